This is an optimization exercise on Yosys and OpenROAD, whose aim is small area, a short achievable clock period and few clock cycles per item, not a production implementation.
The RTL was checked by simulation tests, not by an equivalence proof against the original design.
Runs are listed by start time; runs that overlapped did not see each other's results, and the first one shown may already differ from the original design.
The series may have gaps, and a smaller design here may also do less where the tests do not look.

==> design.v <==
package cpmt_pkg;
  localparam int MAX_MARKS_DEF  = 64;
  localparam int COORD_BITS     = 11;
  localparam int SCORE_BITS     = 16;
  localparam int SLOT_BITS      = 6;
  localparam int COUNT_BITS     = 7;
  localparam int REQ_BITS       = 2;
  localparam int MD_BITS        = 8;
  localparam int CFG_IDX_BITS   = 3;
  localparam int CFG_DATA_BITS  = COORD_BITS + 1;
  localparam int CMDQ_DEPTH     = 2;
  localparam int CMD_BITS       = 2 + 2 * COORD_BITS + SCORE_BITS + SLOT_BITS;
  localparam int MARK_BITS      = 2 * COORD_BITS + SCORE_BITS;
  localparam int REGION_END_RST = 1 << COORD_BITS;
  localparam int MERGE_DIST_RST = 10;
  typedef enum logic [REQ_BITS-1:0] {
    REQ_OFFER = 2'd0,
    REQ_READ  = 2'd1,
    REQ_CLEAR = 2'd2,
    REQ_RSVD  = 2'd3
  } req_t;
  typedef enum logic [CFG_IDX_BITS-1:0] {
    CFG_X_START    = 3'd0,
    CFG_X_END      = 3'd1,
    CFG_Y_START    = 3'd2,
    CFG_Y_END      = 3'd3,
    CFG_MERGE_DIST = 3'd4
  } cfg_idx_t;
  typedef enum logic [1:0] {
    CMD_OFFER,
    CMD_READ,
    CMD_CLEAR,
    CMD_IGNORE
  } cmd_kind_t;
  typedef enum logic [2:0] {
    ACT_INSERTED = 3'd0,
    ACT_REPLACED = 3'd1,
    ACT_KEPT     = 3'd2,
    ACT_DROPPED  = 3'd3,
    ACT_OUTSIDE  = 3'd4,
    ACT_READ     = 3'd5,
    ACT_CLEARED  = 3'd6
  } action_t;
  typedef enum logic [1:0] {
    B_IDLE,
    B_FETCH,
    B_SCAN,
    B_OUT
  } back_state_t;
  typedef struct packed {
    cmd_kind_t               kind;
    logic [COORD_BITS-1:0]   x;
    logic [COORD_BITS-1:0]   y;
    logic [SCORE_BITS-1:0]   score;
    logic [SLOT_BITS-1:0]    slot;
  } cmd_t;
  typedef struct packed {
    logic [COORD_BITS-1:0]   x;
    logic [COORD_BITS-1:0]   y;
    logic [SCORE_BITS-1:0]   score;
  } mark_t;
  typedef struct packed {
    action_t                 action;
    logic [SLOT_BITS-1:0]    slot;
    logic [COORD_BITS-1:0]   x;
    logic [COORD_BITS-1:0]   y;
    logic                    valid;
    logic [COUNT_BITS-1:0]   count;
  } result_t;
endpackage
import cpmt_pkg::*;
module cpmt_cmd_fifo
(
  input  logic clk,
  input  logic rst_n,
  input  logic push,
  input  cpmt_pkg::cmd_t din,
  output logic full,
  input  logic pop,
  output cpmt_pkg::cmd_t dout,
  output logic empty
);
  localparam int PW = (CMDQ_DEPTH > 1) ? $clog2(CMDQ_DEPTH) : 1;
  localparam int NW = $clog2(CMDQ_DEPTH + 1);
  logic [CMD_BITS-1:0] buf_r [0:CMDQ_DEPTH-1];
  logic [PW-1:0] wp_r, wp_nxt;
  logic [PW-1:0] rp_r, rp_nxt;
  logic [NW-1:0] cnt_r, cnt_nxt;
  logic          do_push, do_pop;
  assign full    = (32'(cnt_r) == CMDQ_DEPTH);
  assign empty   = (cnt_r == '0);
  assign do_push = push && !full;
  assign do_pop  = pop && !empty;
  assign dout    = buf_r[rp_r];
  always_comb begin
    wp_nxt  = wp_r;
    rp_nxt  = rp_r;
    cnt_nxt = cnt_r;
    if (do_push) begin
      wp_nxt = (32'(wp_r) == CMDQ_DEPTH - 1) ? '0 : wp_r + 1'b1;
    end
    if (do_pop) begin
      rp_nxt = (32'(rp_r) == CMDQ_DEPTH - 1) ? '0 : rp_r + 1'b1;
    end
    if (do_push && !do_pop) begin
      cnt_nxt = cnt_r + 1'b1;
    end else if (do_pop && !do_push) begin
      cnt_nxt = cnt_r - 1'b1;
    end
  end
  always_ff @(posedge clk) begin
    if (!rst_n) begin
      wp_r  <= '0;
      rp_r  <= '0;
      cnt_r <= '0;
    end else begin
      wp_r  <= wp_nxt;
      rp_r  <= rp_nxt;
      cnt_r <= cnt_nxt;
    end
  end
  always_ff @(posedge clk) begin
    if (do_push) begin
      buf_r[wp_r] <= din;
    end
  end
endmodule
import cpmt_pkg::*;
module cpmt_front
(
  input  logic                      clk,
  input  logic                      rst_n,
  input  logic                      in_push,
  input  logic [REQ_BITS-1:0]       in_req_type,
  input  logic [COORD_BITS-1:0]     in_point_x,
  input  logic [COORD_BITS-1:0]     in_point_y,
  input  logic [SCORE_BITS-1:0]     in_point_score,
  input  logic [SLOT_BITS-1:0]      in_read_slot,
  input  logic                      cfg_we,
  input  logic [CFG_IDX_BITS-1:0]   cfg_index,
  input  logic [CFG_DATA_BITS-1:0]  cfg_data,
  input  logic                      q_full,
  output logic                      q_push,
  output cpmt_pkg::cmd_t                      q_cmd,
  output logic [MD_BITS-1:0]        merge_dist
);
  logic [COORD_BITS-1:0] x_start_r;
  logic [COORD_BITS:0]   x_end_r;
  logic [COORD_BITS-1:0] y_start_r;
  logic [COORD_BITS:0]   y_end_r;
  logic [MD_BITS-1:0]    merge_dist_r;
  logic                  outside;
  always_ff @(posedge clk) begin
    if (!rst_n) begin
      x_start_r    <= '0;
      x_end_r      <= (COORD_BITS+1)'(REGION_END_RST);
      y_start_r    <= '0;
      y_end_r      <= (COORD_BITS+1)'(REGION_END_RST);
      merge_dist_r <= MD_BITS'(MERGE_DIST_RST);
    end else if (cfg_we) begin
      unique case (cfg_index)
        CFG_X_START:    x_start_r    <= cfg_data[COORD_BITS-1:0];
        CFG_X_END:      x_end_r      <= cfg_data[COORD_BITS:0];
        CFG_Y_START:    y_start_r    <= cfg_data[COORD_BITS-1:0];
        CFG_Y_END:      y_end_r      <= cfg_data[COORD_BITS:0];
        CFG_MERGE_DIST: merge_dist_r <= cfg_data[MD_BITS-1:0];
        default: ;
      endcase
    end
  end
  assign outside = (in_point_x < x_start_r) || ({1'b0, in_point_x} >= x_end_r) ||
                   (in_point_y < y_start_r) || ({1'b0, in_point_y} >= y_end_r);
  always_comb begin
    q_cmd.x     = in_point_x;
    q_cmd.y     = in_point_y;
    q_cmd.score = in_point_score;
    q_cmd.slot  = in_read_slot;
    unique case (in_req_type)
      REQ_OFFER: q_cmd.kind = outside ? CMD_IGNORE : CMD_OFFER;
      REQ_READ:  q_cmd.kind = CMD_READ;
      REQ_CLEAR: q_cmd.kind = CMD_CLEAR;
      default:   q_cmd.kind = CMD_IGNORE;
    endcase
  end
  assign q_push     = in_push && !q_full;
  assign merge_dist = merge_dist_r;
endmodule
import cpmt_pkg::*;
module cpmt_back
#(
  parameter int MAX_MARKS = MAX_MARKS_DEF
) (
  input  logic               clk,
  input  logic               rst_n,
  input  logic               q_empty,
  input  cpmt_pkg::cmd_t               q_cmd,
  output logic               q_pop,
  input  logic [MD_BITS-1:0] merge_dist,
  output logic               out_empty,
  input  logic               out_pop,
  output cpmt_pkg::result_t            out_res
);
  localparam int IW = (MAX_MARKS > 1) ? $clog2(MAX_MARKS) : 1;
  localparam int CW = $clog2(MAX_MARKS + 1);
  cpmt_pkg::back_state_t     state_r, state_nxt;
  cpmt_pkg::cmd_t            cmd_r, cmd_nxt;
  logic [IW-1:0]   idx_r, idx_nxt;
  logic [CW-1:0]   fill_r, fill_nxt;
  cpmt_pkg::result_t         res_r, res_nxt;
  cpmt_pkg::result_t         out_r, out_nxt;
  logic            out_valid_r, out_valid_nxt;
  logic [MARK_BITS-1:0] mem [0:MAX_MARKS-1];
  cpmt_pkg::mark_t           rd_data_r;
  cpmt_pkg::mark_t           mem_wd;
  logic            mem_we;
  logic [IW-1:0]   mem_wa;
  logic [IW-1:0]   rd_addr;
  logic [COORD_BITS-1:0] dx, dy;
  logic            hit, higher, last, has_room, read_hit, fill_zero, out_free;
  assign rd_addr = (state_r == B_SCAN) ? idx_r + 1'b1 : idx_r;
  always_ff @(posedge clk) begin
    if (mem_we) begin
      mem[mem_wa] <= mem_wd;
    end
    rd_data_r <= mem[rd_addr];
  end
  assign dx = (cmd_r.x > rd_data_r.x) ? cmd_r.x - rd_data_r.x : rd_data_r.x - cmd_r.x;
  assign dy = (cmd_r.y > rd_data_r.y) ? cmd_r.y - rd_data_r.y : rd_data_r.y - cmd_r.y;
  assign hit = (dx < {{(COORD_BITS-MD_BITS){1'b0}}, merge_dist}) &&
               (dy < {{(COORD_BITS-MD_BITS){1'b0}}, merge_dist});
  assign higher    = cmd_r.score > rd_data_r.score;
  assign last      = (32'(idx_r) + 32'd1) >= 32'(fill_r);
  assign has_room  = 32'(fill_r) < MAX_MARKS;
  assign read_hit  = 32'(q_cmd.slot) < 32'(fill_r);
  assign fill_zero = (fill_r == '0);
  assign out_free  = !out_valid_r || out_pop;
  always_comb begin
    state_nxt = state_r;
    unique case (state_r)
      B_IDLE: begin
        if (!q_empty) begin
          case (q_cmd.kind)
            CMD_OFFER: state_nxt = fill_zero ? B_OUT : B_FETCH;
            CMD_READ:  state_nxt = read_hit ? B_FETCH : B_OUT;
            default:   state_nxt = B_OUT;
          endcase
        end
      end
      B_FETCH: state_nxt = B_SCAN;
      B_SCAN: begin
        if (cmd_r.kind == CMD_READ || hit || last) begin
          state_nxt = B_OUT;
        end
      end
      B_OUT: begin
        if (out_free) begin
          state_nxt = B_IDLE;
        end
      end
    endcase
  end
  always_comb begin
    cmd_nxt       = cmd_r;
    idx_nxt       = idx_r;
    fill_nxt      = fill_r;
    res_nxt       = res_r;
    out_nxt       = out_r;
    out_valid_nxt = out_valid_r && !out_pop;
    q_pop         = 1'b0;
    mem_we        = 1'b0;
    mem_wa        = idx_r;
    mem_wd.x      = cmd_r.x;
    mem_wd.y      = cmd_r.y;
    mem_wd.score  = cmd_r.score;
    unique case (state_r)
      B_IDLE: begin
        if (!q_empty) begin
          q_pop         = 1'b1;
          cmd_nxt       = q_cmd;
          res_nxt       = '0;
          res_nxt.count = COUNT_BITS'(fill_r);
          case (q_cmd.kind)
            CMD_OFFER: begin
              idx_nxt = '0;
              res_nxt.action = ACT_INSERTED;
              if (fill_zero) begin
                mem_we        = 1'b1;
                mem_wa        = '0;
                mem_wd.x      = q_cmd.x;
                mem_wd.y      = q_cmd.y;
                mem_wd.score  = q_cmd.score;
                fill_nxt      = CW'(1);
                res_nxt.x     = q_cmd.x;
                res_nxt.y     = q_cmd.y;
                res_nxt.valid = 1'b1;
                res_nxt.count = COUNT_BITS'(1);
              end
            end
            CMD_READ: begin
              idx_nxt        = IW'(q_cmd.slot);
              res_nxt.action = ACT_READ;
              res_nxt.slot   = q_cmd.slot;
            end
            CMD_CLEAR: begin
              fill_nxt       = '0;
              res_nxt.action = ACT_CLEARED;
              res_nxt.count  = '0;
            end
            default: begin
              res_nxt.action = ACT_OUTSIDE;
            end
          endcase
        end
      end
      B_FETCH: ;
      B_SCAN: begin
        if (cmd_r.kind == CMD_READ) begin
          res_nxt.x     = rd_data_r.x;
          res_nxt.y     = rd_data_r.y;
          res_nxt.valid = 1'b1;
        end else if (hit) begin
          res_nxt.slot  = SLOT_BITS'(idx_r);
          res_nxt.valid = 1'b1;
          if (higher) begin
            mem_we         = 1'b1;
            mem_wa         = idx_r;
            res_nxt.action = ACT_REPLACED;
            res_nxt.x      = cmd_r.x;
            res_nxt.y      = cmd_r.y;
          end else begin
            res_nxt.action = ACT_KEPT;
            res_nxt.x      = rd_data_r.x;
            res_nxt.y      = rd_data_r.y;
          end
        end else if (!last) begin
          idx_nxt = idx_r + 1'b1;
        end else if (has_room) begin
          mem_we         = 1'b1;
          mem_wa         = IW'(fill_r);
          fill_nxt       = fill_r + 1'b1;
          res_nxt.action = ACT_INSERTED;
          res_nxt.slot   = SLOT_BITS'(fill_r);
          res_nxt.x      = cmd_r.x;
          res_nxt.y      = cmd_r.y;
          res_nxt.valid  = 1'b1;
          res_nxt.count  = COUNT_BITS'(fill_r + 1'b1);
        end else begin
          res_nxt.action = ACT_DROPPED;
        end
      end
      B_OUT: begin
        if (out_free) begin
          out_nxt       = res_r;
          out_valid_nxt = 1'b1;
        end
      end
    endcase
  end
  always_ff @(posedge clk) begin
    if (!rst_n) begin
      state_r     <= B_IDLE;
      fill_r      <= '0;
      out_valid_r <= 1'b0;
    end else begin
      state_r     <= state_nxt;
      fill_r      <= fill_nxt;
      out_valid_r <= out_valid_nxt;
    end
  end
  always_ff @(posedge clk) begin
    cmd_r <= cmd_nxt;
    idx_r <= idx_nxt;
    res_r <= res_nxt;
    out_r <= out_nxt;
  end
  assign out_empty = !out_valid_r;
  assign out_res   = out_r;
endmodule
import cpmt_pkg::*;
module corner_point_merge_table
#(
  parameter int MAX_MARKS = MAX_MARKS_DEF
) (
  input  logic                      clk,
  input  logic                      rst_n,
  input  logic                      in_push,
  output logic                      in_full,
  input  logic [REQ_BITS-1:0]       in_req_type,
  input  logic [COORD_BITS-1:0]     in_point_x,
  input  logic [COORD_BITS-1:0]     in_point_y,
  input  logic [SCORE_BITS-1:0]     in_point_score,
  input  logic [SLOT_BITS-1:0]      in_read_slot,
  output logic                      out_empty,
  input  logic                      out_pop,
  output logic [2:0]                out_action,
  output logic [SLOT_BITS-1:0]      out_slot_index,
  output logic [COORD_BITS-1:0]     out_entry_x,
  output logic [COORD_BITS-1:0]     out_entry_y,
  output logic                      out_entry_valid,
  output logic [COUNT_BITS-1:0]     out_mark_count,
  input  logic                      cfg_we,
  input  logic [CFG_IDX_BITS-1:0]   cfg_index,
  input  logic [CFG_DATA_BITS-1:0]  cfg_data
);
  logic               q_push, q_full, q_pop, q_empty;
  cpmt_pkg::cmd_t               q_in, q_out;
  logic [MD_BITS-1:0] merge_dist;
  cpmt_pkg::result_t            res;
  cpmt_front u_front (
    .clk            (clk),
    .rst_n          (rst_n),
    .in_push        (in_push),
    .in_req_type    (in_req_type),
    .in_point_x     (in_point_x),
    .in_point_y     (in_point_y),
    .in_point_score (in_point_score),
    .in_read_slot   (in_read_slot),
    .cfg_we         (cfg_we),
    .cfg_index      (cfg_index),
    .cfg_data       (cfg_data),
    .q_full         (q_full),
    .q_push         (q_push),
    .q_cmd          (q_in),
    .merge_dist     (merge_dist)
  );
  cpmt_cmd_fifo u_cmd_fifo (
    .clk   (clk),
    .rst_n (rst_n),
    .push  (q_push),
    .din   (q_in),
    .full  (q_full),
    .pop   (q_pop),
    .dout  (q_out),
    .empty (q_empty)
  );
  cpmt_back #(
    .MAX_MARKS (MAX_MARKS)
  ) u_back (
    .clk        (clk),
    .rst_n      (rst_n),
    .q_empty    (q_empty),
    .q_cmd      (q_out),
    .q_pop      (q_pop),
    .merge_dist (merge_dist),
    .out_empty  (out_empty),
    .out_pop    (out_pop),
    .out_res    (res)
  );
  assign in_full         = q_full;
  assign out_action      = res.action;
  assign out_slot_index  = res.slot;
  assign out_entry_x     = res.x;
  assign out_entry_y     = res.y;
  assign out_entry_valid = res.valid;
  assign out_mark_count  = res.count;
endmodule
==> run.sh <==
#!/bin/bash
# synth_recipe.tcl (not shown) runs the flow's synth.tcl, then flattens the netlist and writes it again
# the make line also repeats each setting of config.mk as NAME=value (left out here)
make -C /OpenROAD-flow-scripts/flow DESIGN_CONFIG=/design/flow/config.mk WORK_HOME=/design/flow/orfs CLKGATE_MAP_FILE= SYNTH_SCRIPT=/design/flow/synth_recipe.tcl finish
==> config.mk <==
export PLATFORM = sky130hd
export DESIGN_NAME = corner_point_merge_table
export DESIGN_NICKNAME = corner_point_merge_table
export VERILOG_FILES = /design/flow/design.v
export SDC_FILE = /design/flow/constraint.sdc
export NUM_CORES = 4
export LEC_CHECK = 0
export CAP_MARGIN = 20
export CORE_MARGIN = 2
export CORE_UTILIZATION = 30
export SLEW_MARGIN = 20
==> constraint.sdc <==
create_clock -name core_clock -period 15.0 [get_ports {clk}]
set_input_delay 3.0000 -clock core_clock [delete_from_list [all_inputs] [get_ports {clk}]]
set_output_delay 3.0000 -clock core_clock [all_outputs]
set_load 0.01 [all_outputs]
==> run notes, run 1 <==
outcome timing/DRC/antenna clean; Crit path arrival time 8.58 ns; post-synthesis compound-gate area fraction 2.53%; max_cap viols 0; clock latency (worst-skew pair) 0.86 ns; synth warn 3; first-pass detailed-route iteration total 5; Yosys reg bits 2755; Req. time, crit path 15.50 ns; clock skew 0.0554 ns; Core Region 0.362 mm²; largest family of logic cells by synthesized area multiplexers; CTS tree done; final core utilization 34.7%; initial antenna violation count 36; GP Congestion 0.845; filler instances 33376; CTS max path bufs 4; count of final hold-check violations 0; worst min-delay path class reg -> reg; CP max FO 23; Mapped Cells 5294; worst slew pin tran 1.18 ns; # resized after CTS 0; Finished Cell Area 0.126 mm²; gr ovfl total 0; CP Launch Type flop; width of the die 607 µm; GRT Resource Usage Total 15.8%; Setup TNS 0 ns; Finish-stage setup viols 0; period utilisation layout 53.9%; max-slew violations 0; Hold WS 0.418 ns; H-tree Lvls 5; synthesized area per cell 20.6 µm²; wire length of the first global-routing pass 416000 µm; CP Buf/Inv Count 2; adder-cell share of the synthesized area 1.62%; CP peak stage delay 0.88 ns; critical path's slowest cell nor2_4; post-synthesis xor/xnor area fraction 0.273%; initial core utilization 30.1%; Post-CTS Setup Inserts 0; Synth Flop Type edfxtp_1; Final min period 8.08 ns; dpl hpwl 182000 µm; Worst setup EP type flop; Buffers on Ports 106; sequential area share after synthesis 74.8%; unrepaired setup endpoints after global routing false; clk root buf clkbuf_16; Vias 54676; Setup CP Type reg -> reg; Max-slew headroom 21.1%; area grow syn2layout 15.2%; number of flops mapped to enable cells by yosys 2648; multiplexer share of the synthesized area 16.2%; Die Span Y 607 µm; DRC viols 0; total CTS buffers 283; count of boundary I/O pins 107; simple-gate share of the synthesized area 2.94%; final net count 5765; vias per cell 5.18; largest net degree at the start of global routing 123; cell family with most CP delay simple AND/OR/NAND/NOR gates; share of post-route cells with drive strength above 1 24.9%; overall routed net length 296000 µm; row count 221; clk sinks 2755; number of global-route vias before repair 53540; crit-path cells ha_1, nand4_2, or4_4, nand3_1, nand2_1, a31oi_4, mux2i_1, xor2_1, ha_1, and3_1, o2111ai_1, o21ai_0, a221o_1, or4b_1, o22ai_1, o21ai_2, buf_4, a311o_1, nor2_2, nand3_1, nor2_4, buf_4; achievable clock frequency 0.124 GHz; DIE AREA 0.369 mm²; Starting DRT DRC Count 7895; Post-Syn Nets 5499; hold_buf cts 0; instance area at placement 0.117 mm²; Detail Route Antenna Nets 0; Post-Syn Area 0.109 mm²; Reg clk slew, reported paths 0.06 ns; FFs w/ async S/R, synth 0%; Netlist cell types 79; WL/cell 28.1 µm
## per-stage QoR
step	setup WS [ns]	cells
2_1_floorplan	7.78	5294
3_3_place_gp	6.96	10066
3_5_place_dp	7.00	10068
4_1_cts	6.93	10556
5_1_grt	6.49	10557
6_report	6.92	10565
## metal layers
layer  vias to the layer above  GRT usage [%]  routed length [µm]  part of all wire (%)
met2                      2724           24.2              135000                    46
met3                       421           3.29               29300                   9.9
li1                      22246              -                   -                     -
met5                         -              0                  61                 0.021
met1                     29275           22.9              124000                    42
met4                        10           3.95                7670                   2.6
## flip-flops by register name, indices dropped and copies added, names as in the netlist, named ones only
register,flops
u_cmd_fifo.rp_r,1
u_back.cmd_r,40
u_back.out_r,39
u_back.fill_r,7
u_cmd_fifo.cnt_r,2
u_front.x_start_r,11
u_back.mem,2432
u_back.res_r,39
u_front.y_end_r,12
u_front.merge_dist_r,8
u_front.x_end_r,12
u_back.rd_data_r,38
u_front.y_start_r,11
u_back.state_r,2
u_back.idx_r,6
u_cmd_fifo.wp_r,1
u_cmd_fifo.buf_r,92
u_back.out_valid_r,1
## cell families (layout without fill, tap and decap cells)
kind of cell | count (synthesis) | after routing
and+or+nand+nor | 694 | 694
adders and majority gates | 139 | 139
buffers and inverters | 428 | 897
DFF | 2755 | 2755
AOI/OAI and AO/OA | 412 | 412
muxes | 832 | 832
other | 0 | 8
xor gates and xnor gates | 34 | 34
## area by class of cell
| type | instances | area [µm²] | share of cell area, % |
|---|---|---|---|
| Timing Repair Buffer | 252 | 2300 | 1.83 |
| Inverter | 157 | 589 | 0.469 |
| Tap cell | 4794 | 6000 | 4.77 |
| Multi-Input combinational cell | 2111 | 26700 | 21.2 |
| Clock buffer | 359 | 7590 | 6.03 |
| Clock inverter | 129 | 910 | 0.723 |
| Antenna cell | 8 | 20.0 | 0.0159 |
| Sequential cell | 2755 | 81700 | 64.9 |
## cell usage after synthesis, types with 6 or more instances
master       n  share of area [%]
ha_1       135                1.5
or3_1       32               0.18
and3_1      33               0.19
a31oi_1     27               0.15
nand2_1    327                1.1
nor2b_1     24               0.14
inv_1      157               0.54
nand4_1      8              0.046
buf_2       39               0.18
nor2_1     133               0.46
a21oi_1    103               0.47
a211oi_1     9              0.062
buf_1       67               0.23
o22ai_1      6              0.034
nand2b_1    14              0.080
nor3_1       9              0.041
o21a_1      13              0.089
and2_1      12              0.069
xnor2_1     18               0.14
a311oi_1    33               0.26
nand3_1     58               0.27
a21boi_0    55               0.38
xor2_1      16               0.13
nand3b_1     6              0.041
clkbuf_1   158               0.54
o211a_1      6              0.055
edfxtp_1  2648                 73
a21o_1      33               0.23
nand3_2      8              0.073
o21bai_1     7              0.048
nor2_2       9              0.052
mux2_2      40               0.41
mux2i_1     45               0.41
dfxtp_1    107                2.0
mux4_2     746                 15
o211ai_1     8              0.055
o21ai_1     26               0.12
o21ai_0     51               0.23
## final timing paths
kind / start / end / slack, ns / cells past startpoint
setup / recovery: u_back.cmd_r[41] / u_back.mem[63][4] / 6.92 / 22
hold / removal: u_back.res_r[18] / u_back.out_r[18] / 0.42 / 0
setup reg to reg: u_back.cmd_r[41] / u_back.mem[63][4] / 6.92 / 22
hold reg to reg: u_back.res_r[18] / u_back.out_r[18] / 0.42 / 0
## placed cells by master, fill, tap and decap left out, types with 22 or more instances in the layout
cell type and instances:
o21ai_1 24, mux2i_1 45, edfxtp_1 2648, buf_4 135, dfxtp_1 106, or3_1 32, a21oi_1 80, a31oi_1 27
inv_1 156, nor2_4 58, clkbuf_16 290, a21o_1 33, a21boi_0 55, clkinv_1 55, a21oi_4 22, ha_1 134
nand3_1 58, nor2_1 82, clkdlybuf4s50_1 105, o21ai_0 50, a311oi_1 33, mux4_2 746, clkbuf_1 62, mux2_2 27
nand2_1 327, clkinv_2 47, and3_1 32
Testbench counts, summed over its fixed seeds: cycles 156,007, items 6,360.
Power of run 1 is not shown: the default activity estimate is doubtful for this run.
==> run 2: changes to the inputs <==
==> design.v (replaced) <==
package cpmt_pkg;
  localparam int MAX_MARKS_DEF  = 64;
  localparam int COORD_BITS     = 11;
  localparam int SCORE_BITS     = 16;
  localparam int SLOT_BITS      = 6;
  localparam int COUNT_BITS     = 7;
  localparam int REQ_BITS       = 2;
  localparam int MD_BITS        = 8;
  localparam int CFG_IDX_BITS   = 3;
  localparam int CFG_DATA_BITS  = COORD_BITS + 1;
  localparam int RES_BITS       = 3 + SLOT_BITS + 2 * COORD_BITS + 1 + COUNT_BITS;
  localparam int RESQ_DEPTH     = 4;
  localparam int REGION_END_RST = 1 << COORD_BITS;
  localparam int MERGE_DIST_RST = 10;
  localparam logic [1:0] REQ_OFFER = 2'd0;
  localparam logic [1:0] REQ_READ  = 2'd1;
  localparam logic [1:0] REQ_CLEAR = 2'd2;
  localparam logic [2:0] ACT_INSERTED = 3'd0;
  localparam logic [2:0] ACT_REPLACED = 3'd1;
  localparam logic [2:0] ACT_KEPT     = 3'd2;
  localparam logic [2:0] ACT_DROPPED  = 3'd3;
  localparam logic [2:0] ACT_OUTSIDE  = 3'd4;
  localparam logic [2:0] ACT_READ     = 3'd5;
  localparam logic [2:0] ACT_CLEARED  = 3'd6;
endpackage
import cpmt_pkg::*;
module cpmt_cmd_fifo
(
  input  logic                clk,
  input  logic                rst_n,
  input  logic                push,
  input  logic [RES_BITS-1:0] din,
  input  logic                pop,
  output logic [RES_BITS-1:0] dout,
  output logic                empty
);
  logic [RES_BITS-1:0] q_r [0:RESQ_DEPTH-1];
  logic [RESQ_DEPTH-1:0] occ_r, occ_nxt;
  logic                  do_pop;
  assign do_pop = pop && occ_r[0];
  always_comb begin
    occ_nxt = occ_r;
    if (push && !do_pop)      occ_nxt = {occ_r[RESQ_DEPTH-2:0], 1'b1};
    else if (do_pop && !push) occ_nxt = {1'b0, occ_r[RESQ_DEPTH-1:1]};
  end
  always_ff @(posedge clk) begin
    if (!rst_n) begin
      occ_r <= '0;
      empty <= 1'b1;
    end else begin
      occ_r <= occ_nxt;
      empty <= !occ_nxt[0];
    end
  end
  for (genvar i = 0; i < RESQ_DEPTH; i++) begin : g_q
    logic held, held_next;
    assign held      = occ_r[i];
    assign held_next = (i + 1 < RESQ_DEPTH) ? occ_r[(i + 1) % RESQ_DEPTH] : 1'b0;
    always_ff @(posedge clk) begin
      if (do_pop) begin
        if (held_next)       q_r[i] <= q_r[(i + 1) % RESQ_DEPTH];
        else if (held)       q_r[i] <= din;
      end else if (!held && (i == 0 || occ_r[(i + RESQ_DEPTH - 1) % RESQ_DEPTH])) begin
        q_r[i] <= din;
      end
    end
  end
  assign dout = q_r[0];
endmodule
import cpmt_pkg::*;
module cpmt_front
(
  input  logic                      clk,
  input  logic                      rst_n,
  input  logic                      cfg_we,
  input  logic [CFG_IDX_BITS-1:0]   cfg_index,
  input  logic [CFG_DATA_BITS-1:0]  cfg_data,
  output logic [COORD_BITS-1:0]     x_start,
  output logic [COORD_BITS:0]       x_end,
  output logic [COORD_BITS-1:0]     y_start,
  output logic [COORD_BITS:0]       y_end,
  output logic [MD_BITS-1:0]        md_m1,     
  output logic                      md_zero    
);
  logic [MD_BITS-1:0] merge_dist_r;
  always_ff @(posedge clk) begin
    if (!rst_n) begin
      x_start      <= '0;
      x_end        <= (COORD_BITS+1)'(REGION_END_RST);
      y_start      <= '0;
      y_end        <= (COORD_BITS+1)'(REGION_END_RST);
      merge_dist_r <= MD_BITS'(MERGE_DIST_RST);
    end else if (cfg_we) begin
      case (cfg_index)
        3'd0: x_start      <= cfg_data[COORD_BITS-1:0];
        3'd1: x_end        <= cfg_data[COORD_BITS:0];
        3'd2: y_start      <= cfg_data[COORD_BITS-1:0];
        3'd3: y_end        <= cfg_data[COORD_BITS:0];
        3'd4: merge_dist_r <= cfg_data[MD_BITS-1:0];
        default: ;
      endcase
    end
  end
  always_ff @(posedge clk) begin
    if (!rst_n) begin
      md_m1   <= MD_BITS'(MERGE_DIST_RST - 1);
      md_zero <= 1'b0;
    end else begin
      md_m1   <= merge_dist_r - 1'b1;
      md_zero <= (merge_dist_r == '0);
    end
  end
endmodule
import cpmt_pkg::*;
module cpmt_back
#(
  parameter int N = MAX_MARKS_DEF
) (
  input  logic                    clk,
  input  logic                    rst_n,
  input  logic                    c_v,
  input  logic [REQ_BITS-1:0]     c_req,
  input  logic [COORD_BITS-1:0]   c_x,
  input  logic [COORD_BITS-1:0]   c_y,
  input  logic [SCORE_BITS-1:0]   c_score,
  input  logic [SLOT_BITS-1:0]    c_slot,
  input  logic [COORD_BITS-1:0]   x_start,
  input  logic [COORD_BITS:0]     x_end,
  input  logic [COORD_BITS-1:0]   y_start,
  input  logic [COORD_BITS:0]     y_end,
  input  logic [MD_BITS-1:0]      md_m1,
  input  logic                    md_zero,
  output logic                    res_v,
  output logic [RES_BITS-1:0]     res
);
  localparam int CW = COORD_BITS;
  function automatic logic ge_c(input logic [COORD_BITS-1:0] a, input logic [COORD_BITS-1:0] b);
    logic c;
    c = 1'b1;
    for (int i = 0; i < COORD_BITS; i++) c = (a[i] & ~b[i]) | ((a[i] | ~b[i]) & c);
    ge_c = c;
  endfunction
  function automatic logic gt_s(input logic [SCORE_BITS-1:0] a, input logic [SCORE_BITS-1:0] b);
    logic c;
    c = 1'b0;
    for (int i = 0; i < SCORE_BITS; i++) c = (a[i] & ~b[i]) | ((a[i] | ~b[i]) & c);
    gt_s = c;
  endfunction
  logic [CW-1:0]         mx [0:N-1];
  logic [CW-1:0]         my [0:N-1];
  logic [SCORE_BITS-1:0] ms [0:N-1];
  logic [N-1:0]          held_r;      
  logic [COUNT_BITS-1:0] count_r;
  logic                  r_v;
  logic [1:0]            r_kind;      
  logic [CW-1:0]         r_x, r_y;
  logic [SCORE_BITS-1:0] r_score;
  logic [SLOT_BITS-1:0]  r_slot;
  logic [N-1:0]          r_hit, r_higher;
  logic                  r_fhit, r_fhigher;
  logic [N-1:0]          wl_r;        
  logic          outside;
  logic [1:0]    c_kind;
  logic [CW:0]   xlo_s, ylo_s;        
  logic [CW:0]   xhi_s, yhi_s;        
  logic [CW-1:0] xlo, xhi, ylo, yhi;
  logic [N-1:0]  c_hit, c_higher;
  logic          c_fhit, c_fhigher;
  assign outside = (c_x < x_start) || ({1'b0, c_x} >= x_end) ||
                   (c_y < y_start) || ({1'b0, c_y} >= y_end);
  always_comb begin
    unique case (c_req)
      REQ_OFFER: c_kind = outside ? 2'd3 : 2'd0;
      REQ_READ:  c_kind = 2'd1;
      REQ_CLEAR: c_kind = 2'd2;
      default:   c_kind = 2'd3;
    endcase
  end
  assign xlo_s = {1'b0, c_x} - {4'b0, md_m1};
  assign ylo_s = {1'b0, c_y} - {4'b0, md_m1};
  assign xhi_s = {1'b0, c_x} + {4'b0, md_m1};
  assign yhi_s = {1'b0, c_y} + {4'b0, md_m1};
  assign xlo   = xlo_s[CW] ? '0 : xlo_s[CW-1:0];
  assign ylo   = ylo_s[CW] ? '0 : ylo_s[CW-1:0];
  assign xhi   = xhi_s[CW] ? '1 : xhi_s[CW-1:0];
  assign yhi   = yhi_s[CW] ? '1 : yhi_s[CW-1:0];
  for (genvar k = 0; k < N; k++) begin : g_cmp
    assign c_hit[k]    = !md_zero && ge_c(mx[k], xlo) && ge_c(xhi, mx[k]) &&
                                     ge_c(my[k], ylo) && ge_c(yhi, my[k]);
    assign c_higher[k] = gt_s(c_score, ms[k]);
  end
  assign c_fhit    = !md_zero && ge_c(r_x, xlo) && ge_c(xhi, r_x) &&
                                 ge_c(r_y, ylo) && ge_c(yhi, r_y);
  assign c_fhigher = gt_s(c_score, r_score);
  always_ff @(posedge clk) begin
    if (!rst_n) r_v <= 1'b0;
    else        r_v <= c_v;
  end
  always_ff @(posedge clk) begin
    r_kind    <= c_kind;
    r_x       <= c_x;
    r_y       <= c_y;
    r_score   <= c_score;
    r_slot    <= c_slot;
    r_hit     <= c_hit;
    r_higher  <= c_higher;
    r_fhit    <= c_fhit;
    r_fhigher <= c_fhigher;
  end
  logic [N-1:0] hit, higher, prior, first, ins_slot, wmask, sel, rd_dec;
  logic         is_offer, is_read, is_clear, any_hit, repl, room, rd_held;
  logic [SLOT_BITS-1:0] first_idx;
  logic [CW-1:0] sx, sy;
  assign is_offer = r_v && (r_kind == 2'd0);
  assign is_read  = (r_kind == 2'd1);
  assign is_clear = r_v && (r_kind == 2'd2);
  assign hit    = held_r & ((wl_r & {N{r_fhit}}) | (~wl_r & r_hit));
  assign higher = (wl_r & {N{r_fhigher}}) | (~wl_r & r_higher);
  always_comb begin
    prior[0] = 1'b0;
    for (int k = 1; k < N; k++) prior[k] = prior[k-1] | hit[k-1];
  end
  assign first    = hit & ~prior;
  assign any_hit  = |hit;
  assign repl     = |(first & higher);
  assign room     = !held_r[N-1];
  assign ins_slot = ~held_r & {held_r[N-2:0], 1'b1};
  assign wmask    = {N{is_offer}} & ((first & higher) | ({N{!any_hit}} & ins_slot));
  always_comb begin
    first_idx = '0;
    for (int k = 0; k < N; k++) if (first[k]) first_idx = first_idx | SLOT_BITS'(k);
  end
  always_comb begin
    for (int k = 0; k < N; k++) rd_dec[k] = (r_slot == SLOT_BITS'(k));
  end
  assign rd_held = |(rd_dec & held_r);
  assign sel     = is_read ? rd_dec : first;
  always_comb begin
    sx = '0;
    sy = '0;
    for (int k = 0; k < N; k++) begin
      sx = sx | (mx[k] & {CW{sel[k]}});
      sy = sy | (my[k] & {CW{sel[k]}});
    end
  end
  for (genvar k = 0; k < N; k++) begin : g_mark
    always_ff @(posedge clk) begin
      if (wmask[k]) begin
        mx[k] <= r_x;
        my[k] <= r_y;
        ms[k] <= r_score;
      end
    end
  end
  always_ff @(posedge clk) begin
    wl_r <= wmask;
    if (!rst_n || is_clear) begin
      held_r  <= '0;
      count_r <= '0;
    end else begin
      held_r <= held_r | wmask;
      if (is_offer && !any_hit && room) count_r <= count_r + 1'b1;
    end
  end
  logic [2:0]            a;
  logic [SLOT_BITS-1:0]  sl;
  logic [CW-1:0]         ex, ey;
  logic                  ev;
  logic [COUNT_BITS-1:0] cnt;
  always_comb begin
    a   = ACT_OUTSIDE;
    sl  = '0;
    ex  = '0;
    ey  = '0;
    ev  = 1'b0;
    cnt = count_r;
    unique case (r_kind)
      2'd0: begin
        if (any_hit) begin
          a  = repl ? ACT_REPLACED : ACT_KEPT;
          sl = first_idx;
          ex = repl ? r_x : sx;
          ey = repl ? r_y : sy;
          ev = 1'b1;
        end else if (room) begin
          a   = ACT_INSERTED;
          sl  = count_r[SLOT_BITS-1:0];
          ex  = r_x;
          ey  = r_y;
          ev  = 1'b1;
          cnt = count_r + 1'b1;
        end else begin
          a = ACT_DROPPED;
        end
      end
      2'd1: begin
        a  = ACT_READ;
        sl = r_slot;
        if (rd_held) begin
          ex = sx;
          ey = sy;
          ev = 1'b1;
        end
      end
      2'd2: begin
        a   = ACT_CLEARED;
        cnt = '0;
      end
      default: ;
    endcase
  end
  assign res_v = r_v;
  assign res   = {a, sl, ex, ey, ev, cnt};
endmodule
import cpmt_pkg::*;
module corner_point_merge_table
#(
  parameter int MAX_MARKS = MAX_MARKS_DEF
) (
  input  logic                      clk,
  input  logic                      rst_n,
  input  logic                      in_push,
  output logic                      in_full,
  input  logic [REQ_BITS-1:0]       in_req_type,
  input  logic [COORD_BITS-1:0]     in_point_x,
  input  logic [COORD_BITS-1:0]     in_point_y,
  input  logic [SCORE_BITS-1:0]     in_point_score,
  input  logic [SLOT_BITS-1:0]      in_read_slot,
  output logic                      out_empty,
  input  logic                      out_pop,
  output logic [2:0]                out_action,
  output logic [SLOT_BITS-1:0]      out_slot_index,
  output logic [COORD_BITS-1:0]     out_entry_x,
  output logic [COORD_BITS-1:0]     out_entry_y,
  output logic                      out_entry_valid,
  output logic [COUNT_BITS-1:0]     out_mark_count,
  input  logic                      cfg_we,
  input  logic [CFG_IDX_BITS-1:0]   cfg_index,
  input  logic [CFG_DATA_BITS-1:0]  cfg_data
);
  logic [COORD_BITS-1:0] x_start, y_start;
  logic [COORD_BITS:0]   x_end, y_end;
  logic [MD_BITS-1:0]    md_m1;
  logic                  md_zero;
  cpmt_front u_front (
    .clk       (clk),
    .rst_n     (rst_n),
    .cfg_we    (cfg_we),
    .cfg_index (cfg_index),
    .cfg_data  (cfg_data),
    .x_start   (x_start),
    .x_end     (x_end),
    .y_start   (y_start),
    .y_end     (y_end),
    .md_m1     (md_m1),
    .md_zero   (md_zero)
  );
  logic [RESQ_DEPTH-1:0] fl_r, fl_nxt;
  logic                  take, res_pop;
  assign take    = in_push && !in_full;
  assign res_pop = out_pop && !out_empty;
  always_comb begin
    fl_nxt = fl_r;
    if (take && !res_pop)      fl_nxt = {fl_r[RESQ_DEPTH-2:0], 1'b1};
    else if (res_pop && !take) fl_nxt = {1'b0, fl_r[RESQ_DEPTH-1:1]};
  end
  always_ff @(posedge clk) begin
    if (!rst_n) begin
      fl_r    <= '0;
      in_full <= 1'b0;
    end else begin
      fl_r    <= fl_nxt;
      in_full <= fl_nxt[RESQ_DEPTH-1];
    end
  end
  logic                  s0_v;
  logic [REQ_BITS-1:0]   s0_req;
  logic [COORD_BITS-1:0] s0_x, s0_y;
  logic [SCORE_BITS-1:0] s0_score;
  logic [SLOT_BITS-1:0]  s0_slot;
  always_ff @(posedge clk) begin
    if (!rst_n) s0_v <= 1'b0;
    else        s0_v <= take;
  end
  always_ff @(posedge clk) begin
    s0_req   <= in_req_type;
    s0_x     <= in_point_x;
    s0_y     <= in_point_y;
    s0_score <= in_point_score;
    s0_slot  <= in_read_slot;
  end
  logic                res_v;
  logic [RES_BITS-1:0] res, q_out;
  cpmt_back #(
    .N (MAX_MARKS)
  ) u_back (
    .clk     (clk),
    .rst_n   (rst_n),
    .c_v     (s0_v),
    .c_req   (s0_req),
    .c_x     (s0_x),
    .c_y     (s0_y),
    .c_score (s0_score),
    .c_slot  (s0_slot),
    .x_start (x_start),
    .x_end   (x_end),
    .y_start (y_start),
    .y_end   (y_end),
    .md_m1   (md_m1),
    .md_zero (md_zero),
    .res_v   (res_v),
    .res     (res)
  );
  cpmt_cmd_fifo u_resq (
    .clk   (clk),
    .rst_n (rst_n),
    .push  (res_v),
    .din   (res),
    .pop   (out_pop),
    .dout  (q_out),
    .empty (out_empty)
  );
  assign {out_action, out_slot_index, out_entry_x, out_entry_y, out_entry_valid,
          out_mark_count} = q_out;
endmodule
==> run 2 against run 1 <==
Compared with the run above:
- non-clock buffer count grew 403
- flip-flop and latch count grew 264
- final area grew 48%
- synthesized area grew 49%
- via count grew to 2.7 times the previous value
- worst setup slack lost 0.19 ns
- sequential share of layout area shrank 19 points
- final cell count grew 120%
- highest routed layer unchanged
- synthesized cell count grew to 2.9 times the previous value
==> run notes, run 2 <==
outcome timing/DRC/antenna clean; max-slew violations 0 (unchanged); max reg flops 1024 (-58%); Worst setup EP type flop; CP max FO 40 (+74%); hold_buf cts 0 (unchanged); Final min period 8.27 ns (+0.186 ns); Starting DRT DRC Count 27772 (+250%); reg2reg start u_back.r_fhit; filler instances 53589 (+61%); DRC viols 0 (unchanged); number of flops mapped to enable cells by yosys 2588 (-2.3%); Finish-stage setup viols 0 (unchanged); initial core utilization 30.1% (about the same); DIE AREA 0.548 mm² (+49%); gr ovfl total 0 (unchanged); Die Span Y 740 µm (+22%); clk root buf clkbuf_16; Setup TNS 0 ns (unchanged); Yosys reg bits 3019 (+9.6%); wire length of the first global-routing pass 1130000 µm (+170%); area grow syn2layout 14.5%; total CTS buffers 346 (+22%); row count 270 (+22%); H-tree Lvls 5 (unchanged); worst min-delay path class reg -> reg; clock skew 0.0976 ns (+0.0422 ns); multi-input logic area 0.0715 mm² (+170%); Crit path arrival time 9.04 ns (+0.46 ns); WL/cell 37.1 µm (+32%); synthesized area per cell 10.7 µm² (-48%); count of final hold-check violations 0 (unchanged); register area 0.0865 mm² (+5.9%); Detail Route Antenna Nets 0 (unchanged); Synth Flop Type edfxtp_1; CTS tree done; wire length on met1 323000 µm (+160%); worst slew pin tran 1.32 ns (+0.141 ns); Post-CTS Setup Inserts 0 (unchanged); sequential area share after synthesis 53.1% (-22 points); crit path from u_back.r_fhit; CP Launch Type flop; Req. time, crit path 15.77 ns (+0.27 ns); Regs by FF count u_back.ms: 1024 flops, u_back.mx: 704 flops, u_back.my: 704 flops; Post-Syn Nets 15412 (+180%); most common cell after layout, fill and taps aside edfxtp_1; clk sinks 3019 (+9.6%); largest net degree at the start of global routing 182 (+48%); largest area contributor in the netlist edfxtp_1; count of boundary I/O pins 107 (unchanged); share of post-route cells with drive strength above 1 10.5% (-14 points); met2 wire length 342000 µm (+150%); Setup CP Type reg -> reg; period utilisation layout 55.1% (+1.2 points); overall routed net length 845000 µm (+180%); met3 routed WL 110000 µm (+280%); Netlist cell types 112 (+42%); GP Congestion 1.08 (+28%); number of global-route vias before repair 131112 (+140%); clock latency (worst-skew pair) 1.09 ns (+0.23 ns); vias per cell 6.45 (+25%); Biggest register u_back.ms; Top Metal Used met5; Vias 146789 (+170%); achievable clock frequency 0.121 GHz (-2.2%); most frequent cells in the layout edfxtp_1, maj3_1, nand2_1; final net count 15320 (+170%); Reg clk slew, reported paths 0.06 ns (about the same); HP Start s0_y[0]; first-pass detailed-route iteration total 13 (+8); Max-slew headroom 11.7% (-9.4 points); GRT Resource Usage Total 29.3% (+14 points); top-area cell type share of the netlist area 47.8% (-25 points); most frequent cell after synthesis edfxtp_1; Commonest cells post-synth edfxtp_1, nor2_1, maj3_1; Mapped Cells 15261 (+190%); Buffers on Ports 106 (unchanged); dpl hpwl 594000 µm (+230%); width of the die 740 µm (+22%); unrepaired setup endpoints after global routing false; CTS max path bufs 4 (unchanged); Core Region 0.541 mm² (+49%); initial antenna violation count 85 (+140%); synth warn 8 (+5); Post-Syn Area 0.163 mm² (+49%); synth top area cells edfxtp_1, maj3_1, dfxtp_1; max_cap viols 0 (unchanged); # resized after CTS 0 (unchanged); FFs w/ async S/R, synth 0% (unchanged)
[run 2: cell types whose count changed in the layout (fill, tap and decap cells not counted), sizes merged, moves of 268 or more]
cell    change
nand2     +809
buf       +399
o21ai     +674
o22ai     +321
nor2     +1021
a221oi    +268
mux4      -746
maj3     +1173
inv       +481
nor3      +276
a22oi     +539
a21oi     +901
dfxtp     +324
[run 2: cell type report]
cell class                      count  area share (%)
Tap cell                         7208            4.84
Sequential cell                  3019            46.4
Clock inverter                    156           0.920
Inverter                          637            1.29
Clock buffer                      482            5.14
Multi-Input combinational cell  10510            38.4
Antenna cell                      102           0.137
Timing Repair Buffer              655            2.84
[run 2: critical path, cell delays in order, from the launching register on]
cell and delay (ns):
dfxtp_2 0.92, buf_4 0.51, mux2_2 0.31, a222oi_1 0.21, and4_1 0.29, buf_4 0.24
nand3_4 0.28, buf_4 0.67, nor4_1 0.17, or2_2 0.70, a22oi_1 0.72, nand4_1 0.50
nor4_2 0.95, nand4_1 0.60, a22o_1 0.42, mux2_2 0.29
[run 2: routing by layer]
layer	global-route usage (%)	up-vias
li1	-	59907
met1	38.0	72516
met2	41.6	11747
met3	9.35	2595
met4	19.6	24
met5	0.0262	-
[run 2: path summary, 6_finish.rpt]
check / to / slack, ns / cells past startpoint
worst max register to register: u_resq.q_r[0][16] / 6.73 / 15
worst min register to register: u_back.r_y[0] / 0.42 / 0
worst max-delay path: u_resq.q_r[0][16] / 6.73 / 15
worst min-delay path: u_back.r_y[0] / 0.42 / 0
[run 2: stage by stage]
stage	std cells	instance area [µm²]	hold WS, ns	util (%)	setup WS [ns]
floorplan	15261	163000	0.310	-	8.31
global placement	22016	174000	0.407	32.3	7.16
detailed placement	22021	175000	0.409	32.3	7.40
CTS	22659	186000	0.420	34.4	7.35
global route	22709	186000	0.421	34.4	7.08
finish	22769	186000	0.418	34.5	6.73
[run 2: cells by family after synthesis]
group / after synthesis / share of synthesized area (%)
AOI/OAI and AO/OA: 5101 / 22.1
xor gates and xnor gates: 26 / 0.140
adders and majority gates: 1258 / 7.90
buffers and inverters: 1732 / 4.11
DFF: 3019 / 53.1
muxes: 180 / 1.19
and+or+nand+nor: 3945 / 11.5
Testbench counts for the RTL of run 2, summed over its fixed seeds: cycles 6,384, items 6,360.
Power of run 2 is not shown: the default activity estimate is doubtful for this run.
==> run 3: changes to the inputs <==
--- a/design.v
+++ b/design.v
@@ -10,3 +10,3 @@
   localparam int CFG_DATA_BITS  = COORD_BITS + 1;
-  localparam int RES_BITS       = 3 + SLOT_BITS + 2 * COORD_BITS + 1 + COUNT_BITS;
+  localparam int RES_BITS       = 3 + SLOT_BITS + 2 * COORD_BITS + 1;
   localparam int RESQ_DEPTH     = 4;
@@ -28,18 +28,32 @@
 (
-  input  logic                clk,
-  input  logic                rst_n,
-  input  logic                push,
-  input  logic [RES_BITS-1:0] din,
-  input  logic                pop,
-  output logic [RES_BITS-1:0] dout,
-  output logic                empty
+  input  logic                  clk,
+  input  logic                  rst_n,
+  input  logic                  push,
+  input  logic [RES_BITS-1:0]   din,
+  input  logic                  pop,
+  output logic [RES_BITS-1:0]   dout,
+  output logic [COUNT_BITS-1:0] dout_count,
+  output logic                  empty
 );
-  logic [RES_BITS-1:0] q_r [0:RESQ_DEPTH-1];
-  logic [RESQ_DEPTH-1:0] occ_r, occ_nxt;
-  logic                  do_pop;
-  assign do_pop = pop && occ_r[0];
+  localparam int BD = RESQ_DEPTH - 1;    
+  localparam int PW = $clog2(BD);
+  logic [RES_BITS-1:0] buf_r [0:BD-1];
+  logic [PW-1:0]       wp_r, rp_r;
+  logic [BD:0]         bn_r, bn_nxt;     
+  logic                buf_any, load, wr, rd;
+  logic [RES_BITS-1:0] nxt;
+  logic [2:0]          nxt_act;
+  logic [COUNT_BITS-1:0] cnt_new;
+  assign buf_any = !bn_r[0];
+  assign load    = empty || pop;
+  assign rd      = load && buf_any;
+  assign wr      = push && !(load && !buf_any);
+  assign nxt     = buf_any ? buf_r[rp_r] : din;
+  assign nxt_act = nxt[RES_BITS-1 -: 3];
+  assign cnt_new = (nxt_act == ACT_CLEARED)  ? '0 :
+                   (nxt_act == ACT_INSERTED) ? dout_count + 1'b1 : dout_count;
   always_comb begin
-    occ_nxt = occ_r;
-    if (push && !do_pop)      occ_nxt = {occ_r[RESQ_DEPTH-2:0], 1'b1};
-    else if (do_pop && !push) occ_nxt = {1'b0, occ_r[RESQ_DEPTH-1:1]};
+    bn_nxt = bn_r;
+    if (wr && !rd)      bn_nxt = {bn_r[BD-1:0], 1'b0};
+    else if (rd && !wr) bn_nxt = {1'b0, bn_r[BD:1]};
   end
@@ -47,23 +61,22 @@
     if (!rst_n) begin
-      occ_r <= '0;
-      empty <= 1'b1;
+      wp_r       <= '0;
+      rp_r       <= '0;
+      bn_r       <= {{BD{1'b0}}, 1'b1};
+      empty      <= 1'b1;
+      dout_count <= '0;
+      dout       <= '0;
     end else begin
-      occ_r <= occ_nxt;
-      empty <= !occ_nxt[0];
-    end
-  end
-  for (genvar i = 0; i < RESQ_DEPTH; i++) begin : g_q
-    logic held, held_next;
-    assign held      = occ_r[i];
-    assign held_next = (i + 1 < RESQ_DEPTH) ? occ_r[(i + 1) % RESQ_DEPTH] : 1'b0;
-    always_ff @(posedge clk) begin
-      if (do_pop) begin
-        if (held_next)       q_r[i] <= q_r[(i + 1) % RESQ_DEPTH];
-        else if (held)       q_r[i] <= din;
-      end else if (!held && (i == 0 || occ_r[(i + RESQ_DEPTH - 1) % RESQ_DEPTH])) begin
-        q_r[i] <= din;
+      if (load) begin
+        dout  <= nxt;
+        empty <= !(buf_any || push);
+        if (buf_any || push) dout_count <= cnt_new;
       end
+      if (wr) wp_r <= (32'(wp_r) == BD - 1) ? '0 : wp_r + 1'b1;
+      if (rd) rp_r <= (32'(rp_r) == BD - 1) ? '0 : rp_r + 1'b1;
+      bn_r <= bn_nxt;
     end
   end
-  assign dout = q_r[0];
+  always_ff @(posedge clk) begin
+    if (wr) buf_r[wp_r] <= din;
+  end
 endmodule
@@ -84,17 +97,20 @@
 );
-  logic [MD_BITS-1:0] merge_dist_r;
   always_ff @(posedge clk) begin
     if (!rst_n) begin
-      x_start      <= '0;
-      x_end        <= (COORD_BITS+1)'(REGION_END_RST);
-      y_start      <= '0;
-      y_end        <= (COORD_BITS+1)'(REGION_END_RST);
-      merge_dist_r <= MD_BITS'(MERGE_DIST_RST);
+      x_start <= '0;
+      x_end   <= (COORD_BITS+1)'(REGION_END_RST);
+      y_start <= '0;
+      y_end   <= (COORD_BITS+1)'(REGION_END_RST);
+      md_m1   <= MD_BITS'(MERGE_DIST_RST - 1);
+      md_zero <= 1'b0;
     end else if (cfg_we) begin
       case (cfg_index)
-        3'd0: x_start      <= cfg_data[COORD_BITS-1:0];
-        3'd1: x_end        <= cfg_data[COORD_BITS:0];
-        3'd2: y_start      <= cfg_data[COORD_BITS-1:0];
-        3'd3: y_end        <= cfg_data[COORD_BITS:0];
-        3'd4: merge_dist_r <= cfg_data[MD_BITS-1:0];
+        3'd0: x_start <= cfg_data[COORD_BITS-1:0];
+        3'd1: x_end   <= cfg_data[COORD_BITS:0];
+        3'd2: y_start <= cfg_data[COORD_BITS-1:0];
+        3'd3: y_end   <= cfg_data[COORD_BITS:0];
+        3'd4: begin
+          md_m1   <= cfg_data[MD_BITS-1:0] - 1'b1;
+          md_zero <= (cfg_data[MD_BITS-1:0] == '0);
+        end
         default: ;
@@ -103,11 +119,2 @@
   end
-  always_ff @(posedge clk) begin
-    if (!rst_n) begin
-      md_m1   <= MD_BITS'(MERGE_DIST_RST - 1);
-      md_zero <= 1'b0;
-    end else begin
-      md_m1   <= merge_dist_r - 1'b1;
-      md_zero <= (merge_dist_r == '0);
-    end
-  end
 endmodule
@@ -142,7 +149,13 @@
   endfunction
-  function automatic logic gt_s(input logic [SCORE_BITS-1:0] a, input logic [SCORE_BITS-1:0] b);
+  function automatic logic gt_c(input logic [COORD_BITS-1:0] a, input logic [COORD_BITS-1:0] b);
     logic c;
     c = 1'b0;
+    for (int i = 0; i < COORD_BITS; i++) c = (a[i] & ~b[i]) | ((a[i] | ~b[i]) & c);
+    gt_c = c;
+  endfunction
+  function automatic logic ge_s(input logic [SCORE_BITS-1:0] a, input logic [SCORE_BITS-1:0] b);
+    logic c;
+    c = 1'b1;
     for (int i = 0; i < SCORE_BITS; i++) c = (a[i] & ~b[i]) | ((a[i] | ~b[i]) & c);
-    gt_s = c;
+    ge_s = c;
   endfunction
@@ -159,11 +172,6 @@
   logic [N-1:0]          r_hit, r_higher;
-  logic                  r_fhit, r_fhigher;
-  logic [N-1:0]          wl_r;        
   logic          outside;
-  logic [1:0]    c_kind;
+  logic [1:0]    s_kind;
   logic [CW:0]   xlo_s, ylo_s;        
   logic [CW:0]   xhi_s, yhi_s;        
-  logic [CW-1:0] xlo, xhi, ylo, yhi;
-  logic [N-1:0]  c_hit, c_higher;
-  logic          c_fhit, c_fhigher;
   assign outside = (c_x < x_start) || ({1'b0, c_x} >= x_end) ||
@@ -172,6 +180,6 @@
     unique case (c_req)
-      REQ_OFFER: c_kind = outside ? 2'd3 : 2'd0;
-      REQ_READ:  c_kind = 2'd1;
-      REQ_CLEAR: c_kind = 2'd2;
-      default:   c_kind = 2'd3;
+      REQ_OFFER: s_kind = outside ? 2'd3 : 2'd0;
+      REQ_READ:  s_kind = 2'd1;
+      REQ_CLEAR: s_kind = 2'd2;
+      default:   s_kind = 2'd3;
     endcase
@@ -182,30 +190,45 @@
   assign yhi_s = {1'b0, c_y} + {4'b0, md_m1};
-  assign xlo   = xlo_s[CW] ? '0 : xlo_s[CW-1:0];
-  assign ylo   = ylo_s[CW] ? '0 : ylo_s[CW-1:0];
-  assign xhi   = xhi_s[CW] ? '1 : xhi_s[CW-1:0];
-  assign yhi   = yhi_s[CW] ? '1 : yhi_s[CW-1:0];
+  logic                  b_v, b_none;
+  logic [1:0]            b_kind;
+  logic [CW-1:0]         b_x, b_y, xlo, xhi, ylo, yhi;
+  logic [SCORE_BITS-1:0] b_score;
+  logic [SLOT_BITS-1:0]  b_slot;
+  always_ff @(posedge clk) begin
+    if (!rst_n) b_v <= 1'b0;
+    else        b_v <= c_v;
+  end
+  always_ff @(posedge clk) begin
+    b_kind  <= s_kind;
+    b_none  <= md_zero || (s_kind != 2'd0);    
+    b_x     <= c_x;
+    b_y     <= c_y;
+    b_score <= c_score;
+    b_slot  <= c_slot;
+    xlo     <= xlo_s[CW] ? '0 : xlo_s[CW-1:0];
+    ylo     <= ylo_s[CW] ? '0 : ylo_s[CW-1:0];
+    xhi     <= xhi_s[CW] ? '1 : xhi_s[CW-1:0];
+    yhi     <= yhi_s[CW] ? '1 : yhi_s[CW-1:0];
+  end
+  logic [N-1:0]  c_hit, c_higher;
+  logic          c_fhit, c_fhigher;
   for (genvar k = 0; k < N; k++) begin : g_cmp
-    assign c_hit[k]    = !md_zero && ge_c(mx[k], xlo) && ge_c(xhi, mx[k]) &&
-                                     ge_c(my[k], ylo) && ge_c(yhi, my[k]);
-    assign c_higher[k] = gt_s(c_score, ms[k]);
-  end
-  assign c_fhit    = !md_zero && ge_c(r_x, xlo) && ge_c(xhi, r_x) &&
-                                 ge_c(r_y, ylo) && ge_c(yhi, r_y);
-  assign c_fhigher = gt_s(c_score, r_score);
+    assign c_hit[k]    = !b_none && ge_c(mx[k], xlo) && !gt_c(mx[k], xhi) &&
+                                    ge_c(my[k], ylo) && !gt_c(my[k], yhi);
+    assign c_higher[k] = !ge_s(ms[k], b_score);
+  end
+  assign c_fhit    = !b_none && ge_c(r_x, xlo) && !gt_c(r_x, xhi) &&
+                                ge_c(r_y, ylo) && !gt_c(r_y, yhi);
+  assign c_fhigher = !ge_s(r_score, b_score);
   always_ff @(posedge clk) begin
     if (!rst_n) r_v <= 1'b0;
-    else        r_v <= c_v;
+    else        r_v <= b_v;
   end
   always_ff @(posedge clk) begin
-    r_kind    <= c_kind;
-    r_x       <= c_x;
-    r_y       <= c_y;
-    r_score   <= c_score;
-    r_slot    <= c_slot;
-    r_hit     <= c_hit;
-    r_higher  <= c_higher;
-    r_fhit    <= c_fhit;
-    r_fhigher <= c_fhigher;
+    r_kind    <= b_kind;
+    r_x       <= b_x;
+    r_y       <= b_y;
+    r_score   <= b_score;
+    r_slot    <= b_slot;
   end
-  logic [N-1:0] hit, higher, prior, first, ins_slot, wmask, sel, rd_dec;
+  logic [N-1:0] hit, higher, prior, first, ins_slot, wmask, sel, rd_dec, rd_sel;
   logic         is_offer, is_read, is_clear, any_hit, repl, room, rd_held;
@@ -216,4 +239,4 @@
   assign is_clear = r_v && (r_kind == 2'd2);
-  assign hit    = held_r & ((wl_r & {N{r_fhit}}) | (~wl_r & r_hit));
-  assign higher = (wl_r & {N{r_fhigher}}) | (~wl_r & r_higher);
+  assign hit    = r_hit;
+  assign higher = r_higher;
   always_comb begin
@@ -236,3 +259,4 @@
   assign rd_held = |(rd_dec & held_r);
-  assign sel     = is_read ? rd_dec : first;
+  assign rd_sel  = rd_dec & {N{is_read}};
+  assign sel     = first | rd_sel;
   always_comb begin
@@ -254,4 +278,9 @@
   end
+  for (genvar k = 0; k < N; k++) begin : g_fold
+    always_ff @(posedge clk) begin
+      r_hit[k]    <= wmask[k] ? c_fhit    : (c_hit[k] && held_r[k] && !is_clear);
+      r_higher[k] <= wmask[k] ? c_fhigher : c_higher[k];
+    end
+  end
   always_ff @(posedge clk) begin
-    wl_r <= wmask;
     if (!rst_n || is_clear) begin
@@ -268,3 +297,2 @@
   logic                  ev;
-  logic [COUNT_BITS-1:0] cnt;
   always_comb begin
@@ -275,3 +303,2 @@
     ev  = 1'b0;
-    cnt = count_r;
     unique case (r_kind)
@@ -290,3 +317,2 @@
           ev  = 1'b1;
-          cnt = count_r + 1'b1;
         end else begin
@@ -306,3 +332,2 @@
         a   = ACT_CLEARED;
-        cnt = '0;
       end
@@ -312,3 +337,3 @@
   assign res_v = r_v;
-  assign res   = {a, sl, ex, ey, ev, cnt};
+  assign res   = {a, sl, ex, ey, ev};
 endmodule
@@ -375,18 +400,2 @@
   end
-  logic                  s0_v;
-  logic [REQ_BITS-1:0]   s0_req;
-  logic [COORD_BITS-1:0] s0_x, s0_y;
-  logic [SCORE_BITS-1:0] s0_score;
-  logic [SLOT_BITS-1:0]  s0_slot;
-  always_ff @(posedge clk) begin
-    if (!rst_n) s0_v <= 1'b0;
-    else        s0_v <= take;
-  end
-  always_ff @(posedge clk) begin
-    s0_req   <= in_req_type;
-    s0_x     <= in_point_x;
-    s0_y     <= in_point_y;
-    s0_score <= in_point_score;
-    s0_slot  <= in_read_slot;
-  end
   logic                res_v;
@@ -398,8 +407,8 @@
     .rst_n   (rst_n),
-    .c_v     (s0_v),
-    .c_req   (s0_req),
-    .c_x     (s0_x),
-    .c_y     (s0_y),
-    .c_score (s0_score),
-    .c_slot  (s0_slot),
+    .c_v     (take),
+    .c_req   (in_req_type),
+    .c_x     (in_point_x),
+    .c_y     (in_point_y),
+    .c_score (in_point_score),
+    .c_slot  (in_read_slot),
     .x_start (x_start),
@@ -414,12 +423,12 @@
   cpmt_cmd_fifo u_resq (
-    .clk   (clk),
-    .rst_n (rst_n),
-    .push  (res_v),
-    .din   (res),
-    .pop   (out_pop),
-    .dout  (q_out),
-    .empty (out_empty)
+    .clk        (clk),
+    .rst_n      (rst_n),
+    .push       (res_v),
+    .din        (res),
+    .pop        (out_pop),
+    .dout       (q_out),
+    .dout_count (out_mark_count),
+    .empty      (out_empty)
   );
-  assign {out_action, out_slot_index, out_entry_x, out_entry_y, out_entry_valid,
-          out_mark_count} = q_out;
+  assign {out_action, out_slot_index, out_entry_x, out_entry_y, out_entry_valid} = q_out;
 endmodule
==> flow/run.sh (new file) <==
#!/bin/bash
# Standard synthesis, then the standard layout steps with timing repair aimed
# at more setup slack than the clock period alone asks for. Each step's full
# output goes to its own log file here.
set -euo pipefail
bash standard.sh synth > synth.log 2>&1
bash standard.sh SETUP_SLACK_MARGIN=10.6 TNS_END_PERCENT=5 finish > layout.log 2>&1
==> standard.sh (new file) <==
#!/bin/bash
# synth_recipe.tcl (not shown) runs the flow's synth.tcl, then flattens the netlist and writes it again
# the make line also repeats each setting of config.mk as NAME=value (left out here)
make -C /OpenROAD-flow-scripts/flow DESIGN_CONFIG=/design/flow/config.mk WORK_HOME=/design/flow/orfs CLKGATE_MAP_FILE= SYNTH_SCRIPT=/design/flow/synth_recipe.tcl "${@:-finish}"
--- a/config.mk
+++ b/config.mk
@@ -9,3 +9,3 @@
 export CORE_MARGIN = 2
-export CORE_UTILIZATION = 30
+export CORE_UTILIZATION = 50
 export SLEW_MARGIN = 20
removed: run.sh
==> run 3 against run 2 <==
Compared with the run above:
- still clean
- core utilization rose by 24 points
- clock-buffer cell count decreased by 29
- clock skew shrank 0.031 ns
- synthesized cell count shrank 15%
- final area down 5.1%
- flip-flop and latch count fell by 45
- wire length down 20%
- global-route usage rose by 13 points
- first-iteration DRC count shrank 19%
- hold slack lost 0.092 ns
- worst setup slack gained 3.5 ns
- critical endpoint is now u_back.r_hit[14]
- highest routed layer unchanged
==> run notes, run 3 <==
outcome timing/DRC/antenna clean; CTS tree done; largest area contributor in the netlist edfxtp_1; clk root buf clkbuf_16; crit-path cells buf_12, buf_16, a21oi_1, o22a_1, maj3_1, maj3_1, maj3_1, maj3_1, maj3_1, maj3_1, maj3_1, maj3_1, a22oi_1, o32ai_1; FFs w/ async S/R, synth 0% (unchanged); final net count 13519 (-12%); max reg flops 1024 (unchanged); Starting DRT DRC Count 22580 (-19%); wire length of the first global-routing pass 926000 µm (-18%); Core Region 0.300 mm² (-44%); Worst setup EP type flop; Buffers on Ports 106 (unchanged); multi-input logic area 0.0627 mm² (-12%); overall routed net length 676000 µm (-20%); Detail Route Antenna Nets 0 (unchanged); max_cap viols 0 (unchanged); most frequent cell after synthesis edfxtp_1; Commonest cells post-synth edfxtp_1, maj3_1, inv_1; Die Span Y 554 µm (-25%); synth top area cells edfxtp_1, maj3_1, dfxtp_1; Synth Flop Type edfxtp_1; Setup CP Type reg -> reg; worst min-delay path class reg -> reg; cell family with most CP delay adder cells; width of the die 554 µm (-25%); Netlist cell types 103 (-8.0%); most used cell, CP maj3_1; DIE AREA 0.307 mm² (-44%); DRC viols 0 (unchanged); GRT Resource Usage Total 42.3% (+13 points); crit path from u_back.xlo[1]; top-area cell type share of the netlist area 50.2% (+2.5 points); clock latency (worst-skew pair) 0.99 ns (-0.10 ns); period utilisation layout 32.1% (-23 points); Setup TNS 0 ns (unchanged); count of final hold-check violations 0 (unchanged); Yosys reg bits 2974 (-1.5%); number of flops mapped to enable cells by yosys 2528 (-2.3%); Regs by FF count u_back.ms: 1024 flops, u_back.mx: 704 flops, u_back.my: 704 flops; WL/cell 38.3 µm (+3.3%); Final min period 4.81 ns (-3.46 ns); H-tree Lvls 5 (unchanged); share of post-route cells with drive strength above 1 16.1% (+5.5 points); Post-Syn Nets 13188 (-14%); filler instances 24228 (-55%); CTS max path bufs 4 (unchanged); register area 0.0851 mm² (-1.6%); count of boundary I/O pins 107 (unchanged); CP Buf/Inv Count 2 (-1); register-to-register setup slack 10.19 ns (+3.46 ns); largest net degree at the start of global routing 70 (-62%); dpl hpwl 446000 µm (-25%); GP Congestion 1.05 (-2.3%); clk sinks 2974 (-1.5%); number of global-route vias before repair 117949 (-10%); Finish-stage setup viols 0 (unchanged); first-pass detailed-route iteration total 13 (unchanged); gr ovfl total 0 (unchanged); Hold WS 0.326 ns (-0.0922 ns); clock skew 0.0671 ns (-0.0305 ns); max-slew violations 0 (unchanged); row count 201 (-26%); Biggest register u_back.ms; Post-Syn Area 0.151 mm² (-7.1%); Reg clk slew, reported paths 0.07 ns (about the same); CP Launch Type flop; initial core utilization 50.3% (+20 points); CP max FO 18 (-55%); area grow syn2layout 16.9%; Req. time, crit path 15.85 ns (+0.08 ns); critical path's slowest cell maj3_1; most common cell after layout, fill and taps aside edfxtp_1; Mapped Cells 13038 (-15%); CP peak stage delay 0.49 ns (-0.46 ns); Crit path arrival time 5.66 ns (-3.38 ns); worst slew pin tran 1.22 ns (-0.107 ns); total CTS buffers 333 (-3.8%); Vias 125543 (-14%); synth warn 7 (-1); achievable clock frequency 0.208 GHz (+72%); reg2reg start u_back.xlo[1]; sequential area share after synthesis 56.1% (+3.1 points); hold_buf cts 0 (unchanged); HP Start u_back.b_slot[3]; synthesized area per cell 11.6 µm² (+8.7%); initial antenna violation count 27 (-68%); vias per cell 7.12 (+10%); most frequent cells in the layout edfxtp_1, maj3_1, inv_1; Max-slew headroom 18.0% (+6.4 points); unrepaired setup endpoints after global routing true
==> run 3: cell types whose count changed after synthesis, sizes merged, moves of 109 or more <==
| cell | previous run | this run |
|---|---|---|
| nor2 | 1163 | 633 |
| o21ai | 752 | 601 |
| mux2 | 112 | 3 |
| clkbuf | 815 | 618 |
| a21oi | 1004 | 774 |
| nor3 | 285 | 120 |
| o221ai | 217 | 105 |
| a31oi | 263 | 100 |
| nand2 | 1136 | 744 |
| a22oi | 540 | 368 |
| inv | 632 | 874 |
| maj3 | 1173 | 1958 |
==> run 3: final timing paths <==
kind,to,depth (start not counted)
worst max-delay path,u_back.r_hit[14],14
worst min-delay path,u_back.r_slot[3],0
worst max register to register,u_back.r_hit[14],14
worst min register to register,u_back.r_slot[3],0
==> run 3: what timing repair did <==
| item | in CTS | in global routing |
|---|---|---|
| resized for setup | 892 | 377 |
| cloned | 48 | 16 |
| endpoints found under the setup margin | 2574 | 1345 |
| setup buffers | 165 | 70 |
| pin swaps | 207 | 149 |
==> run 3: cell type report <==
cell class	instances	share of cell area [%]
diodes	29	0.0411
clock buffers	453	5.27
clock inverters	154	0.988
inverters	891	1.95
multi-input cells	8325	35.5
flip-flops and latches	2974	48.1
well taps	3958	2.80
repair buffers	844	5.35
==> run 3: through the flow <==
step	utilization [%]	area, µm²	setup slack [ns]	instances
global route	58.8	177000	10.18	17618
CTS	58.2	175000	10.26	17512
floorplan	-	151000	9.74	13038
finish	58.8	177000	10.19	17628
global placement	52.6	158000	8.20	16691
detailed placement	52.6	158000	8.64	16692
==> run 3: worst reg2reg max path: cells and delay by family (launching register included) <==
kind	cells	cell delay (ns)
adders and majority gates	8	3.29
AOI/OAI and AO/OA	4	0.56
DFF	1	0.44
buffers and inverters	2	0.44
==> run 3: metal layers <==
layer	share of wire (%)	GRT usage (%)	vias up
li1	-	-	51331
met1	37	55.3	61964
met2	42	62.1	9988
met3	12	10.6	2240
met4	8.5	28.3	20
met5	0.022	0	-
==> run 3: cell families after synthesis <==
logic type,after synthesis,share of synthesized area (%)
AO/OA/AOI/OAI,3685,17.0
XOR/XNOR,37,0.214
adder cells (fa/ha/maj),2042,13.8
buffers and inverters,1747,4.51
flip-flops,2974,56.1
multiplexers,66,0.440
AND/OR/NAND/NOR,2487,7.95
Testbench counts for the RTL of run 3, summed over its fixed seeds: cycles 6,384, items 6,360.
Power of run 3 is not shown: the default activity estimate is doubtful for this run.
==> run 4: changes to the inputs <==
--- a/design.v
+++ b/design.v
@@ -164,4 +164,4 @@
   logic [SCORE_BITS-1:0] ms [0:N-1];
-  logic [N-1:0]          held_r;      
   logic [COUNT_BITS-1:0] count_r;
+  logic [N-1:0]          held;        
   logic                  r_v;
@@ -248,4 +248,9 @@
   assign repl     = |(first & higher);
-  assign room     = !held_r[N-1];
-  assign ins_slot = ~held_r & {held_r[N-2:0], 1'b1};
+  always_comb begin
+    for (int k = 0; k < N; k++) begin
+      held[k]     = count_r > COUNT_BITS'(k);
+      ins_slot[k] = count_r == COUNT_BITS'(k);
+    end
+  end
+  assign room     = !count_r[COUNT_BITS-1];
   assign wmask    = {N{is_offer}} & ((first & higher) | ({N{!any_hit}} & ins_slot));
@@ -258,3 +263,3 @@
   end
-  assign rd_held = |(rd_dec & held_r);
+  assign rd_held = {1'b0, r_slot} < count_r;
   assign rd_sel  = rd_dec & {N{is_read}};
@@ -280,3 +285,3 @@
     always_ff @(posedge clk) begin
-      r_hit[k]    <= wmask[k] ? c_fhit    : (c_hit[k] && held_r[k] && !is_clear);
+      r_hit[k]    <= wmask[k] ? c_fhit    : (c_hit[k] && held[k] && !is_clear);
       r_higher[k] <= wmask[k] ? c_fhigher : c_higher[k];
@@ -286,6 +291,4 @@
     if (!rst_n || is_clear) begin
-      held_r  <= '0;
       count_r <= '0;
     end else begin
-      held_r <= held_r | wmask;
       if (is_offer && !any_hit && room) count_r <= count_r + 1'b1;
--- a/config.mk
+++ b/config.mk
@@ -9,3 +9,4 @@
 export CORE_MARGIN = 2
-export CORE_UTILIZATION = 50
+export CORE_UTILIZATION = 60
+export PLACE_DENSITY = 0.68
 export SLEW_MARGIN = 20
==> run 4 against run 3 <==
Compared with the run above:
- still clean
- fmax fell by 1.6%
- via count fell by 0.63%
- global-route usage rose by 4.3 points
- worst setup slack got worse by 0.078 ns
- non-clock buffer count fell by 79
- highest routed layer unchanged
==> run notes, run 4 <==
area grow syn2layout 15.3%; filler instances 17367 (-28%); Setup CP Type reg -> reg; GP Congestion 1.03 (-2.0%); max-slew violations 0 (unchanged); wire length of the first global-routing pass 866000 µm (-6.6%); Crit path arrival time 5.63 ns (-0.03 ns); crit-path cells clkinvlp_4, buf_4, o21ai_1, buf_4, nand2_1, nand2_1, nand2_1, a2111oi_0, o211ai_1, a311oi_1, o21ai_0, o41ai_4; dpl hpwl 408000 µm (-8.6%); max reg flops 1024 (unchanged); reg2reg start u_back.count_r[2]; synth top area cells edfxtp_1, maj3_1, dfxtp_1; number of global-route vias before repair 117948 (-0.00085%); worst min-delay path class reg -> reg; top-area cell type share of the netlist area 50.3% (+0.078 points); sequential area share after synthesis 55.4% (-0.75 points); Max-slew headroom 13.4% (-4.7 points); Buffers on Ports 106 (unchanged); Starting DRT DRC Count 24041 (+6.5%); Die Span Y 505 µm (-8.7%); period utilisation layout 32.6% (+0.52 points); row count 184 (-8.5%); synthesized area per cell 11.8 µm² (+1.5%); Hold Path End u_back.r_y[4]; worst slew pin tran 1.29 ns (+0.0708 ns); share of post-route cells with drive strength above 1 17.4% (+1.3 points); final net count 13238 (-2.1%); overall routed net length 626000 µm (-7.4%); DRC viols 0 (unchanged); Reg2Reg Depth 12 (-2); Setup TNS 0 ns (unchanged); max_cap viols 0 (unchanged); GRT Resource Usage Total 46.5% (+4.3 points); initial antenna violation count 32 (+19%); HP Start u_back.b_y[4]; CTS max path bufs 4 (unchanged); Mapped Cells 12823 (-1.6%); CP max FO 18 (unchanged); total CTS buffers 322 (-3.3%); Synth Flop Type edfxtp_1; Core Region 0.251 mm² (-17%); critical path's slowest cell dfxtp_1; synth warn 7 (unchanged); CTS tree done; count of final hold-check violations 0 (unchanged); Reg clk slew, reported paths 0.06 ns (about the same); clk root buf clkbuf_16; Commonest cells post-synth edfxtp_1, maj3_1, nand2_1; most common cell after layout, fill and taps aside edfxtp_1; first-pass detailed-route iteration total 11 (-2); Worst setup EP type flop; width of the die 505 µm (-8.7%); most used cell, CP nand2_1; Detail Route Antenna Nets 0 (unchanged); count of boundary I/O pins 107 (unchanged); reg-to-reg endpoint u_back.r_hit[11]; vias per cell 7.47 (+4.9%); Final min period 4.89 ns (+0.0782 ns); Post-Syn Nets 12980 (-1.6%); Post-Syn Area 0.151 mm² (-0.16%); Biggest register u_back.ms; cell family with most CP delay compound AO/OA/AOI/OAI gates; CP peak stage delay 1.07 ns (+0.58 ns); Req. time, crit path 15.74 ns (-0.11 ns); number of flops mapped to enable cells by yosys 2528 (unchanged); H-tree Lvls 5 (unchanged); WL/cell 37.5 µm (-2.3%); most frequent cells in the layout edfxtp_1, maj3_1, nand2_1; clk sinks 2911 (-2.1%); gr ovfl total 0 (unchanged); clock skew 0.0888 ns (+0.0217 ns); achievable clock frequency 0.204 GHz (-1.6%); register-to-register setup slack 10.11 ns (-0.08 ns); initial core utilization 60.2% (+9.9 points); FFs w/ async S/R, synth 0% (unchanged); unrepaired setup endpoints after global routing true; DIE AREA 0.256 mm² (-17%); most frequent cell after synthesis edfxtp_1; Yosys reg bits 2911 (-2.1%); largest area contributor in the netlist edfxtp_1; Netlist cell types 114 (+11%); outcome timing/DRC/antenna clean; Vias 124752 (-0.63%); largest net degree at the start of global routing 72 (+2.9%); clock latency (worst-skew pair) 0.95 ns (-0.04 ns); Regs by FF count u_back.ms: 1024 flops, u_back.mx: 704 flops, u_back.my: 704 flops; CP Buf/Inv Count 3 (+1); hold depth 0 (unchanged); CP Launch Type flop; Finish-stage setup viols 0 (unchanged)
-- run 4: worst max-delay path by stage --
stage,depth (start not counted),startpoint,endpoint,slack [ns]
floorplan,14,u_back.r_hit[40],u_back.r_hit[35],9.68
global placement,16,in_point_x[0],u_back.b_none,8.45
detailed placement,16,in_point_x[0],u_back.b_kind[0],8.55
CTS,16,u_back.b_score[3],u_back.r_higher[48],10.06
global route,16,u_back.yhi[0],u_back.r_hit[48],10.14
finish,12,u_back.count_r[2],u_back.r_hit[11],10.11
-- run 4: per-layer routing --
metal / vias to the layer above / GRT usage [%] / wire length [µm]
met5: - / 0 / 109
met2: 11225 / 68.2 / 266000
met1: 60488 / 60.2 / 218000
met3: 2488 / 12.2 / 86000
met4: 16 / 32.9 / 55900
li1: 50535 / - / -
-- run 4: cells by family (layout without fill, tap and decap cells) --
| kind of cell | after synthesis | count (layout) | share of synthesized area [%] |
|---|---|---|---|
| other | 0 | 28 | 0 |
| XOR/XNOR | 31 | 31 | 0.180 |
| AO/OA/AOI/OAI | 3463 | 3465 | 16.2 |
| buffers and inverters | 1501 | 2004 | 3.98 |
| multiplexers | 62 | 62 | 0.417 |
| flip-flops | 2911 | 2911 | 55.4 |
| adder cells (fa/ha/maj) | 2219 | 2219 | 15.3 |
| AND/OR/NAND/NOR | 2636 | 2638 | 8.56 |
-- run 4: layout make-up --
| class | instances | area (µm²) | share of cell area, % |
|---|---|---|---|
| Antenna cell | 28 | 70.1 | 0.0403 |
| Clock buffer | 439 | 8870 | 5.10 |
| Clock inverter | 134 | 1290 | 0.739 |
| Inverter | 657 | 2700 | 1.55 |
| Multi-Input combinational cell | 8415 | 64700 | 37.2 |
| Sequential cell | 2911 | 83800 | 48.1 |
| Tap cell | 3348 | 4190 | 2.41 |
| Timing Repair Buffer | 765 | 8350 | 4.80 |
| Timing Repair inverter | 9 | 71.3 | 0.0410 |
-- run 4: stage by stage --
step | worst slack (ns) | area, µm² | hold slack, ns | util [%] | cells
final | 10.11 | 174000 | 0.325 | 69.4 | 16706
after floorplan | 9.68 | 151000 | 0.310 | - | 12823
after detailed placement | 8.55 | 157000 | 0.312 | 62.6 | 15854
after CTS | 10.06 | 170000 | 0.325 | 67.8 | 16538
after global placement | 8.45 | 157000 | 0.310 | 62.5 | 15850
after global routing | 10.14 | 174000 | 0.327 | 69.4 | 16683
-- run 4: timing repair --
item,in CTS,in global routing
setup endpoints to repair,2879,2134
setup buffers,80,106
hold buffers,0,0
pin swaps,52,164
cloned,31,31
gates resized for setup,403,598
Testbench counts for the RTL of run 4, summed over its fixed seeds: cycles 6,384, items 6,360.
Power of run 4 is not shown: the default activity estimate is doubtful for this run.
==> run 5: changes to the inputs <==
--- a/config.mk
+++ b/config.mk
@@ -9,4 +9,4 @@
 export CORE_MARGIN = 2
-export CORE_UTILIZATION = 60
-export PLACE_DENSITY = 0.68
+export CORE_UTILIZATION = 50
+export CTS_BUF_LIST = sky130_fd_sc_hd__clkbuf_8
 export SLEW_MARGIN = 20
==> run 5 against run 4 <==
Compared with the run above:
- die area increased by 20%
- flip-flop and latch count unchanged
- non-clock buffer count increased by 41
- sequential share of layout area decreased by 0.26 points
==> run notes, run 5 <==
Finish-stage setup viols 0 (unchanged); dpl hpwl 431000 µm (+5.6%); Detail Route Antenna Nets 0 (unchanged); synth top area cells edfxtp_1, maj3_1, dfxtp_1; WL/cell 36.9 µm (-1.4%); total CTS buffers 527 (+64%); most common cell after layout, fill and taps aside edfxtp_1; sequential area share after synthesis 55.4% (unchanged); Biggest register u_back.ms; Req. time, crit path 16.01 ns (+0.27 ns); HP Start u_back.b_y[4]; unrepaired setup endpoints after global routing true; Crit path arrival time 5.91 ns (+0.28 ns); Setup TNS 0 ns (unchanged); worst min-delay path class reg -> reg; initial core utilization 50.3% (-9.9 points); most frequent cells in the layout edfxtp_1, maj3_1, inv_1; wire length of the first global-routing pass 887000 µm (+2.5%); Hold Path End u_back.r_y[4]; gr ovfl total 0 (unchanged); clock latency (worst-skew pair) 1.22 ns (+0.27 ns); filler instances 24617 (+42%); DRC viols 0 (unchanged); Die Span Y 553 µm (+9.5%); Post-Syn Nets 12980 (unchanged); CP peak stage delay 0.64 ns (-0.43 ns); Vias 122317 (-2.0%); first-pass detailed-route iteration total 13 (+2); Core Region 0.300 mm² (+20%); Commonest cells post-synth edfxtp_1, maj3_1, nand2_1; vias per cell 6.90 (-7.6%); Post-Syn Area 0.151 mm² (unchanged); width of the die 553 µm (+9.5%); Buffers on Ports 106 (unchanged); synthesized area per cell 11.8 µm² (unchanged); number of flops mapped to enable cells by yosys 2528 (unchanged); cell family with most CP delay adder cells; Reg2Reg Depth 15 (+3); top-area cell type share of the netlist area 50.3% (unchanged); hold depth 0 (unchanged); share of post-route cells with drive strength above 1 19.6% (+2.2 points); period utilisation layout 32.7% (+0.12 points); Starting DRT DRC Count 19703 (-18%); DIE AREA 0.306 mm² (+20%); max-slew violations 0 (unchanged); CP Buf/Inv Count 3 (unchanged); critical path's slowest cell o41ai_4; Hold WS 0.319 ns (-0.00581 ns); Yosys reg bits 2911 (unchanged); reg-to-reg endpoint u_back.r_hit[12]; outcome timing/DRC/antenna clean; Regs by FF count u_back.ms: 1024 flops, u_back.mx: 704 flops, u_back.my: 704 flops; Setup CP Type reg -> reg; final net count 13482 (+1.8%); register-to-register setup slack 10.09 ns (-0.02 ns); CP Launch Type flop; hold_buf cts 0 (unchanged); Synth Flop Type edfxtp_1; most used cell, CP maj3_2; Worst setup EP type flop; Netlist cell types 114 (unchanged); number of global-route vias before repair 116211 (-1.5%); max_cap viols 0 (unchanged); CP max FO 6 (-12); H-tree Lvls 6 (+1); overall routed net length 654000 µm (+4.6%); count of final hold-check violations 0 (unchanged); FFs w/ async S/R, synth 0% (unchanged); Mapped Cells 12823 (unchanged); synth warn 7 (unchanged); worst slew pin tran 1.30 ns (+0.0153 ns); Final min period 4.91 ns (+0.0173 ns); most frequent cell after synthesis edfxtp_1; clk root buf clkbuf_8; max reg flops 1024 (unchanged); reg2reg start u_back.xhi[0]; clk sinks 2911 (unchanged); Reg clk slew, reported paths 0.06 ns (about the same); initial antenna violation count 36 (+13%); area grow syn2layout 16.0%; clock skew 0.0839 ns (-0.00489 ns); row count 201 (+9.2%); CTS max path bufs 4 (unchanged); CTS tree done; largest net degree at the start of global routing 77 (+6.9%); GRT Resource Usage Total 40.3% (-6.3 points); count of boundary I/O pins 107 (unchanged); crit-path cells buf_12, buf_6, buf_16, nor2b_4, maj3_2, maj3_2, maj3_2, maj3_2, maj3_2, maj3_2, maj3_2, maj3_2, maj3_2, maj3_2, o41ai_4; achievable clock frequency 0.204 GHz (-0.35%); GP Congestion 1.00 (-3.1%); Max-slew headroom 12.7% (-0.63 points); largest area contributor in the netlist edfxtp_1
run 5: worst max path at each step:
stage,start,endpoint,slack (ns),depth (start not counted)
2_1_floorplan,u_back.r_hit[40],u_back.r_hit[35],9.68,14
3_3_place_gp,u_back.r_kind[0],u_resq.dout[6],8.43,14
3_5_place_dp,u_back.r_hit[14],u_back.r_higher[58],8.55,15
4_1_cts,u_resq.dout[14],out_entry_x[2],10.20,1
5_1_grt,u_back.xhi[0],u_back.r_hit[6],10.11,15
6_report,u_back.xhi[0],u_back.r_hit[12],10.09,15
run 5: logic make-up after synthesis:
kind of cell / count (synthesis) / share of synthesized area, %
flops: 2911 / 55.4
compound gates: 3463 / 16.2
mux: 62 / 0.417
fa+ha+maj: 2219 / 15.3
buf+inv: 1501 / 3.98
simple gates: 2636 / 8.56
xor+xnor: 31 / 0.180
run 5: stage by stage:
step | std cells | instance area [µm²] | setup WS (ns) | util, %
after detailed placement | 16483 | 158000 | 8.55 | 52.6
after global placement | 16477 | 158000 | 8.43 | 52.6
after global routing | 17697 | 175000 | 10.11 | 58.3
after floorplan | 12823 | 151000 | 9.68 | -
final | 17721 | 175000 | 10.09 | 58.3
after CTS | 17509 | 171000 | 10.20 | 56.9
run 5: timing repair:
item,in CTS,in global routing
setup buffers,61,144
gates cloned,27,39
endpoints found under the setup margin,2782,2349
pin swaps,53,201
resized for setup,640,578
run 5: layout make-up:
type / count / area (µm²) / area share [%]
clock inverter: 347 / 1970 / 1.13
inverter: 657 / 2640 / 1.51
multi-input combinational: 8417 / 64600 / 36.9
tap: 3958 / 4950 / 2.83
clock buffer: 591 / 8130 / 4.65
timing repair inverter: 5 / 51.3 / 0.0293
timing repair buffer: 806 / 8840 / 5.05
sequential: 2911 / 83800 / 47.9
antenna: 29 / 72.6 / 0.0415
run 5: worst reg2reg max path, stage by stage (launching register included):
cell and delay [ns]:
dfxtp_4 0.36, buf_12 0.17, buf_6 0.14, buf_16 0.14
nor2b_4 0.06, maj3_2 0.29, maj3_2 0.34, maj3_2 0.33
maj3_2 0.31, maj3_2 0.32, maj3_2 0.32, maj3_2 0.32
maj3_2 0.35, maj3_2 0.32, maj3_2 0.33, o41ai_4 0.64
run 5: metal layers:
metal  track usage (%)  up-vias  routed length [µm]  share of wire [%]
li1                  -    51083                   -                  -
met1              53.9    60735              253000                 39
met2              60.1     8700              283000                 43
met3              8.68     1791               73000                 11
met4              24.1        8               44700                6.8
met5             0.297        -                 151              0.023
Power of run 5 is not shown: the default activity estimate is doubtful for this run.
==> run 6: changes to the inputs <==
--- a/flow/run.sh
+++ b/flow/run.sh
@@ -6,2 +6,2 @@
 bash standard.sh synth > synth.log 2>&1
-bash standard.sh SETUP_SLACK_MARGIN=10.6 TNS_END_PERCENT=5 finish > layout.log 2>&1
+bash standard.sh SETUP_SLACK_MARGIN=10.4 TNS_END_PERCENT=5 finish > layout.log 2>&1
--- a/config.mk
+++ b/config.mk
@@ -9,3 +9,3 @@
 export CORE_MARGIN = 2
-export CORE_UTILIZATION = 50
+export CORE_UTILIZATION = 55
 export CTS_BUF_LIST = sky130_fd_sc_hd__clkbuf_8
==> run 6 against run 5 <==
Compared with the run above:
- final cell count decreased by 3.2%
- hold slack got worse by 0.018 ns
- die area decreased by 9.0%
- non-clock buffer count decreased by 144
- via count decreased by 0.26%
- global-route usage increased by 2.3 points
- clock-buffer cell count decreased by 47
==> run notes, run 6 <==
CP max FO 34 (+28); synth top area cells edfxtp_1, maj3_1, dfxtp_1; adder-cell share of the synthesized area 15.3% (unchanged); first-pass detailed-route iteration total 13 (unchanged); wire length of the first global-routing pass 859000 µm (-3.1%); period utilisation layout 33.6% (+0.88 points); Reg2Reg Depth 9 (-6); met1 GRT Util 56.0% (+2.1 points); GP Congestion 1.01 (+0.96%); Worst setup EP type flop; row count 192 (-4.5%); max reg flops 1024 (unchanged); final net count 13289 (-1.4%); post-synthesis xor/xnor area fraction 0.180% (unchanged); Finish-stage setup viols 0 (unchanged); most common cell after layout, fill and taps aside edfxtp_1; Crit path arrival time 5.79 ns (-0.12 ns); CTS tree done; max-slew violations 0 (unchanged); clk root buf clkbuf_8; Reg clk slew, reported paths 0.07 ns (about the same); width of the die 528 µm (-4.6%); Vias 121994 (-0.26%); met3 GRT Util 9.87% (+1.2 points); DRC viols 0 (unchanged); Yosys reg bits 2911 (unchanged); clock latency (worst-skew pair) 1.23 ns (about the same); dpl hpwl 414000 µm (-3.9%); HP Start u_back.b_x[5]; vias per cell 7.11 (+3.1%); Final min period 5.04 ns (+0.132 ns); DIE AREA 0.279 mm² (-9.0%); Top Usage Layer GRT met2; reg2reg start u_back.count_r[5]; largest family of logic cells by synthesized area compound AO/OA/AOI/OAI gates; reg-to-reg endpoint u_back.my[0][10]; Post-Syn Area 0.151 mm² (unchanged); Regs by FF count u_back.ms: 1024 flops, u_back.mx: 704 flops, u_back.my: 704 flops; area grow syn2layout 13.5%; register-to-register setup slack 9.96 ns (-0.13 ns); number of flops mapped to enable cells by yosys 2528 (unchanged); achievable clock frequency 0.198 GHz (-2.6%); clk sinks 2911 (unchanged); most frequent cell after synthesis edfxtp_1; post-synthesis compound-gate area fraction 16.2% (unchanged); largest net degree at the start of global routing 77 (unchanged); met2 Use GR 63.8% (+3.7 points); CP Launch Type flop; clock skew 0.113 ns (+0.0292 ns); FFs w/ async S/R, synth 0% (unchanged); Hold Path End u_back.r_x[5]; initial antenna violation count 32 (-11%); filler instances 21229 (-14%); max_cap viols 0 (unchanged); Req. time, crit path 15.76 ns (-0.25 ns); Max-slew headroom 10.6% (-2.2 points); Commonest cells post-synth edfxtp_1, maj3_1, nand2_1; worst min-delay path class reg -> reg; WL/cell 36.0 µm (-2.4%); sequential area share after synthesis 55.4% (unchanged); synthesized area per cell 11.8 µm² (unchanged); count of boundary I/O pins 107 (unchanged); multiplexer share of the synthesized area 0.417% (unchanged); initial core utilization 55.2% (+5.0 points); Buffers on Ports 106 (unchanged); Die Span Y 528 µm (-4.6%); Synth Flop Type edfxtp_1; largest area contributor in the netlist edfxtp_1; worst slew pin tran 1.34 ns (+0.0373 ns); top-area cell type share of the netlist area 50.3% (unchanged); CTS max path bufs 4 (unchanged); outcome timing/DRC/antenna clean; overall routed net length 618000 µm (-5.6%); synth warn 7 (unchanged); number of global-route vias before repair 116527 (+0.27%); H-tree Lvls 5 (-1); hold depth 0 (unchanged); simple-gate share of the synthesized area 8.56% (unchanged); Setup CP Type reg -> reg; share of post-route cells with drive strength above 1 17.3% (-2.3 points); Biggest register u_back.ms; gr ovfl total 0 (unchanged); Starting DRT DRC Count 20637 (+4.7%); Detail Route Antenna Nets 0 (unchanged); total CTS buffers 481 (-8.7%); Mapped Cells 12823 (unchanged); count of final hold-check violations 0 (unchanged); GRT Resource Usage Total 42.5% (+2.3 points); Setup TNS 0 ns (unchanged); Core Region 0.273 mm² (-9.0%); unrepaired setup endpoints after global routing true; Post-Syn Nets 12980 (unchanged); most frequent cells in the layout edfxtp_1, maj3_1, nand2_1; Netlist cell types 114 (unchanged)
run 6: cell count changes in the layout (fill, tap and decap cells not counted), sizes merged, moves of 8 or more:
cell / change
buf: -153
bufinv: +9
clkinv: +37
clkdlybuf4s15: +21
clkbuf: -70
diode: -18
bufbuf: +8
clkinvlp: -10
inv: -26
run 6: logic make-up (layout without fill, tap and decap cells):
| family | Yosys count | after routing |
|---|---|---|
| flops | 2911 | 2911 |
| other cells | 0 | 11 |
| buf+inv | 1501 | 2225 |
| xor+xnor | 31 | 31 |
| simple gates | 2636 | 2638 |
| compound gates | 3463 | 3464 |
| mux | 62 | 62 |
| fa+ha+maj | 2219 | 2219 |
run 6: layer usage:
layer / vias up / part of all wire (%)
li1: 50630 / -
met1: 59738 / 37
met2: 9500 / 43
met3: 2118 / 12
met4: 8 / 7.6
met5: - / 0.0066
run 6: worst max path at each step:
stage	slack (ns)	end	from	depth (start not counted)
detailed placement	8.26	u_back.xlo[6]	in_point_x[1]	12
finish	9.96	u_back.my[0][10]	u_back.count_r[5]	9
floorplan	9.13	u_back.r_higher[31]	u_back.r_hit[2]	10
CTS	10.18	out_mark_count[6]	u_resq.dout_count[6]	1
global route	10.04	u_back.r_higher[48]	u_back.b_score[6]	15
global placement	8.24	u_back.b_none	in_point_x[0]	16
run 6: area by class of cell:
| class | instances | area, µm² | share of cell area, % |
|---|---|---|---|
| diodes | 11 | 27.5 | 0.0161 |
| inverters | 657 | 2640 | 1.54 |
| clock inverters | 357 | 2050 | 1.19 |
| repair inverters | 5 | 46.3 | 0.0270 |
| clock buffers | 544 | 7490 | 4.37 |
| multi-input cells | 8414 | 63800 | 37.3 |
| flip-flops and latches | 2911 | 83800 | 48.9 |
| well taps | 3589 | 4490 | 2.62 |
| repair buffers | 662 | 6980 | 4.07 |
run 6: timing repair:
action,CTS,global route
gates cloned,28,14
hold buffers,0,0
gates resized for setup,552,297
setup buffers,75,38
endpoints found under the setup margin,2745,2144
pin swaps,58,87
run 6: stage by stage:
step / utilization [%] / setup slack (ns) / hold slack, ns / instance area, µm² / instances
detailed placement: 57.5 / 8.26 / 0.312 / 157000 / 16083
finish: 62.7 / 9.96 / 0.302 / 171000 / 17150
CTS: 62.1 / 10.18 / 0.308 / 170000 / 17087
global placement: 57.5 / 8.24 / 0.310 / 157000 / 16081
floorplan: - / 9.13 / 0.310 / 151000 / 12823
global route: 62.7 / 10.04 / 0.309 / 171000 / 17141
run 6: worst max-delay path, stage by stage, from the launching register on:
cell,delay [ns]
dfxtp_1,0.34
nor2_2,0.10
buf_4,0.32
nand2_1,0.80
nor3_4,0.97
nand2_1,0.54
o21ai_0,0.29
nand2_1,0.34
inv_2,0.26
buf_4,0.56
Power of run 6 is not shown: the default activity estimate is doubtful for this run.

## port drivers added, routing unchanged
No port has a modelled driver above. Below, the same layouts with a new extraction and two added sets of constraints.
Step 1 assumes that a clkbuf_16 drives the clock port and a buf_2 every other input.
Step 2, shift: input delay + t, output delay - t, t = (earliest + latest rising clock arrival at the registers) / 2. This alone moves slack from input paths to output paths.
a / b / c = ideal ports / drivers / drivers and shift; a / b = the first two.
run | t, ns | setup slack, ns | slew at the worst register clock pin (ns) | cell pins on the clock port's net
run 1 | 0.933 | 6.919 / 6.919 / 6.919 | 0.07 / 0.07 | 1
run 2 | 1.145 | 6.733 / 6.733 / 6.733 | 0.08 / 0.08 | 1
run 3 | 1.062 | 10.188 / 10.175 / 9.317 | 0.07 / 0.07 | 1
run 4 | 1.018 | 10.110 / 10.061 / 9.348 | 0.07 / 0.07 | 1
run 5 | 1.285 | 10.092 / 10.092 / 9.380 | 0.07 / 0.07 | 1
run 6 | 1.271 | 9.961 / 9.961 / 9.249 | 0.07 / 0.07 | 1
After both steps every run listed still meets setup and hold. For run 3, which loses most, drivers alone change the setup slack by -0.013 ns; drivers and shift together by -0.871 ns.
